Background: an optimization exercise with open tools, aiming at small area. Do not read the settings as production practice.
RTL that was checked went through simulation tests only; none was proved equivalent to the original.
The runs stand in the order in which they began. Some may have run side by side, so a run need not build on the results above it, and the first need not be the original design.
Not every run is shown, and edits may drop behaviour that the tests do not exercise.
Function not checked in runs 8 and 9: the RTL went through the layout flow alone.

**config.mk**
```make
export PLATFORM = sky130hd
export DESIGN_NAME = four_digit_calculator_core
export DESIGN_NICKNAME = four_digit_calculator_core
export VERILOG_FILES = /design/flow/design.v
export SDC_FILE = /design/flow/constraint.sdc
export NUM_CORES = 4
export LEC_CHECK = 0
export CAP_MARGIN = 20
export CORE_MARGIN = 2
export CORE_UTILIZATION = 40
export SLEW_MARGIN = 20
```
**constraint.sdc**
```tcl
create_clock -name core_clock -period 10.0 [get_ports {aclk}]
set_input_delay 2.0000 -clock core_clock [delete_from_list [all_inputs] [get_ports {aclk}]]
set_output_delay 2.0000 -clock core_clock [all_outputs]
set_load 0.01 [all_outputs]
```
**design.v**
```verilog
module four_digit_calculator_core #(
    parameter int DIGITS = 4
) (
    input  logic        aclk,
    input  logic        aresetn,
    input  logic        s_tvalid,
    output logic        s_tready,
    input  logic [7:0]  s_tdata,    
    input  logic [1:0]  s_tuser,    
    output logic        m_tvalid,
    input  logic        m_tready,
    output logic [31:0] m_tdata,    
    output logic [3:0]  m_tuser     
);
    localparam logic [3:0] I_A  = 4'd0;    
    localparam logic [3:0] I_E  = 4'd1;    
    localparam logic [3:0] I_N  = 4'd2;    
    localparam logic [3:0] I_F  = 4'd3;    
    localparam logic [3:0] DMUL = 4'd4;    
    localparam logic [3:0] DMOD = 4'd5;    
    localparam logic [3:0] DCPY = 4'd6;    
    localparam logic [3:0] SER  = 4'd7;    
    localparam logic [3:0] AMUL = 4'd8;    
    localparam logic [3:0] NEG1 = 4'd9;    
    localparam logic [3:0] DIVN = 4'd10;   
    localparam logic [3:0] DIVP = 4'd11;   
    localparam logic [3:0] NEG2 = 4'd12;   
    localparam logic [3:0] CHK  = 4'd13;   
    localparam logic [3:0] AMOD = 4'd14;   
    localparam logic [3:0] ACPY = 4'd15;   
    localparam logic [1:0] K_DIGIT = 2'd0;
    localparam logic [1:0] K_OPER  = 2'd1;
    localparam logic [1:0] K_APPLY = 2'd2;
    localparam logic [1:0] K_CLEAR = 2'd3;
    localparam logic [1:0] OP_ADD = 2'd0;
    localparam logic [1:0] OP_MUL = 2'd1;
    localparam logic [1:0] OP_SUB = 2'd2;
    localparam logic [1:0] OP_DIV = 2'd3;
    logic [31:0] a_reg;
    logic [13:0] e_reg;
    logic [14:0] s_reg;
    logic [3:0]  ph;
    logic [4:0]  cnt;
    logic [1:0]  op_reg;
    logic        cy;
    logic        mv;
    logic        idle, mulm, divm, cpy, xe, serm, negm;
    logic        x0, xg, xmsb;
    logic [13:0] y;
    logic [14:0] op1, yv, sum;
    logic        co, keep;
    logic [3:0]  dsat;
    logic [14:0] initv;
    logic        sa, sb, ssum;
    logic        ez;
    logic        take;
    logic [3:0]  ph_next;
    logic        last14, last15, last32;
    assign idle = (ph[3:2] == 2'b00);
    assign mulm = (ph == DMUL) || (ph == AMUL);
    assign divm = (ph == DMOD) || (ph == DCPY) || (ph == DIVN) || (ph == DIVP)
                  || (ph == AMOD) || (ph == ACPY);
    assign cpy  = (ph == DCPY) || (ph == ACPY);
    assign xe   = (ph == DMUL) || (ph == DMOD) || (ph == DCPY);
    assign negm = (ph == NEG1) || (ph == NEG2);
    assign serm = negm || (ph == SER);
    assign last14 = (cnt == 5'd13);
    assign last15 = (cnt == 5'd14);
    assign last32 = (cnt == 5'd31);
    assign ez = (e_reg == 14'd0);
    assign x0   = xe ? e_reg[0] : a_reg[0];
    assign xg   = x0 && !((ph == DMUL) && last15);
    assign xmsb = xe ? e_reg[13] : a_reg[31];
    always_comb begin
        if ((ph == AMUL) || (ph == DIVN) || (ph == DIVP)) y = e_reg;
        else if (ph == DMUL)                             y = 14'd10;
        else                                             y = 14'd10000;
    end
    assign op1 = divm ? {s_reg[13:0], xmsb} : {1'b0, s_reg[14:1]};
    assign yv  = divm ? ~{1'b0, y} : (xg ? {1'b0, y} : 15'd0);
    assign {co, sum} = {1'b0, op1} + {1'b0, yv} + {15'd0, divm};
    assign keep = cpy || !co;
    assign dsat  = (s_tdata[3:0] > 4'd9) ? 4'd9 : s_tdata[3:0];
    assign initv = (s_tuser == K_DIGIT) ? {10'd0, dsat, 1'b0} : 15'd0;
    assign sa   = a_reg[0] ^ negm;
    assign sb   = (ph == SER) && (e_reg[0] ^ op_reg[1]);
    assign ssum = sa ^ sb ^ cy;
    always_comb begin
        ph_next = ph;
        take    = 1'b0;
        unique case (ph)
            I_A, I_E, I_N, I_F: begin
                if (s_tvalid && !mv) begin
                    unique case (s_tuser)
                        K_DIGIT: ph_next = DMUL;
                        K_OPER:  begin take = 1'b1; ph_next = I_N; end
                        K_APPLY: begin
                            unique case (op_reg)
                                OP_ADD, OP_SUB: ph_next = SER;
                                OP_MUL:         ph_next = AMUL;
                                default: begin
                                    if (ez) begin take = 1'b1; ph_next = I_F; end
                                    else if (a_reg[31]) ph_next = NEG1;
                                    else ph_next = DIVP;
                                end
                            endcase
                        end
                        default: begin take = 1'b1; ph_next = I_A; end
                    endcase
                end
            end
            DMUL: if (last15) ph_next = DMOD;
            DMOD: if (last14) ph_next = DCPY;
            DCPY: if (last14) begin take = 1'b1; ph_next = I_E; end
            SER:  if (last32) ph_next = CHK;
            AMUL: if (last32) ph_next = CHK;
            NEG1: if (last32) ph_next = DIVN;
            DIVN: if (last32) ph_next = NEG2;
            DIVP: if (last32) ph_next = CHK;
            NEG2: if (last32) ph_next = CHK;
            CHK: begin
                if (a_reg[31]) begin take = 1'b1; ph_next = I_A; end
                else ph_next = AMOD;
            end
            AMOD: if (last32) ph_next = ACPY;
            default: if (last14) begin take = 1'b1; ph_next = I_A; end
        endcase
    end
    assign s_tready = take;
    always_ff @(posedge aclk) begin
        if (!aresetn) begin
            ph     <= I_A;
            mv     <= 1'b0;
            op_reg <= OP_ADD;
        end else begin
            ph <= ph_next;
            if (take) mv <= 1'b1;
            else if (m_tready) mv <= 1'b0;
            if (take && (s_tuser == K_OPER))  op_reg <= op_reg + 2'd1;
            if (take && (s_tuser == K_CLEAR)) op_reg <= OP_ADD;
        end
    end
    always_ff @(posedge aclk) begin
        if (idle || (ph_next != ph)) cnt <= 5'd0;
        else cnt <= cnt + 5'd1;
        if (serm) cy <= (sa & sb) | (sa & cy) | (sb & cy);
        else      cy <= (op_reg != OP_ADD);
        if (!(mulm || divm)) s_reg <= initv;
        else if (divm && keep) s_reg <= op1;
        else s_reg <= sum;
    end
    always_ff @(posedge aclk) begin
        if (!aresetn || (take && (s_tuser == K_CLEAR))) begin
            a_reg <= 32'd0;
        end else if ((ph == AMUL) || serm) begin
            a_reg <= {(ph == AMUL) ? sum[0] : ssum, a_reg[31:1]};
        end else if ((ph == DIVN) || (ph == DIVP) || (ph == AMOD) || (ph == ACPY)) begin
            a_reg <= {a_reg[30:0], (ph == ACPY) ? s_reg[13] : (co && (ph != AMOD))};
        end
    end
    always_ff @(posedge aclk) begin
        if (!aresetn || (take && ((s_tuser == K_CLEAR) || (s_tuser == K_APPLY)))) begin
            e_reg <= 14'd0;
        end else if (((ph == DMUL) && !last15) || (ph == SER)) begin
            e_reg <= {(ph == DMUL) && sum[0], e_reg[13:1]};
        end else if ((ph == DMOD) || (ph == DCPY)) begin
            e_reg <= {e_reg[12:0], (ph == DCPY) ? s_reg[13] : co};
        end
    end
    assign m_tvalid = mv;
    assign m_tdata  = (ph == I_E) ? {18'd0, e_reg}
                    : ((ph == I_A) || (ph == I_F)) ? a_reg : 32'd0;
    assign m_tuser  = {ph == I_F, ph == I_N, op_reg};
endmodule
```
**run.sh**
```bash
#!/bin/bash
# synth_recipe.tcl (not shown) runs the flow's synth.tcl, then flattens the netlist and writes it again
# the make line also repeats each setting of config.mk as NAME=value (left out here)
make -C /OpenROAD-flow-scripts/flow DESIGN_CONFIG=/design/flow/config.mk WORK_HOME=/design/flow/orfs CLKGATE_MAP_FILE= SYNTH_SCRIPT=/design/flow/synth_recipe.tcl finish
```
==> run notes, run 1 <==
layout cell share with drive strength beyond 1=0.0756; Worst-path clk slew=0.06 ns; FF-to-FF path depth=14; ys async rst share=0; Max Clock Skew=0.00823 ns; first-iteration detailed-routing DRC count=491; CTS Sinks=74; post-synth top area cell=dfxtp_1; delay-heaviest family, CP=buffers and inverters; worst path buffer plus inverter count=2; CP peak stage delay=0.54 ns; Post-DRT Antenna Nets=0; Max Slew Vio Count=0; IO buf count=47; Final Hold Vio Count=0; Slowest-stage cell, CP=clkdlybuf4s50_1; Routed WL per cell=17.1 um; num rows=41; # placed instances=831; worst path required time=8.00 ns; instance count of the mapped netlist=647; met1 GRT Util=0.289; Worst EP arrival=3.86 ns; status=no timing/DRC/antenna violations; critical-path cell list=clkdlybuf4s50_1, nor4b_2, o21ai_0, nor2_1, o21a_1, clkdlybuf4s50_1; hold path depth=2; Slew headroom=0.333; Least-Margin Pin Slew=0.998 ns; Die W=117 um; endpoint class of the critical path=output pin; die area=0.0136 mm2; drt first pass iters=7; reg2reg setup slack=4.96 ns; initial antenna violation count=0; Post-CTS Setup Bufs=0; top_reg_cell synth=dfxtp_1; fin crit share=0.586; Max clock buf depth=2; Startpoint Class=input port; Tmin final=5.86 ns; Initial Utilization=0.407; reg2reg end=s_reg[8]; hold buffers post-CTS=0; grt total ovfl=0; H-tree level count=3; #FFs+latches synth=74; Synth area leaders=dfxtp_1, a21oi_1, a222oi_1; CP most frequent cell=clkdlybuf4s50_1; Via Count=5078; clock root buffer=clkbuf_16; Finished Layout Cells=847; I/O pin total=52; Min-Delay Endpoint=s_reg[6]; RSZ-0062 raised after global routing=false; global-route wire length before repair=23.4 mm; TritonCTS clock tree=done; library cells used by synthesis=66; Max Fclk=171 MHz; Yosys Warn Count=1; Placer Congestion=0.847; Layout Nets=708; global-route layer with the greatest usage=met2; Fill cells=1250; Clock Latency Late Sink=0.35 ns; setup_tns=0 ns; sequential share of the synthesized area=0.291; CTS Buf Count=9; MaxCap Viol Count=0; post-synth top area share=0.291; Total GRT Usage=0.216; met2 Usage GRT=0.336; Largest register FFs=32; reg-to-reg startpoint=ph[2]; drt drc=0; diodes inserted=0; Crit Path Max Fanout=5; Core ar.=0.0125 mm2; post-cts resize count=0; # setup viols final=0; Hold Crit Start=s_reg[5]; number of synthesized flops with an enable pin=0; Avg Cell Area, Syn=7.87 um2; global routing usage on met3=0.0536; number of global-route vias before repair=4766; Via density=6.00; Hold Path Class=reg -> reg; routed wire length=14.5 mm; largest net degree at the start of global routing=42; crit path kind=in -> out; synthesis-to-finish area growth=17.0%; Synth Cell Area=0.00509 mm2; die height=117 um; hpwl dp=9.88 mm
==> cell usage in the layout (no fill, tap or decap), types with 15 or more instances in the layout <==
cell type        instances
a222oi_1                30
o21ai_0                 24
dfxtp_1                 74
clkdlybuf4s50_1         47
nor2_1                  65
ha_1                    21
and2_1                  25
a22oi_1                 17
a21oi_1                 69
nand3_1                 17
a22o_1                  16
nand2_1                 60
inv_1                   15
==> synth_stat cells, types with 3 or more instances <==
cell / instances
a211oi_1: 4
a21boi_0: 3
a21o_1: 8
a21oi_1: 70
a222oi_1: 30
a22o_1: 16
a22oi_1: 17
a31oi_1: 12
a32o_1: 3
and2_1: 25
and3_1: 5
buf_1: 4
buf_2: 12
clkbuf_1: 28
dfxtp_1: 74
fa_1: 3
ha_1: 21
inv_1: 15
mux2_2: 12
mux2i_1: 4
nand2_1: 60
nand2b_1: 3
nand3_1: 17
nor2_1: 66
nor2b_1: 12
nor3_1: 9
nor4_1: 4
o211ai_1: 4
o21a_1: 8
o21ai_0: 24
o21ai_1: 5
o221ai_1: 4
o22ai_1: 4
o31ai_1: 8
or3_1: 3
xnor2_1: 4
xor2_1: 9
==> final cells by class <==
class,count,area (um2),area share
Clock buffer,11,233,0.0391
Multi-Input combinational cell,511,3370,0.565
Sequential cell,74,1480,0.249
Timing Repair Buffer,59,568,0.0953
Inverter,15,56.3,0.00945
Clock inverter,5,38.8,0.00651
Tap cell,172,215,0.0361
==> stage by stage <==
| stage | setup slack (ns) | area, um2 | util | hold slack [ns] |
|---|---|---|---|---|
| 3_5_place_dp | 4.15 | 5680 | 0.454 | 0.469 |
| 5_1_grt | 4.00 | 5960 | 0.476 | 0.494 |
| 6_report | 4.14 | 5960 | 0.476 | 0.468 |
| 3_3_place_gp | 4.18 | 5670 | 0.453 | 0.456 |
| 2_1_floorplan | 5.27 | 5090 | - | 0.437 |
| 4_1_cts | 4.15 | 5950 | 0.476 | 0.477 |
==> worst max path at each step <==
stage          cells after the start        to  startpoint
2_1_floorplan                      4  s_tready    s_tvalid
3_3_place_gp                       6  s_tready    s_tvalid
3_5_place_dp                       6  s_tready    s_tvalid
4_1_cts                            6  s_tready    s_tvalid
5_1_grt                            6  s_tready    s_tvalid
6_report                           6  s_tready    s_tvalid
==> tightest hold or removal path, delay by kind of cell (launching register included) <==
family / cells / cell delay, ns
AOI/OAI and AO/OA: 1 / 0.05
DFF: 1 / 0.32
and+or+nand+nor: 1 / 0.06
==> cells by family after synthesis <==
logic type      count (synthesis)  share of synthesized area
xor+xnor                       13                     0.0224
compound gates                241                      0.334
simple gates                  217                      0.203
buf+inv                        62                     0.0516
flops                          74                      0.291
fa+ha+maj                      24                     0.0634
mux                            16                     0.0344
==> layer usage <==
layer  vias to the layer above  routed length [um]  share of wire
li1                       2497                   -              -
met1                      2407                6580           0.46
met2                       150                6860           0.47
met3                        24                 748          0.052
met4                         0                 268          0.019
met5                         -                   0              0
Power of run 1 is not shown: the default activity estimate is doubtful for this run.
==> run 2: changes to the inputs <==
==> design.v (replaced) <==
module four_digit_calculator_core #(
    parameter int DIGITS = 4
) (
    input  logic        aclk,
    input  logic        aresetn,
    input  logic        s_tvalid,
    output logic        s_tready,
    input  logic [7:0]  s_tdata,    
    input  logic [1:0]  s_tuser,    
    output logic        m_tvalid,
    input  logic        m_tready,
    output logic [31:0] m_tdata,    
    output logic [3:0]  m_tuser     
);
    localparam logic [3:0] I_A  = 4'b0000;   
    localparam logic [3:0] I_E  = 4'b0001;   
    localparam logic [3:0] I_N  = 4'b0010;   
    localparam logic [3:0] I_F  = 4'b0011;   
    localparam logic [3:0] MOD  = 4'b0100;   
    localparam logic [3:0] CPY  = 4'b0101;   
    localparam logic [3:0] DIVN = 4'b0110;   
    localparam logic [3:0] DIVP = 4'b0111;   
    localparam logic [3:0] SER  = 4'b1000;   
    localparam logic [3:0] NEG1 = 4'b1001;   
    localparam logic [3:0] NEG2 = 4'b1010;   
    localparam logic [3:0] CHK  = 4'b1011;   
    localparam logic [3:0] MUL  = 4'b1100;   
    localparam logic [1:0] K_DIGIT = 2'd0;
    localparam logic [1:0] K_OPER  = 2'd1;
    localparam logic [1:0] K_APPLY = 2'd2;
    localparam logic [1:0] K_CLEAR = 2'd3;
    localparam logic [1:0] OP_ADD = 2'd0;
    localparam logic [1:0] OP_MUL = 2'd1;
    localparam logic [1:0] OP_SUB = 2'd2;
    localparam logic [1:0] OP_DIV = 2'd3;
    logic [31:0] a_reg;
    logic [13:0] e_reg;
    logic [14:0] s_reg;
    logic [3:0]  ph;
    logic [4:0]  cnt;
    logic [1:0]  op_reg;
    logic        cy;
    logic        mv;
    logic        idle, mulm, divm, cpy, divq, serm, negm, xe;
    logic        x0, xmsb;
    logic [13:0] y;
    logic [14:0] op1, yv, sum;
    logic [15:0] cc;
    logic        co;
    logic [3:0]  dsat;
    logic        sa, sb, ssum;
    logic        ez, last, take;
    logic [3:0]  ph_next;
    logic        a_clr, a_r, a_l, a_h, a_top, a_bot;
    logic        e_clr, e_r, e_l, e_h, e_top;
    logic        s_init, s_keep;
    assign idle = (ph[3:2] == 2'b00);
    assign divm = (ph[3:2] == 2'b01);
    assign mulm = (ph[3:2] == 2'b11);
    assign cpy  = (ph == CPY);
    assign divq = divm && ph[1];
    assign serm = (ph[3:2] == 2'b10) && !(ph[1] && ph[0]);
    assign negm = serm && (ph[1] || ph[0]);
    assign xe   = (s_tuser == K_DIGIT);
    assign ez = (e_reg == 14'd0);
    always_comb begin
        if (cpy || (mulm && xe)) last = (cnt == 5'd13);
        else if (divm && xe)     last = (cnt == 5'd12);
        else                     last = (cnt == 5'd31);
    end
    assign x0   = xe ? e_reg[0] : a_reg[0];
    assign xmsb = xe ? e_reg[12] : a_reg[31];
    always_comb begin
        if ((mulm && !xe) || divq) y = e_reg;
        else if (mulm)             y = 14'd10;
        else                       y = 14'd10000;
    end
    assign op1 = divm ? {s_reg[13:0], xmsb} : {1'b0, s_reg[14:1]};
    assign yv  = divm ? ~{1'b0, y} : (x0 ? {1'b0, y} : 15'd0);
    assign cc[0] = divm;
    for (genvar i = 0; i < 15; i++) begin : g_add
        assign sum[i]  = op1[i] ^ yv[i] ^ cc[i];
        assign cc[i+1] = (op1[i] & yv[i]) | (op1[i] & cc[i]) | (yv[i] & cc[i]);
    end
    assign co = cc[15];
    assign dsat = (s_tdata[3] && (s_tdata[2] || s_tdata[1])) ? 4'd9 : s_tdata[3:0];
    assign sa   = a_reg[0] ^ negm;
    assign sb   = (ph == SER) && (e_reg[0] ^ op_reg[1]);
    assign ssum = sa ^ sb ^ cy;
    always_comb begin
        ph_next = ph;
        take    = 1'b0;
        unique case (ph)
            I_A, I_E, I_N, I_F: begin
                if (s_tvalid && !mv) begin
                    unique case (s_tuser)
                        K_DIGIT: ph_next = MUL;
                        K_OPER:  begin take = 1'b1; ph_next = I_N; end
                        K_APPLY: begin
                            unique case (op_reg)
                                OP_ADD, OP_SUB: ph_next = SER;
                                OP_MUL:         ph_next = MUL;
                                default: begin
                                    if (ez) begin take = 1'b1; ph_next = I_F; end
                                    else if (a_reg[31]) ph_next = NEG1;
                                    else ph_next = DIVP;
                                end
                            endcase
                        end
                        default: begin take = 1'b1; ph_next = I_A; end
                    endcase
                end
            end
            MUL:  if (last) ph_next = xe ? MOD : CHK;
            MOD:  if (last) ph_next = CPY;
            CPY:  if (last) begin take = 1'b1; ph_next = xe ? I_E : I_A; end
            NEG1: if (last) ph_next = DIVN;
            DIVN: if (last) ph_next = NEG2;
            CHK: begin
                if (a_reg[31]) begin take = 1'b1; ph_next = I_A; end
                else ph_next = MOD;
            end
            default: if (last) ph_next = CHK;    
        endcase
    end
    assign s_tready = take;
    always_ff @(posedge aclk) begin
        if (!aresetn) begin
            ph     <= I_A;
            mv     <= 1'b0;
            op_reg <= OP_ADD;
        end else begin
            ph <= ph_next;
            if (take) mv <= 1'b1;
            else if (m_tready) mv <= 1'b0;
            if (take && (s_tuser == K_OPER))  op_reg <= op_reg + 2'd1;
            if (take && (s_tuser == K_CLEAR)) op_reg <= OP_ADD;
        end
    end
    assign s_init = !(mulm || divm);
    assign s_keep = divm && (cpy || !co);
    always_ff @(posedge aclk) begin
        if (idle || last || (ph == CHK)) cnt <= 5'd0;
        else cnt <= cnt + 5'd1;
        if (serm) cy <= (sa & sb) | (sa & cy) | (sb & cy);
        else      cy <= (op_reg != OP_ADD);
        if (s_init) s_reg <= xe ? {10'd0, dsat, 1'b0} : 15'd0;
        else if (s_keep) s_reg <= op1;
        else s_reg <= sum;
    end
    assign a_clr = !aresetn || (take && (s_tuser == K_CLEAR));
    assign a_r   = !a_clr && ((mulm && !xe) || serm);
    assign a_l   = !a_clr && divm && !xe;
    assign a_h   = !a_clr && !a_r && !a_l;
    assign a_top = mulm ? sum[0] : ssum;
    assign a_bot = cpy ? s_reg[13] : (divq && co);
    always_ff @(posedge aclk) begin
        if (a_clr) a_reg <= 32'd0;
        else if ((mulm && !xe) || serm) a_reg <= {a_top, a_reg[31:1]};
        else if (divm && !xe) a_reg <= {a_reg[30:0], a_bot};
    end
    assign e_clr = !aresetn || (take && ((s_tuser == K_CLEAR) || (s_tuser == K_APPLY)));
    assign e_r   = !e_clr && ((mulm && xe) || (ph == SER));
    assign e_l   = !e_clr && divm && xe;
    assign e_h   = !e_clr && !e_r && !e_l;
    assign e_top = mulm && sum[0];
    always_ff @(posedge aclk) begin
        if (e_clr) e_reg <= 14'd0;
        else if ((mulm && xe) || (ph == SER)) e_reg <= {e_top, e_reg[13:1]};
        else if (divm && xe) e_reg <= {e_reg[12:0], s_reg[13]};
    end
    assign m_tvalid = mv;
    for (genvar i = 0; i < 32; i++) begin : g_out
        if (i < 14) begin : g_lo
            assign m_tdata[i] = ((ph == I_E) && e_reg[i])
                              | (((ph == I_A) || (ph == I_F)) && a_reg[i]);
        end else begin : g_hi
            assign m_tdata[i] = ((ph == I_A) || (ph == I_F)) && a_reg[i];
        end
    end
    assign m_tuser = {ph == I_F, ph == I_N, op_reg};
endmodule
==> flow/run.sh (new file) <==
#!/bin/bash
# Standard layout, but the port buffers are the smallest buffer cell.
export BUFFER_PORTS_ARGS="-buffer_cell sky130_fd_sc_hd__buf_1"
cp standard.sh standard_sh_copy.txt
bash standard.sh > standard.log 2>&1
==> standard.sh (new file) <==
#!/bin/bash
# synth_recipe.tcl (not shown) runs the flow's synth.tcl, then flattens the netlist and writes it again
# the make line also repeats each setting of config.mk as NAME=value (left out here)
make -C /OpenROAD-flow-scripts/flow DESIGN_CONFIG=/design/flow/config.mk WORK_HOME=/design/flow/orfs CLKGATE_MAP_FILE= SYNTH_SCRIPT=/design/flow/synth_recipe.tcl "${@:-finish}"
removed: run.sh
==> run 2 against run 1 <==
Net effect: still clean; clock skew increased by 0.0019 ns; critical path depth up 29; count of clock-buffer cells in the layout decreased by 1; worst hold slack lost 0.00085 ns; register-to-register slack got worse by 2.7 ns; worst setup slack lost 3.1 ns; first-iteration DRC count is 22% lower.
==> run notes, run 2 <==
library cells used by synthesis=55 (-17%); die area=0.0123 mm2 (-10%); Core ar.=0.0110 mm2 (-12%); Max Clock Skew=0.0101 ns (+0.00187 ns); Total GRT Usage=0.201 (-0.0158); CTS Buf Count=9 (unchanged); num rows=38 (-7.3%); RSZ-0062 raised after global routing=false; Slew headroom=0.301 (-0.0322); commonest non-fill, non-tap cells in the layout=nand2_1, dfxtp_1, a21oi_1, buf_1, nor2_1; setup_tns=0 ns (unchanged); H-tree level count=3 (unchanged); status=no timing/DRC/antenna violations; Max Slew Vio Count=0 (unchanged); number of synthesized flops with an enable pin=0 (unchanged); initial antenna violation count=0 (unchanged); CP most frequent cell=fa_1; commonest non-fill, non-tap cell in the layout=nand2_1; post-cts resize count=0 (unchanged); Least-Margin Pin Slew=1.05 ns (+0.0508 ns); Crit Path Max Fanout=18 (+13); #FFs+latches synth=74 (unchanged); worst path required time=10.23 ns (+2.23 ns); number of global-route vias before repair=4123 (-13%); largest net degree at the start of global routing=49 (+17%); sequential share of the synthesized area=0.325 (+0.0342); global-route wire length before repair=20.5 mm (-12%); count leader, synth=nand2_1; CTS Sinks=74 (unchanged); Avg Cell Area, Syn=7.79 um2 (-1.0%); Initial Utilization=0.415 (+0.00805); Max Fclk=112 MHz (-35%); crit path kind=in -> reg; Max clock buf depth=2 (unchanged); fin crit share=0.896 (+0.310); hold buffers post-CTS=0 (unchanged); Layout Nets=639 (-9.7%); Final Hold Vio Count=0 (unchanged); Startpoint Class=input port; MaxCap Viol Count=0 (unchanged); CP peak stage delay=0.39 ns (-0.15 ns); Synth Cell Area=0.00456 mm2 (-11%); IO buf count=47 (unchanged); Post-DRT Antenna Nets=0 (unchanged); die height=111 um (-5.2%); clock root buffer=clkbuf_16; Routed WL per cell=16.2 um (-5.2%); I/O pin total=52 (unchanged); drt first pass iters=5 (-2); post-synth top area share=0.325 (+0.0342); Synth area leaders=dfxtp_1, nand2_1, fa_1; drt drc=0 (unchanged); Fill cells=1084 (-13%); endpoint class of the critical path=flip-flop; top_reg_cell synth=dfxtp_1; Post-synth top cells=nand2_1, dfxtp_1, a21oi_1, nor2_1, clkbuf_1; first-iteration detailed-routing DRC count=381 (-22%); Placer Congestion=0.849 (+0.26%); Post-CTS Setup Bufs=0 (unchanged); Tmin final=8.96 ns (+3.10 ns); Clock Latency Late Sink=0.34 ns (about the same); hpwl dp=8.12 mm (-18%); grt total ovfl=0 (unchanged); Slowest-stage cell, CP=fa_1; Worst EP arrival=9.19 ns (+5.33 ns); Largest register FFs=32 (unchanged); # setup viols final=0 (unchanged); instance count of the mapped netlist=585 (-9.6%); synthesis-to-finish area growth=12.4%; Via density=5.76 (-4.0%); ys async rst share=0 (unchanged); Hold Path Class=reg -> reg; Yosys Warn Count=1 (unchanged); post-synth top area cell=dfxtp_1; Via Count=4323 (-15%); routed wire length=12.1 mm (-16%); diodes inserted=0 (unchanged); layout cell share with drive strength beyond 1=0.0573 (-0.0183); Die W=111 um (-5.2%); TritonCTS clock tree=done; Worst-path clk slew=0.06 ns (about the same)
run 2: final timing paths:
path	from	endpoint	slack [ns]	cells after the start
worst min-delay path	s_reg[1]	s_reg[2]	0.47	2
worst min register to register	s_reg[1]	s_reg[2]	0.47	2
worst max register to register	ph[2]	s_reg[3]	2.22	35
worst max-delay path	s_tuser[0]	s_reg[3]	1.04	35
run 2: cell families (layout without fill, tap and decap cells):
group / after synthesis / after routing / share of synthesized area
adder cells (fa/ha/maj): 19 / 19 / 0.0769
multiplexers: 15 / 15 / 0.0330
buffers and inverters: 70 / 96 / 0.0612
AO/OA/AOI/OAI: 174 / 174 / 0.268
flip-flops: 74 / 74 / 0.325
AND/OR/NAND/NOR: 228 / 228 / 0.226
XOR/XNOR: 5 / 5 / 0.00961
run 2: cell type report:
| type | instances | area [um2] | share of cell area |
|---|---|---|---|
| clock inverters | 6 | 90.1 | 0.0176 |
| multi-input cells | 441 | 2810 | 0.550 |
| inverters | 25 | 93.8 | 0.0183 |
| well taps | 140 | 175 | 0.0342 |
| flip-flops and latches | 74 | 1480 | 0.289 |
| clock buffers | 10 | 229 | 0.0447 |
| repair buffers | 55 | 236 | 0.0462 |
run 2: routing by layer:
layer | share of wire | GRT usage | up-vias
li1 | - | - | 2105
met1 | 0.48 | 0.280 | 2073
met2 | 0.46 | 0.308 | 126
met3 | 0.047 | 0.0470 | 19
met4 | 0.015 | 0.0633 | 0
met5 | 0 | 0 | -
run 2: worst max-delay path: cells and delay by family:
family	cells	cell delay, ns
buf+inv	12	1.07
mux	2	0.49
fa+ha+maj	14	3.93
compound gates	1	0.37
simple gates	6	1.32
run 2: per-stage QoR:
step,setup slack [ns],util,instances,hold WS [ns],area [um2]
2_1_floorplan,1.44,-,585,0.431,4560
3_3_place_gp,0.933,0.437,735,0.458,4800
5_1_grt,0.554,0.466,751,0.493,5120
3_5_place_dp,0.766,0.437,735,0.460,4800
4_1_cts,1.13,0.466,751,0.469,5120
6_report,1.04,0.466,751,0.467,5120
Power of run 2 is not shown: the default activity estimate is doubtful for this run.
==> run 3: changes to the inputs <==
==> run.sh (new file) <==
#!/bin/bash
# synth_recipe.tcl (not shown) runs the flow's synth.tcl, then flattens the netlist and writes it again
# the make line also repeats each setting of config.mk as NAME=value (left out here)
make -C /OpenROAD-flow-scripts/flow DESIGN_CONFIG=/design/flow/config.mk WORK_HOME=/design/flow/orfs CLKGATE_MAP_FILE= SYNTH_SCRIPT=/design/flow/synth_recipe.tcl finish
--- a/config.mk
+++ b/config.mk
@@ -5,7 +5,9 @@
 export SDC_FILE = /design/flow/constraint.sdc
 export NUM_CORES = 4
 export LEC_CHECK = 0
+export ABC_AREA = 1
 export CAP_MARGIN = 20
 export CORE_MARGIN = 2
 export CORE_UTILIZATION = 40
+export CTS_BUF_LIST = sky130_fd_sc_hd__clkbuf_8
 export SLEW_MARGIN = 20
removed: flow/run.sh
removed: standard.sh
==> run 3 against run 2 <==
Net effect: still clean; final cell count rose by 9.9%; non-clock buffer count fell by 5; worst hold slack barely moved; cell area rose by 1.1%; count of clock-buffer cells in the layout fell by 1; sequential share of layout area fell by 0.33 points; area after synthesis fell by 2.7%.
==> run notes, run 3 <==
status=no timing/DRC/antenna violations; diodes inserted=0 (unchanged); Via Count=4349 (+0.60%); Metal-1 WL=5.49 mm (-6.3%); Synth Cell Area=0.00443 mm2 (-2.7%); #FFs+latches synth=74 (unchanged); layout cell share with drive strength beyond 1=0.0555 (-0.00181); drt drc=0 (unchanged); Largest register FFs=32 (unchanged); I/O pin total=52 (unchanged); Worst EP arrival=9.09 ns (-0.10 ns); Initial Utilization=0.409 (-0.00608); Slowest-stage cell, CP=clkdlybuf4s50_1; CTS Buf Count=9 (unchanged); Reg area=0.00148 mm2 (unchanged); Synth area leaders=dfxtp_1, nor2_1, inv_1; worst path buffer plus inverter count=15 (+3); Max Fclk=114 MHz (+1.7%); Slew headroom=0.372 (+0.0715); die height=109 um (-1.3%); fin crit share=0.881 (-0.0151); Max Slew Vio Count=0 (unchanged); instance count of the mapped netlist=647 (+11%); Total GRT Usage=0.205 (+0.00392); Post-CTS Setup Bufs=0 (unchanged); # setup viols final=0 (unchanged); synthesis-to-finish area growth=16.9%; routed wire length=11.7 mm (-3.6%); largest net degree at the start of global routing=35 (-29%); hpwl dp=8.41 mm (+3.6%); Tmin final=8.81 ns (-0.152 ns); post-cts resize count=0 (unchanged); Yosys Warn Count=1 (unchanged); commonest non-fill, non-tap cells in the layout=nor2_1, inv_1, nand2_1, dfxtp_1, a21oi_1; met3 WL=447 um (-21%); first-iteration detailed-routing DRC count=253 (-34%); Post-synth top cells=nor2_1, inv_1, nand2_1, dfxtp_1, a21oi_1; drt first pass iters=5 (unchanged); Avg Cell Area, Syn=6.85 um2 (-12%); RSZ-0062 raised after global routing=false; CTS Sinks=74 (unchanged); area of the multi-input gates=0.00244 mm2 (-13%); ys async rst share=0 (unchanged); CP peak stage delay=0.53 ns (+0.14 ns); Die W=109 um (-1.3%); MaxCap Viol Count=0 (unchanged); endpoint class of the critical path=flip-flop; setup_tns=0 ns (unchanged); Highest Signal Layer=met4; global-route wire length before repair=19.1 mm (-6.7%); Clock Latency Late Sink=0.36 ns (+0.02 ns); clock root buffer=clkbuf_8; count leader, synth=nor2_1; initial antenna violation count=0 (unchanged); Routed WL per cell=14.2 um (-12%); Final Hold Vio Count=0 (unchanged); Via density=5.27 (-8.4%); worst path required time=10.29 ns (+0.06 ns); delay-heaviest family, CP=adder cells; post-synth top area cell=dfxtp_1; number of synthesized flops with an enable pin=0 (unchanged); Startpoint Class=input port; Crit Path Max Fanout=12 (-6); TritonCTS clock tree=done; Core ar.=0.0108 mm2 (-1.3%); hold buffers post-CTS=0 (unchanged); num rows=38 (unchanged); commonest non-fill, non-tap cell in the layout=nor2_1; Fill cells=1112 (+2.6%); post-synth top area share=0.334 (+0.00918); IO buf count=47 (unchanged); sequential share of the synthesized area=0.334 (+0.00918); library cells used by synthesis=35 (-36%); H-tree level count=3 (unchanged); WL met2=5.56 mm (+0.36%); Layout Nets=713 (+12%); top_reg_cell synth=dfxtp_1; crit path kind=in -> reg; Least-Margin Pin Slew=0.939 ns (-0.110 ns); Max clock buf depth=2 (unchanged); Hold Path Class=reg -> reg; number of global-route vias before repair=4076 (-1.1%); Max Clock Skew=0.0123 ns (+0.00222 ns); grt total ovfl=0 (unchanged); Post-DRT Antenna Nets=0 (unchanged); Worst-path clk slew=0.08 ns (+0.02 ns); Placer Congestion=0.835 (-1.6%); die area=0.0119 mm2 (-2.6%)
run 3: cell types whose count changed after synthesis, moves of 17 or more:
cell      before  now
a22oi_1       32    3
and2_1        19    0
clkbuf_1      34   11
inv_1         25   93
nand2_1      118   88
nand3_1        7   24
nor2_1        43  118
o21ai_0       15   32
o22ai_1        3   55
run 3: path summary, 6_finish.rpt:
check / startpoint / to / slack [ns] / depth (start not counted)
hold / removal: cnt[0] / cnt[0] / 0.47 / 1
setup reg to reg: ph[2] / s_reg[6] / 2.22 / 40
setup / recovery: s_tuser[1] / s_reg[6] / 1.19 / 40
hold reg to reg: cnt[0] / cnt[0] / 0.47 / 1
run 3: kinds of logic after synthesis:
| logic type | synth area share |
|---|---|
| compound gates | 0.217 |
| xor+xnor | 0.00791 |
| fa+ha+maj | 0.0791 |
| buf+inv | 0.118 |
| flops | 0.334 |
| mux | 0.0136 |
| simple gates | 0.230 |
run 3: metrics by stage:
stage / std cells / hold WS (ns) / setup WS, ns / util / cell area [um2]
5_1_grt: 825 / 0.492 / 0.621 / 0.478 / 5180
2_1_floorplan: 647 / 0.430 / 2.16 / - / 4430
4_1_cts: 825 / 0.472 / 1.23 / 0.478 / 5180
3_3_place_gp: 809 / 0.449 / 0.985 / 0.457 / 4950
3_5_place_dp: 809 / 0.454 / 0.892 / 0.458 / 4960
6_report: 825 / 0.467 / 1.19 / 0.478 / 5180
run 3: per-layer routing:
layer  track usage  vias up
met5             0        -
met4        0.0759        0
met3        0.0442       15
met2         0.343      106
met1         0.257     2031
li1              -     2197
run 3: cell type report:
class / count / area share
Clock buffer: 9 / 0.0239
Clock inverter: 7 / 0.0181
Inverter: 99 / 0.0722
Multi-Input combinational cell: 446 / 0.471
Sequential cell: 74 / 0.286
Tap cell: 140 / 0.0338
Timing Repair Buffer: 50 / 0.0952
Power of run 3 is not shown: the default activity estimate is doubtful for this run.
==> run 4: changes to the inputs <==
==> flow/run.sh (new file) <==
#!/bin/bash
# The standard layout (standard.sh), with three changes to how it is made:
#  - the port buffers are the smallest buffer cell (every port still gets one);
#  - the buffers the synthesis's ABC step put in are taken out at floorplan, so
#    that repair adds only the buffers the layout needs;
#  - the clock tree uses mid-size clock buffers and no dummy loads.
export BUFFER_PORTS_ARGS="-buffer_cell sky130_fd_sc_hd__buf_1"
export REMOVE_ABC_BUFFERS=1
export CTS_ARGS="-sink_clustering_enable -repair_clock_nets -dont_use_dummy_load -buf_list sky130_fd_sc_hd__clkbuf_16 -root_buf sky130_fd_sc_hd__clkbuf_16 -sink_clustering_size 80 -sink_clustering_max_diameter 400"
bash standard.sh > standard.log 2>&1
==> standard.sh (new file) <==
#!/bin/bash
# synth_recipe.tcl (not shown) runs the flow's synth.tcl, then flattens the netlist and writes it again
# the make line also repeats each setting of config.mk as NAME=value (left out here)
make -C /OpenROAD-flow-scripts/flow DESIGN_CONFIG=/design/flow/config.mk WORK_HOME=/design/flow/orfs CLKGATE_MAP_FILE= SYNTH_SCRIPT=/design/flow/synth_recipe.tcl "${@:-finish}"
--- a/config.mk
+++ b/config.mk
@@ -9,5 +9,4 @@
 export CAP_MARGIN = 20
 export CORE_MARGIN = 2
 export CORE_UTILIZATION = 40
-export CTS_BUF_LIST = sky130_fd_sc_hd__clkbuf_8
 export SLEW_MARGIN = 20
removed: run.sh
==> run 4 against run 3 <==
Net effect: register-to-register slack lost 0.41 ns; sequential cell count stayed put; via count shrank 2.0%; routed wire length is 1.9% lower; area after synthesis unchanged; largest cell class unchanged.
==> run notes, run 4 <==
Fill cells=1181 (+6.2%); instance count of the mapped netlist=647 (unchanged); IO buf count=47 (unchanged); commonest non-fill, non-tap cells in the layout=nor2_1, inv_1, nand2_1, dfxtp_1, a21oi_1; Hold Path Class=reg -> reg; Total GRT Usage=0.203 (-0.00196); #FFs+latches synth=74 (unchanged); number of global-route vias before repair=4043 (-0.81%); CTS Buf Count=9 (unchanged); MaxCap Viol Count=0 (unchanged); initial antenna violation count=0 (unchanged); # placed instances=810 (+0.12%); met2 Usage GRT=0.335 (-0.00887); Reg area=0.00148 mm2 (unchanged); die area=0.0119 mm2 (unchanged); CP peak stage delay=0.39 ns (-0.14 ns); post-cts resize count=0 (unchanged); area of the multi-input gates=0.00243 mm2 (-0.41%); top_reg_cell synth=dfxtp_1; Avg Cell Area, Syn=6.85 um2 (unchanged); post-synth top area cell=dfxtp_1; Slew headroom=0.351 (-0.0216); layout cell share with drive strength beyond 1=0.0486 (-0.00687); Layout Cell Area excl Fill=0.00489 mm2 (-5.6%); CTS Sinks=74 (unchanged); drt drc=0 (unchanged); synthesis-to-finish area growth=10.4%; Core ar.=0.0108 mm2 (unchanged); RSZ-0062 raised after global routing=false; clock root buffer=clkbuf_16; Via Count=4262 (-2.0%); setup_tns=0 ns (unchanged); Initial Utilization=0.409 (unchanged); crit path kind=in -> reg; global-route layer with the greatest usage=met2; endpoint class of the critical path=flip-flop; hpwl dp=8.43 mm (+0.20%); sequential share of the synthesized area=0.334 (unchanged); # setup viols final=0 (unchanged); status=no timing/DRC/antenna violations; Worst Setup SP=s_tuser[1]; global routing usage on met3=0.0598 (+0.0155); Post-CTS Setup Bufs=0 (unchanged); Post-DP Area=0.00466 mm2 (-6.0%); hold buffers post-CTS=0 (unchanged); Least-Margin Pin Slew=0.971 ns (+0.0323 ns); first-iteration detailed-routing DRC count=354 (+40%); library cells used by synthesis=35 (unchanged); reg2reg setup slack=1.81 ns (-0.41 ns); Synth area leaders=dfxtp_1, nor2_1, inv_1; Placer Congestion=0.928 (+11%); diodes inserted=0 (unchanged); post-synth top area share=0.334 (unchanged); Worst-path clk slew=0.05 ns (-0.03 ns); drt first pass iters=4 (-1); Max Slew Vio Count=0 (unchanged); met1 GRT Util=0.254 (-0.00313); Layout Nets=714 (+0.14%); Largest register FFs=32 (unchanged); reg2reg end=s_reg[6]; Synth Cell Area=0.00443 mm2 (unchanged); Routed WL per cell=14.0 um (-1.1%); Via density=5.20 (-1.3%); I/O pin total=52 (unchanged); Slowest-stage cell, CP=fa_1; Finished Layout Cells=819 (-0.73%); die height=109 um (unchanged); Post-synth top cells=nor2_1, inv_1, nand2_1, dfxtp_1, a21oi_1; global-route wire length before repair=18.9 mm (-1.0%); Crit Path Max Fanout=17 (+5); Clock Latency Late Sink=0.34 ns (-0.02 ns); TritonCTS clock tree=done; Tmin final=8.83 ns (+0.0265 ns); reg-to-reg startpoint=ph[2]; largest net degree at the start of global routing=35 (unchanged); Yosys Warn Count=1 (unchanged); commonest non-fill, non-tap cell in the layout=nor2_1; grt total ovfl=0 (unchanged); count leader, synth=nor2_1; FF-to-FF path depth=41 (+2.5%); Final Hold Vio Count=0 (unchanged); Startpoint Class=input port; ys async rst share=0 (unchanged); worst path required time=10.26 ns (-0.03 ns); number of synthesized flops with an enable pin=0 (unchanged); Worst EP arrival=9.10 ns (about the same); fin crit share=0.883 (+0.00265); Critical Path End=s_reg[6]; routed wire length=11.5 mm (-1.9%); Max Clock Skew=0.0144 ns (+0.00207 ns); num rows=38 (unchanged); H-tree level count=3 (unchanged); Max clock buf depth=2 (unchanged); Die W=109 um (unchanged); Max Fclk=113 MHz (-0.30%); Post-DRT Antenna Nets=0 (unchanged)
[run 4: cell count changes in the layout (fill, tap and decap cells not counted), sizes merged]
| cell | change |
|---|---|
| buf | +48 |
| bufinv | -2 |
| clkdlybuf4s50 | -47 |
| clkinv | -2 |
| clkinvlp | -1 |
| inv | -2 |
[run 4: worst min-delay path by stage]
stage / depth (start not counted) / to / startpoint / slack (ns)
floorplan: 1 / cnt[0] / cnt[0] / 0.43
global placement: 1 / cnt[0] / cnt[0] / 0.45
detailed placement: 1 / cnt[0] / cnt[0] / 0.47
CTS: 2 / s_reg[8] / s_reg[7] / 0.47
global route: 1 / cnt[0] / cnt[0] / 0.49
finish: 2 / s_reg[8] / s_reg[7] / 0.47
[run 4: cell families (layout without fill, tap and decap cells)]
| kind of cell | count (synthesis) | in the layout | share of synthesized area |
|---|---|---|---|
| AOI/OAI and AO/OA | 169 | 169 | 0.217 |
| xor gates and xnor gates | 4 | 4 | 0.00791 |
| adders and majority gates | 19 | 19 | 0.0791 |
| buffers and inverters | 127 | 159 | 0.118 |
| DFF | 74 | 74 | 0.334 |
| muxes | 6 | 6 | 0.0136 |
| and+or+nand+nor | 248 | 248 | 0.230 |
[run 4: through the flow]
step,hold slack [ns],utilization,setup slack [ns]
after floorplan,0.430,-,1.88
after global placement,0.450,0.430,1.02
after detailed placement,0.465,0.430,0.870
after CTS,0.474,0.451,1.20
after global routing,0.489,0.451,0.635
final,0.470,0.451,1.17
[run 4: cell type report]
cell class / count / share of cell area
clock buffers: 9 / 0.0461
inverters: 99 / 0.0765
multi-input cells: 446 / 0.496
flip-flops and latches: 74 / 0.303
well taps: 140 / 0.0358
repair buffers: 51 / 0.0422
[run 4: routing by layer]
layer | up-vias | wire length [um]
met1 | 1970 | 5280
met4 | 0 | 195
met3 | 17 | 550
li1 | 2192 | -
met2 | 83 | 5460
met5 | - | 0
[run 4: worst max-delay path, delay by kind of cell]
family	cells	cell delay (ns)
fa+ha+maj	14	3.93
buf+inv	16	1.71
simple gates	8	1.08
compound gates	3	0.35
Power of run 4 is not shown: the default activity estimate is doubtful for this run.
==> run 5: changes to the inputs <==
--- a/flow/run.sh
+++ b/flow/run.sh
@@ -6,5 +6,5 @@
 #  - the clock tree uses mid-size clock buffers and no dummy loads.
 export BUFFER_PORTS_ARGS="-buffer_cell sky130_fd_sc_hd__buf_1"
 export REMOVE_ABC_BUFFERS=1
-export CTS_ARGS="-sink_clustering_enable -repair_clock_nets -dont_use_dummy_load -buf_list sky130_fd_sc_hd__clkbuf_16 -root_buf sky130_fd_sc_hd__clkbuf_16 -sink_clustering_size 80 -sink_clustering_max_diameter 400"
+export CTS_ARGS="-sink_clustering_enable -repair_clock_nets -dont_use_dummy_load -buf_list sky130_fd_sc_hd__clkbuf_4 -root_buf sky130_fd_sc_hd__clkbuf_8 -sink_clustering_size 12"
 bash standard.sh > standard.log 2>&1
==> run 5 against run 4 <==
Net effect: cell area shrank 2.1%; sequential cell count unchanged; critical path depth did not move; sequential share of layout area increased by 0.64 points; global-route usage barely moved; maximum frequency rose by 0.30%; clock skew rose by 0.0087 ns; synthesized cell count unchanged; worst hold slack better by 0.0014 ns; routed wire length is 0.18% higher; count of clock-buffer cells in the layout unchanged; area after synthesis unchanged.
==> run notes, run 5 <==
status=no timing/DRC/antenna violations; routed wire length=11.5 mm (+0.18%); Max Fclk=114 MHz (+0.30%); Die W=109 um (unchanged); Synth Cell Area=0.00443 mm2 (unchanged); sequential share of the synthesized area=0.334 (unchanged); count leader, synth=nor2_1; endpoint class of the critical path=flip-flop; library cells used by synthesis=35 (unchanged); drt drc=0 (unchanged); TritonCTS clock tree=done; Crit Path Max Fanout=17 (unchanged); reg2reg setup slack=1.81 ns (about the same); fin crit share=0.881 (-0.00265); Clock Latency Late Sink=0.38 ns (+0.04 ns); Startpoint Class=input port; post-synth top area share=0.334 (unchanged); ys async rst share=0 (unchanged); grt total ovfl=0 (unchanged); commonest non-fill, non-tap cell in the layout=nor2_1; CP peak stage delay=0.39 ns (about the same); H-tree level count=3 (unchanged); Initial Utilization=0.409 (unchanged); largest net degree at the start of global routing=35 (unchanged); Total GRT Usage=0.202 (-0.000251); Synth area leaders=dfxtp_1, nor2_1, inv_1; Tmin final=8.81 ns (-0.0266 ns); MaxCap Viol Count=0 (unchanged); Routed WL per cell=14.1 um (+0.18%); Hold Path Class=reg -> reg; num rows=38 (unchanged); #FFs+latches synth=74 (unchanged); Post-synth top cells=nor2_1, inv_1, nand2_1, dfxtp_1, a21oi_1; Largest register FFs=32 (unchanged); top_reg_cell synth=dfxtp_1; Placer Congestion=0.928 (unchanged); post-synthesis mux area share=0.0136 (unchanged); Max Slew Vio Count=0 (unchanged); xor/xnor share of the synthesized area=0.00791 (unchanged); post-synthesis simple-gate area fraction=0.230 (unchanged); Post-CTS Setup Bufs=0 (unchanged); global-route wire length before repair=18.8 mm (-0.55%); number of synthesized flops with an enable pin=0 (unchanged); Yosys Warn Count=1 (unchanged); post-synth top area cell=dfxtp_1; I/O pin total=52 (unchanged); Via Count=4253 (-0.21%); hpwl dp=8.43 mm (unchanged); first-iteration detailed-routing DRC count=263 (-26%); CTS Buf Count=9 (unchanged); Slowest-stage cell, CP=fa_1; worst path required time=10.29 ns (+0.03 ns); instance count of the mapped netlist=647 (unchanged); largest family of logic cells by synthesized area=simple AND/OR/NAND/NOR gates; RSZ-0062 raised after global routing=false; Layout Nets=714 (unchanged); Compound-Gate Fraction of Synth Area=0.217 (unchanged); initial antenna violation count=0 (unchanged); Core ar.=0.0108 mm2 (unchanged); commonest non-fill, non-tap cells in the layout=nor2_1, inv_1, nand2_1, dfxtp_1, a21oi_1; Via density=5.19 (-0.21%); diodes inserted=0 (unchanged); number of global-route vias before repair=4035 (-0.20%); Worst EP arrival=9.10 ns (about the same); IO buf count=47 (unchanged); synthesis-to-finish area growth=8.08%; setup_tns=0 ns (unchanged); clock root buffer=clkbuf_8; Least-Margin Pin Slew=0.961 ns (-0.0105 ns); Slew headroom=0.358 (+0.00702); post-cts resize count=0 (unchanged); Max clock buf depth=2 (unchanged); Worst-path clk slew=0.07 ns (+0.02 ns); CTS Sinks=74 (unchanged); Post-DRT Antenna Nets=0 (unchanged); crit path kind=in -> reg; post-synthesis adder-cell area fraction=0.0791 (unchanged); layout cell share with drive strength beyond 1=0.0486 (unchanged); die area=0.0119 mm2 (unchanged); Avg Cell Area, Syn=6.85 um2 (unchanged); drt first pass iters=5 (+1); hold buffers post-CTS=0 (unchanged); # setup viols final=0 (unchanged); Final Hold Vio Count=0 (unchanged); Max Clock Skew=0.0231 ns (+0.00869 ns); die height=109 um (unchanged)
run 5: layout make-up:
class	instances	area [um2]
tap	140	175
multi-input combinational	446	2430
sequential	74	1480
fill	1191	6050
inverter	99	374
timing repair buffer	51	206
clock buffer	9	124
run 5: layer usage:
metal  wire, um  track usage  vias up  part of all wire
met2       5480        0.331      105              0.48
met3        539       0.0622       10             0.047
met5          0            0        -                 0
li1           -            -     2192                 -
met4        177       0.0696        0             0.015
met1       5310        0.253     1946              0.46
run 5: worst paths after layout:
kind              start        to  cells past startpoint
max          s_tuser[1]  s_reg[6]                     41
min            s_reg[7]  s_reg[8]                      2
max reg2reg       ph[2]  s_reg[6]                     41
min reg2reg    s_reg[7]  s_reg[8]                      2
run 5: cells by family after synthesis:
kind of cell | after synthesis
DFF | 74
buffers and inverters | 127
AOI/OAI and AO/OA | 169
adders and majority gates | 19
muxes | 6
and+or+nand+nor | 248
xor gates and xnor gates | 4
run 5: through the flow:
step | setup WS [ns] | hold slack, ns | instance area (um2) | std cells | util
after floorplan | 1.88 | 0.430 | 4280 | 619 | -
after global placement | 1.02 | 0.450 | 4660 | 810 | 0.430
after detailed placement | 0.870 | 0.465 | 4660 | 810 | 0.430
after CTS | 1.24 | 0.471 | 4790 | 819 | 0.442
after global routing | 0.667 | 0.493 | 4790 | 819 | 0.442
final | 1.19 | 0.471 | 4790 | 819 | 0.442
run 5: worst max-delay path, delay by kind of cell:
kind	cells	cell delay [ns]
and+or+nand+nor	8	1.09
AOI/OAI and AO/OA	3	0.35
adders and majority gates	14	3.94
buffers and inverters	16	1.71
Power of run 5 is not shown: the default activity estimate is doubtful for this run.
==> run 6: changes to the inputs <==
--- a/flow/run.sh
+++ b/flow/run.sh
@@ -6,5 +6,5 @@
 #  - the clock tree uses mid-size clock buffers and no dummy loads.
 export BUFFER_PORTS_ARGS="-buffer_cell sky130_fd_sc_hd__buf_1"
 export REMOVE_ABC_BUFFERS=1
-export CTS_ARGS="-sink_clustering_enable -repair_clock_nets -dont_use_dummy_load -buf_list sky130_fd_sc_hd__clkbuf_4 -root_buf sky130_fd_sc_hd__clkbuf_8 -sink_clustering_size 12"
+export CTS_ARGS="-sink_clustering_enable -repair_clock_nets -dont_use_dummy_load -buf_list sky130_fd_sc_hd__clkbuf_8 -root_buf sky130_fd_sc_hd__clkbuf_8 -sink_clustering_size 25"
 bash standard.sh > standard.log 2>&1
--- a/config.mk
+++ b/config.mk
@@ -8,5 +8,5 @@
 export ABC_AREA = 1
 export CAP_MARGIN = 20
 export CORE_MARGIN = 2
-export CORE_UTILIZATION = 40
+export CORE_UTILIZATION = 75
 export SLEW_MARGIN = 20
==> run 6 against run 5 <==
Net effect: register-to-register slack got worse by 0.14 ns; still clean; sequential share of layout area increased by 0.59 points; non-clock buffer count decreased by 2; final cell count decreased by 8.5%; synthesized cell count unchanged; highest routed layer unchanged; critical path depth decreased by 2; die area decreased by 45%; via count increased by 7.3%; worst setup slack got worse by 0.096 ns; cell area decreased by 1.9%; maximum frequency decreased by 1.1%.
==> run notes, run 6 <==
status=no timing/DRC/antenna violations; post-synth top area share=0.334 (unchanged); commonest non-fill, non-tap cell in the layout=nor2_1; Largest register FFs=32 (unchanged); Final Hold Vio Count=0 (unchanged); Die W=80.9 um (-26%); global-route wire length before repair=18.4 mm (-2.2%); endpoint class of the critical path=flip-flop; Total GRT Usage=0.361 (+0.159); crit path kind=in -> reg; routed wire length=11.1 mm (-3.4%); Slowest-stage cell, CP=fa_1; num rows=27 (-29%); grt total ovfl=0 (unchanged); largest net degree at the start of global routing=35 (unchanged); worst path required time=10.18 ns (-0.11 ns); Worst-path clk slew=0.07 ns (about the same); CTS Buf Count=9 (unchanged); Startpoint Class=input port; RSZ-0062 raised after global routing=false; H-tree level count=3 (unchanged); count leader, synth=nor2_1; top_reg_cell synth=dfxtp_1; Slew headroom=0.359 (+0.00135); Least-Margin Pin Slew=0.959 ns (-0.00202 ns); CTS Sinks=74 (unchanged); Initial Utilization=0.790 (+0.381); layout cell share with drive strength beyond 1=0.0458 (-0.00281); clock root buffer=clkbuf_8; setup_tns=0 ns (unchanged); IO buf count=47 (unchanged); Max Clock Skew=0.0221 ns (-0.000961 ns); Max clock buf depth=2 (unchanged); drt drc=0 (unchanged); #FFs+latches synth=74 (unchanged); sequential share of the synthesized area=0.334 (unchanged); Avg Cell Area, Syn=6.85 um2 (unchanged); ys async rst share=0 (unchanged); # setup viols final=0 (unchanged); commonest non-fill, non-tap cells in the layout=nor2_1, inv_1, nand2_1, dfxtp_1, a21oi_1; Tmin final=8.90 ns (+0.0958 ns); die height=80.9 um (-26%); Post-CTS Setup Bufs=0 (unchanged); Crit Path Max Fanout=17 (unchanged); instance count of the mapped netlist=647 (unchanged); Max Fclk=112 MHz (-1.1%); number of global-route vias before repair=4170 (+3.3%); initial antenna violation count=0 (unchanged); Yosys Warn Count=1 (unchanged); Fill cells=402 (-66%); diodes inserted=0 (unchanged); first-iteration detailed-routing DRC count=490 (+86%); Hold Path Class=reg -> reg; Via Count=4564 (+7.3%); Max Slew Vio Count=0 (unchanged); Core ar.=0.00561 mm2 (-48%); post-cts resize count=0 (unchanged); Routed WL per cell=14.9 um (+5.7%); hold buffers post-CTS=0 (unchanged); Post-synth top cells=nor2_1, inv_1, nand2_1, dfxtp_1, a21oi_1; hpwl dp=7.83 mm (-7.1%); Layout Nets=712 (-0.28%); CP peak stage delay=0.40 ns (about the same); Via density=6.09 (+17%); Post-DRT Antenna Nets=0 (unchanged); Synth Cell Area=0.00443 mm2 (unchanged); drt first pass iters=6 (+1); Synth area leaders=dfxtp_1, nor2_1, inv_1; synthesis-to-finish area growth=6.04%; MaxCap Viol Count=0 (unchanged); die area=0.00654 mm2 (-45%); Worst EP arrival=9.08 ns (-0.02 ns); fin crit share=0.890 (+0.00958); library cells used by synthesis=35 (unchanged); Clock Latency Late Sink=0.36 ns (-0.02 ns); number of synthesized flops with an enable pin=0 (unchanged); TritonCTS clock tree=done; Placer Congestion=0.953 (+2.7%); I/O pin total=52 (unchanged); post-synth top area cell=dfxtp_1
==> run 6: cell counts after synthesis <==
Identical to the previous run, type by type.
==> run 6: final cells by class <==
class                      count  area [um2]  share of cell area
multi-input combinational    446        2440               0.519
sequential                    74        1480               0.315
inverter                      99         374              0.0796
timing repair buffer          49         191              0.0407
clock buffer                   9         124              0.0264
tap                           72        90.1              0.0192
==> run 6: metrics by stage <==
stage / setup WS, ns / util / cell area [um2] / hold slack (ns) / std cells
6_report: 1.10 / 0.838 / 4700 / 0.487 / 749
5_1_grt: 0.703 / 0.838 / 4700 / 0.519 / 749
4_1_cts: 1.24 / 0.836 / 4690 / 0.480 / 749
3_5_place_dp: 0.953 / 0.814 / 4560 / 0.457 / 740
3_3_place_gp: 1.13 / 0.814 / 4560 / 0.449 / 740
2_1_floorplan: 1.88 / - / 4280 / 0.430 / 619
==> run 6: kinds of logic (layout without fill, tap and decap cells) <==
logic type                 Yosys count  count (layout)  share of synthesized area
buffers and inverters              127             157                      0.118
DFF                                 74              74                      0.334
muxes                                6               6                     0.0136
and+or+nand+nor                    248             248                      0.230
adders and majority gates           19              19                     0.0791
AOI/OAI and AO/OA                  169             169                      0.217
xor gates and xnor gates             4               4                    0.00791
==> run 6: per-layer routing <==
| metal | GRT usage | up-vias | wire [um] |
|---|---|---|---|
| li1 | - | 2185 | - |
| met1 | 0.430 | 2072 | 4470 |
| met2 | 0.623 | 266 | 5410 |
| met3 | 0.0911 | 41 | 911 |
| met4 | 0.144 | 0 | 333 |
| met5 | 0 | - | 0 |
==> run 6: worst max-delay path: cells and delay by family <==
kind / cells / cell delay (ns)
adders and majority gates: 14 / 3.97
buffers and inverters: 16 / 1.86
AOI/OAI and AO/OA: 2 / 0.40
and+or+nand+nor: 7 / 0.86
==> run 6: final timing paths <==
kind | start | endpoint | slack, ns | cells past startpoint
worst max-delay path | s_tuser[1] | s_reg[1] | 1.10 | 39
worst min-delay path | cnt[0] | cnt[0] | 0.49 | 1
worst max register to register | ph[2] | s_reg[1] | 1.67 | 40
worst min register to register | cnt[0] | cnt[0] | 0.49 | 1
Power of run 6 is not shown: the default activity estimate is doubtful for this run.
==> run 7: changes to the inputs <==
--- a/config.mk
+++ b/config.mk
@@ -8,5 +8,5 @@
 export ABC_AREA = 1
 export CAP_MARGIN = 20
 export CORE_MARGIN = 2
-export CORE_UTILIZATION = 75
+export CORE_UTILIZATION = 40
 export SLEW_MARGIN = 20
==> run 7 against run 6 <==
Net effect: final cell count up 9.3%; worst setup slack improved by 0.096 ns; worst hold slack lost 0.016 ns; critical path depth up 2; clock skew increased by 0.00096 ns; count of clock-buffer cells in the layout unchanged; utilization down 40 points.
==> run notes, run 7 <==
PnR worst setup slack=1.19 ns (+0.0958 ns); H-tree level count=3 (unchanged); Synth Cell Area=0.00443 mm2 (unchanged); reg2reg setup slack=1.81 ns (+0.14 ns); FF-to-FF path depth=41 (+2.5%); diodes inserted=0 (unchanged); first-iteration detailed-routing DRC count=263 (-46%); post-synth top area share=0.334 (unchanged); Avg Cell Area, Syn=6.85 um2 (unchanged); CTS Buf Count=9 (unchanged); TritonCTS clock tree=done; synthesis-to-finish area growth=8.08%; IO buf count=47 (unchanged); Synth area leaders=dfxtp_1, nor2_1, inv_1; fin crit share=0.881 (-0.00958); RSZ-0062 raised after global routing=false; Via density=5.19 (-15%); drt drc=0 (unchanged); Final Hold Vio Count=0 (unchanged); Max Fclk=114 MHz (+1.1%); routed wire length=11.5 mm (+3.5%); #FFs+latches synth=74 (unchanged); pre-CTS setup slack=0.870 ns (-0.0838 ns); commonest non-fill, non-tap cell in the layout=nor2_1; die area=0.0119 mm2 (+83%); clock root buffer=clkbuf_8; Routed WL per cell=14.1 um (-5.4%); endpoint class of the critical path=flip-flop; Startpoint Class=input port; initial antenna violation count=0 (unchanged); Slowest-stage cell, CP=fa_1; global-route wire length before repair=18.8 mm (+2.2%); Via Count=4253 (-6.8%); Tmin final=8.81 ns (-0.0958 ns); Max Clock Skew=0.0231 ns (+0.000961 ns); Total GRT Usage=0.202 (-0.159); # setup viols final=0 (unchanged); largest net degree at the start of global routing=35 (unchanged); count leader, synth=nor2_1; Placer Congestion=0.928 (-2.6%); Layout Nets=714 (+0.28%); grt total ovfl=0 (unchanged); CP peak stage delay=0.39 ns (about the same); Worst-path clk slew=0.07 ns (about the same); post-cts resize count=0 (unchanged); top_reg_cell synth=dfxtp_1; Least-Margin Pin Slew=0.961 ns (+0.00202 ns); ys async rst share=0 (unchanged); Post-DRT Antenna Nets=0 (unchanged); library cells used by synthesis=35 (unchanged); commonest non-fill, non-tap cells in the layout=nor2_1, inv_1, nand2_1, dfxtp_1, a21oi_1; MaxCap Viol Count=0 (unchanged); Post-CTS Setup Bufs=0 (unchanged); sequential share of the synthesized area=0.334 (unchanged); hold path depth=2 (+1); instance count of the mapped netlist=647 (unchanged); Hold Path Class=reg -> reg; hpwl dp=8.43 mm (+7.7%); Die W=109 um (+35%); Worst Setup SP=s_tuser[1]; Core ar.=0.0108 mm2 (+93%); I/O pin total=52 (unchanged); die height=109 um (+35%); reg-to-reg startpoint=ph[2]; Clock Latency Late Sink=0.38 ns (+0.02 ns); post-synth top area cell=dfxtp_1; number of synthesized flops with an enable pin=0 (unchanged); crit path kind=in -> reg; Initial Utilization=0.409 (-0.381); Max clock buf depth=2 (unchanged); Worst Hold Margin=0.471 ns (-0.0160 ns); Worst EP arrival=9.10 ns (+0.02 ns); Yosys Warn Count=1 (unchanged); status=no timing/DRC/antenna violations; drt first pass iters=5 (-1); Slew headroom=0.358 (-0.00135); layout cell share with drive strength beyond 1=0.0486 (+0.00281); worst path required time=10.29 ns (+0.11 ns); Crit Path Max Fanout=17 (unchanged); Max Slew Vio Count=0 (unchanged); setup_tns=0 ns (unchanged); number of global-route vias before repair=4035 (-3.2%); hold buffers post-CTS=0 (unchanged); CTS Sinks=74 (unchanged); num rows=38 (+41%); Hold Crit Start=s_reg[7]; Post-synth top cells=nor2_1, inv_1, nand2_1, dfxtp_1, a21oi_1; Largest register FFs=32 (unchanged)
[run 7: changes by cell type in the layout (fill, tap and decap cells not counted), sizes merged]
| cell | before | now |
|---|---|---|
| buf | 49 | 51 |
[run 7: worst max-delay path: cells and delay by family]
kind,cells,cell delay (ns)
AOI/OAI and AO/OA,3,0.35
adders and majority gates,14,3.94
buffers and inverters,16,1.71
and+or+nand+nor,8,1.09
[run 7: path summary, 6_finish.rpt]
kind         endpoint
min reg2reg  s_reg[8]
max reg2reg  s_reg[6]
max          s_reg[6]
min          s_reg[8]
[run 7: final cells by class]
cell class	instances	area, um2
fill	1191	6050
multi-input combinational	446	2430
sequential	74	1480
inverter	99	374
timing repair buffer	51	206
tap	140	175
clock buffer	9	124
[run 7: cell families (layout without fill, tap and decap cells)]
logic type	after synthesis	in the layout	share of synthesized area
mux	6	6	0.0136
xor+xnor	4	4	0.00791
buf+inv	127	159	0.118
fa+ha+maj	19	19	0.0791
compound gates	169	169	0.217
flops	74	74	0.334
simple gates	248	248	0.230
[run 7: per-stage QoR]
stage / std cells / util / instance area, um2
after CTS: 819 / 0.442 / 4790
after global placement: 810 / 0.430 / 4660
after global routing: 819 / 0.442 / 4790
final: 819 / 0.442 / 4790
after detailed placement: 810 / 0.430 / 4660
after floorplan: 619 / - / 4280
[run 7: metal layers]
metal  global-route usage  routed length [um]  vias to the layer above
li1                     -                   -                     2192
met1                0.253                5310                     1946
met2                0.331                5480                      105
met3               0.0622                 539                       10
met4               0.0696                 177                        0
met5                    0                   0                        -
Power of run 7 is not shown: the default activity estimate is doubtful for this run.
==> run 8: changes to the inputs <==
--- a/design.v
+++ b/design.v
@@ -41,7 +41,7 @@
     logic [1:0]  op_reg;
     logic        cy;
     logic        mv;
-    logic        idle, mulm, divm, cpy, divq, serm, negm, xe;
+    logic        idle, mulm, divm, cpy, divq, dmod, serm, negm, xe;
     logic        x0, xmsb;
     logic [13:0] y;
     logic [14:0] op1, yv, sum;
@@ -59,12 +59,13 @@
     assign mulm = (ph[3:2] == 2'b11);
     assign cpy  = (ph == CPY);
     assign divq = divm && ph[1];
+    assign dmod = divm && !cpy;
     assign serm = (ph[3:2] == 2'b10) && !(ph[1] && ph[0]);
     assign negm = serm && (ph[1] || ph[0]);
     assign xe   = (s_tuser == K_DIGIT);
     assign ez = (e_reg == 14'd0);
     always_comb begin
-        if (cpy || (mulm && xe)) last = (cnt == 5'd13);
+        if ((cpy || mulm) && xe) last = (cnt == 5'd13);
         else if (divm && xe)     last = (cnt == 5'd12);
         else                     last = (cnt == 5'd31);
     end
@@ -75,9 +76,13 @@
         else if (mulm)             y = 14'd10;
         else                       y = 14'd10000;
     end
-    assign op1 = divm ? {s_reg[13:0], xmsb} : {1'b0, s_reg[14:1]};
-    assign yv  = divm ? ~{1'b0, y} : (x0 ? {1'b0, y} : 15'd0);
-    assign cc[0] = divm;
+    assign op1 = dmod ? {s_reg[13:0], xmsb} : {1'b0, s_reg[14:1]};
+    always_comb begin
+        if (dmod)      yv = {1'b0, y} ^ {15{!s_reg[14]}};
+        else if (cpy)  yv = s_reg[14] ? 15'd21384 : 15'd0;
+        else           yv = x0 ? {1'b0, y} : 15'd0;
+    end
+    assign cc[0] = dmod && !s_reg[14];
     for (genvar i = 0; i < 15; i++) begin : g_add
         assign sum[i]  = op1[i] ^ yv[i] ^ cc[i];
         assign cc[i+1] = (op1[i] & yv[i]) | (op1[i] & cc[i]) | (yv[i] & cc[i]);
@@ -138,36 +143,34 @@
         end
     end
     assign s_init = !(mulm || divm);
-    assign s_keep = divm && (cpy || !co);
     always_ff @(posedge aclk) begin
         if (idle || last || (ph == CHK)) cnt <= 5'd0;
         else cnt <= cnt + 5'd1;
         if (serm) cy <= (sa & sb) | (sa & cy) | (sb & cy);
         else      cy <= (op_reg != OP_ADD);
         if (s_init) s_reg <= xe ? {10'd0, dsat, 1'b0} : 15'd0;
-        else if (s_keep) s_reg <= op1;
         else s_reg <= sum;
     end
     assign a_clr = !aresetn || (take && (s_tuser == K_CLEAR));
-    assign a_r   = !a_clr && ((mulm && !xe) || serm);
-    assign a_l   = !a_clr && divm && !xe;
+    assign a_r   = !a_clr && (((mulm || cpy) && !xe) || serm);
+    assign a_l   = !a_clr && dmod && !xe;
     assign a_h   = !a_clr && !a_r && !a_l;
-    assign a_top = mulm ? sum[0] : ssum;
-    assign a_bot = cpy ? s_reg[13] : (divq && co);
+    assign a_top = cpy ? s_reg[0] : (mulm ? sum[0] : ssum);
+    assign a_bot = !sum[14];
     always_ff @(posedge aclk) begin
         if (a_clr) a_reg <= 32'd0;
-        else if ((mulm && !xe) || serm) a_reg <= {a_top, a_reg[31:1]};
-        else if (divm && !xe) a_reg <= {a_reg[30:0], a_bot};
+        else if (((mulm || cpy) && !xe) || serm) a_reg <= {a_top, a_reg[31:1]};
+        else if (dmod && !xe) a_reg <= {a_reg[30:0], a_bot};
     end
     assign e_clr = !aresetn || (take && ((s_tuser == K_CLEAR) || (s_tuser == K_APPLY)));
-    assign e_r   = !e_clr && ((mulm && xe) || (ph == SER));
-    assign e_l   = !e_clr && divm && xe;
+    assign e_r   = !e_clr && (((mulm || cpy) && xe) || (ph == SER));
+    assign e_l   = !e_clr && dmod && xe;
     assign e_h   = !e_clr && !e_r && !e_l;
-    assign e_top = mulm && sum[0];
+    assign e_top = cpy ? s_reg[0] : (mulm && sum[0]);
     always_ff @(posedge aclk) begin
         if (e_clr) e_reg <= 14'd0;
-        else if ((mulm && xe) || (ph == SER)) e_reg <= {e_top, e_reg[13:1]};
-        else if (divm && xe) e_reg <= {e_reg[12:0], s_reg[13]};
+        else if (((mulm || cpy) && xe) || (ph == SER)) e_reg <= {e_top, e_reg[13:1]};
+        else if (dmod && xe) e_reg <= {e_reg[12:0], 1'b0};
     end
     assign m_tvalid = mv;
     for (genvar i = 0; i < 32; i++) begin : g_out
==> run 8 against run 7 <==
Net effect: worst setup slack improved by 0.18 ns; clock skew barely moved; sequential share of layout area fell by 0.23 points; critical endpoint is now a_reg[0].
==> run notes, run 8 <==
endpoint class of the critical path=flip-flop; diodes inserted=0 (unchanged); drt drc=0 (unchanged); Final Hold Vio Count=0 (unchanged); Max Clock Skew=0.0227 ns (-0.000399 ns); Synth area leaders=dfxtp_1, nand2_1, nor2_1; initial antenna violation count=0 (unchanged); Slew headroom=0.390 (+0.0318); Post-synth top cells=nand2_1, nor2_1, inv_1, dfxtp_1, a21oi_1; Worst-path clk slew=0.07 ns (about the same); number of synthesized flops with an enable pin=0 (unchanged); Max clock buf depth=2 (unchanged); Core ar.=0.0109 mm2 (+0.88%); Least-Margin Pin Slew=0.914 ns (-0.0474 ns); post-synthesis mux area share=0.00666 (-0.00690); number of global-route vias before repair=3993 (-1.0%); Layout Nets=721 (+0.98%); routed wire length=11.2 mm (-2.3%); Startpoint Class=input port; largest net degree at the start of global routing=35 (unchanged); hold buffers post-CTS=0 (unchanged); hold path depth=1 (-1); ys async rst share=0 (unchanged); worst path required time=10.21 ns (-0.08 ns); Crit path depth=34 (-17%); CTS Sinks=74 (unchanged); setup_tns=0 ns (unchanged); instance count of the mapped netlist=656 (+1.4%); synthesis-to-finish area growth=6.99%; top_reg_cell synth=dfxtp_1; layout cell share with drive strength beyond 1=0.0525 (+0.00388); I/O pin total=52 (unchanged); largest family of logic cells by synthesized area=simple AND/OR/NAND/NOR gates; Placer Congestion=0.890 (-4.1%); CTS Buf Count=9 (unchanged); Post-DRT Antenna Nets=0 (unchanged); global-route wire length before repair=19.0 mm (+1.0%); CP most frequent cell=fa_1; Post-CTS Setup Bufs=0 (unchanged); num rows=38 (unchanged); Max Fclk=116 MHz (+2.1%); post-synthesis simple-gate area fraction=0.239 (+0.00958); post-synth top area share=0.329 (-0.00584); #FFs+latches synth=74 (unchanged); Largest register FFs=32 (unchanged); Tmin final=8.63 ns (-0.180 ns); post-synthesis adder-cell area fraction=0.0777 (-0.00138); Hold Path Class=reg -> reg; Worst EP arrival=8.83 ns (-0.27 ns); Compound-Gate Fraction of Synth Area=0.217 (about the same); status=no timing/DRC/antenna violations; hpwl dp=8.20 mm (-2.8%); Fill cells=1182 (-0.76%); delay-heaviest family, CP=adder cells; Clock Latency Late Sink=0.36 ns (-0.02 ns); library cells used by synthesis=37 (+5.7%); CP peak stage delay=0.53 ns (+0.14 ns); grt total ovfl=0 (unchanged); post-synth top area cell=dfxtp_1; die area=0.0121 mm2 (+1.7%); Total GRT Usage=0.200 (-0.00253); drt first pass iters=5 (unchanged); Max Slew Vio Count=0 (unchanged); TritonCTS clock tree=done; # setup viols final=0 (unchanged); Via Count=4267 (+0.33%); fin crit share=0.863 (-0.0180); MaxCap Viol Count=0 (unchanged); xor/xnor share of the synthesized area=0.00777 (-0.000138); die height=110 um (+0.85%); RSZ-0062 raised after global routing=false; sequential share of the synthesized area=0.329 (-0.00584); IO buf count=47 (unchanged); Via density=5.17 (-0.52%); Crit Path Max Fanout=12 (-5); clock root buffer=clkbuf_8; count leader, synth=nand2_1; Initial Utilization=0.412 (+0.00365); Avg Cell Area, Syn=6.87 um2 (+0.38%); first-iteration detailed-routing DRC count=299 (+14%); commonest non-fill, non-tap cell in the layout=nand2_1; worst path buffer plus inverter count=11 (-5); Synth Cell Area=0.00451 mm2 (+1.8%); Yosys Warn Count=1 (unchanged); Routed WL per cell=13.6 um (-3.1%); H-tree level count=3 (unchanged); Die W=110 um (+0.85%); FF-to-FF path depth=32 (-22%); commonest non-fill, non-tap cells in the layout=nand2_1, nor2_1, inv_1, dfxtp_1, a21oi_1; Slowest-stage cell, CP=nor2_2; post-cts resize count=0 (unchanged); crit path kind=in -> reg
## run 8: cell types whose count changed in the layout (fill, tap and decap cells not counted), moves of 3 or more
cell / previous run / this run
a21oi_1: 64 / 71
a221oi_1: 5 / 0
a22oi_1: 3 / 12
a31oi_1: 3 / 0
buf_4: 4 / 0
inv_1: 93 / 96
mux2i_1: 6 / 3
nand2_1: 88 / 114
nand3_1: 24 / 19
nor2_1: 117 / 99
o21ai_1: 1 / 5
o22ai_1: 55 / 46
## run 8: path summary, 6_finish.rpt
path	from	to	slack [ns]
max	s_tuser[1]	a_reg[0]	1.37
min	cnt[0]	cnt[0]	0.48
max reg2reg	ph[2]	a_reg[0]	2.74
min reg2reg	cnt[0]	cnt[0]	0.48
## run 8: stage by stage
stage                     hold slack, ns  instances  instance area (um2)  utilization  worst slack, ns
after detailed placement           0.469        817                 4700        0.430            0.966
after global placement             0.463        817                 4700        0.430             1.13
final                              0.483        826                 4820        0.441             1.37
after global routing               0.531        826                 4820        0.441            0.984
after floorplan                    0.441        630                 4350            -             1.84
after CTS                          0.489        826                 4820        0.441             1.31
## run 8: cells by family after synthesis
kind of cell | Yosys count
and+or+nand+nor | 255
buffers and inverters | 129
xor gates and xnor gates | 4
AOI/OAI and AO/OA | 172
adders and majority gates | 19
DFF | 74
muxes | 3
## run 8: routing by layer
| metal | global-route usage | wire length, um | up-vias |
|---|---|---|---|
| li1 | - | - | 2199 |
| met1 | 0.270 | 5400 | 1964 |
| met2 | 0.324 | 5210 | 91 |
| met3 | 0.0429 | 512 | 13 |
| met4 | 0.0536 | 116 | 0 |
| met5 | 0 | 0 | - |
## run 8: layout make-up
| class | count | area, um2 | share of cell area |
|---|---|---|---|
| inverters | 103 | 392 | 0.0812 |
| multi-input cells | 453 | 2480 | 0.513 |
| repair buffers | 47 | 176 | 0.0366 |
| clock buffers | 9 | 124 | 0.0257 |
| well taps | 140 | 175 | 0.0363 |
| flip-flops and latches | 74 | 1480 | 0.307 |
Power of run 8 is not shown: the default activity estimate is doubtful for this run.
==> run 9: changes to the inputs <==
--- a/design.v
+++ b/design.v
@@ -41,7 +41,8 @@
     logic [1:0]  op_reg;
     logic        cy;
     logic        mv;
-    logic        idle, mulm, divm, cpy, divq, dmod, serm, negm, xe;
+    logic        idle, mulm, divm, cpy, divq, divq_or_mod, serm, negm, xe;
+    logic        cbit;
     logic        x0, xmsb;
     logic [13:0] y;
     logic [14:0] op1, yv, sum;
@@ -59,7 +60,7 @@
     assign mulm = (ph[3:2] == 2'b11);
     assign cpy  = (ph == CPY);
     assign divq = divm && ph[1];
-    assign dmod = divm && !cpy;
+    assign divq_or_mod = divm && !cpy;
     assign serm = (ph[3:2] == 2'b10) && !(ph[1] && ph[0]);
     assign negm = serm && (ph[1] || ph[0]);
     assign xe   = (s_tuser == K_DIGIT);
@@ -76,21 +77,23 @@
         else if (mulm)             y = 14'd10;
         else                       y = 14'd10000;
     end
-    assign op1 = dmod ? {s_reg[13:0], xmsb} : {1'b0, s_reg[14:1]};
-    always_comb begin
-        if (dmod)      yv = {1'b0, y} ^ {15{!s_reg[14]}};
-        else if (cpy)  yv = s_reg[14] ? 15'd21384 : 15'd0;
-        else           yv = x0 ? {1'b0, y} : 15'd0;
-    end
-    assign cc[0] = dmod && !s_reg[14];
+    assign op1 = divq_or_mod ? {s_reg[13:0], xmsb} : {cpy && s_reg[14], s_reg[14:1]};
+    assign yv  = divq_or_mod ? ({1'b0, y} ^ {15{!s_reg[14]}}) : ((mulm && x0) ? {1'b0, y} : 15'd0);
+    assign cc[0] = divq_or_mod && !s_reg[14];
     for (genvar i = 0; i < 15; i++) begin : g_add
         assign sum[i]  = op1[i] ^ yv[i] ^ cc[i];
         assign cc[i+1] = (op1[i] & yv[i]) | (op1[i] & cc[i]) | (yv[i] & cc[i]);
     end
     assign co = cc[15];
     assign dsat = (s_tdata[3] && (s_tdata[2] || s_tdata[1])) ? 4'd9 : s_tdata[3:0];
-    assign sa   = a_reg[0] ^ negm;
-    assign sb   = (ph == SER) && (e_reg[0] ^ op_reg[1]);
+    always_comb begin
+        unique case (cnt)
+            5'd4, 5'd8, 5'd9, 5'd10, 5'd13: cbit = s_reg[14];
+            default: cbit = 1'b0;
+        endcase
+    end
+    assign sa   = cpy ? s_reg[0] : (a_reg[0] ^ negm);
+    assign sb   = cpy ? cbit : ((ph == SER) && (e_reg[0] ^ op_reg[1]));
     assign ssum = sa ^ sb ^ cy;
     always_comb begin
         ph_next = ph;
@@ -146,31 +149,31 @@
     always_ff @(posedge aclk) begin
         if (idle || last || (ph == CHK)) cnt <= 5'd0;
         else cnt <= cnt + 5'd1;
-        if (serm) cy <= (sa & sb) | (sa & cy) | (sb & cy);
-        else      cy <= (op_reg != OP_ADD);
+        if (serm || cpy) cy <= (sa & sb) | (sa & cy) | (sb & cy);
+        else             cy <= (op_reg != OP_ADD) && (ph != MOD);
         if (s_init) s_reg <= xe ? {10'd0, dsat, 1'b0} : 15'd0;
         else s_reg <= sum;
     end
     assign a_clr = !aresetn || (take && (s_tuser == K_CLEAR));
     assign a_r   = !a_clr && (((mulm || cpy) && !xe) || serm);
-    assign a_l   = !a_clr && dmod && !xe;
+    assign a_l   = !a_clr && divq_or_mod && !xe;
     assign a_h   = !a_clr && !a_r && !a_l;
-    assign a_top = cpy ? s_reg[0] : (mulm ? sum[0] : ssum);
+    assign a_top = mulm ? sum[0] : ssum;
     assign a_bot = !sum[14];
     always_ff @(posedge aclk) begin
         if (a_clr) a_reg <= 32'd0;
         else if (((mulm || cpy) && !xe) || serm) a_reg <= {a_top, a_reg[31:1]};
-        else if (dmod && !xe) a_reg <= {a_reg[30:0], a_bot};
+        else if (divq_or_mod && !xe) a_reg <= {a_reg[30:0], a_bot};
     end
     assign e_clr = !aresetn || (take && ((s_tuser == K_CLEAR) || (s_tuser == K_APPLY)));
     assign e_r   = !e_clr && (((mulm || cpy) && xe) || (ph == SER));
-    assign e_l   = !e_clr && dmod && xe;
+    assign e_l   = !e_clr && divq_or_mod && xe;
     assign e_h   = !e_clr && !e_r && !e_l;
-    assign e_top = cpy ? s_reg[0] : (mulm && sum[0]);
+    assign e_top = mulm ? sum[0] : (cpy && ssum);
     always_ff @(posedge aclk) begin
         if (e_clr) e_reg <= 14'd0;
         else if (((mulm || cpy) && xe) || (ph == SER)) e_reg <= {e_top, e_reg[13:1]};
-        else if (dmod && xe) e_reg <= {e_reg[12:0], 1'b0};
+        else if (divq_or_mod && xe) e_reg <= {e_reg[12:0], 1'b0};
     end
     assign m_tvalid = mv;
     for (genvar i = 0; i < 32; i++) begin : g_out
==> run 9 against run 8 <==
Net effect: still clean on timing, DRC and antenna; register-to-register slack worse by 0.78 ns; synthesized cell count is 0.15% lower; count of clock-buffer cells in the layout is the same; sequential cell count unchanged; non-clock buffer count is 2 higher; area after synthesis rose by 1.0%; cell area increased by 1.3%; die area up 0.99%; worst setup slack got worse by 0.27 ns; critical endpoint unchanged; largest cell class unchanged.
==> run notes, run 9 <==
status=no timing/DRC/antenna violations; Crit Path Max Fanout=10 (-2); Max Clock Skew=0.0311 ns (+0.00837 ns); Placer Congestion=0.909 (+2.1%); Hold Path Class=reg -> reg; diodes inserted=0 (unchanged); drt drc=0 (unchanged); routed wire length=11.2 mm (-0.37%); crit path kind=in -> reg; Max Slew Vio Count=0 (unchanged); commonest non-fill, non-tap cells in the layout=nor2_1, inv_1, nand2_1, dfxtp_1, a21oi_1; first-iteration detailed-routing DRC count=303 (+1.3%); CP most frequent cell=fa_1; Hold Crit Start=e_reg[1]; Fill cells=1180 (-0.17%); global-route wire length before repair=18.9 mm (-0.95%); initial antenna violation count=0 (unchanged); Tmin final=8.89 ns (+0.267 ns); hpwl dp=8.24 mm (+0.57%); Least-Margin Pin Slew=0.853 ns (-0.0606 ns); Final Hold Vio Count=0 (unchanged); grt total ovfl=0 (unchanged); num rows=38 (unchanged); fin crit share=0.889 (+0.0267); Max Fclk=112 MHz (-3.0%); # setup viols final=0 (unchanged); die height=111 um (+0.49%); sequential share of the synthesized area=0.325 (-0.00334); Slowest-stage cell, CP=fa_1; count leader, synth=nor2_1; Worst Setup SP=s_tuser[1]; #FFs+latches synth=74 (unchanged); instance count of the mapped netlist=655 (-0.15%); Post-CTS Setup Bufs=0 (unchanged); hold path depth=2 (+1); worst path required time=10.28 ns (+0.07 ns); Total GRT Usage=0.184 (-0.0154); Layout Nets=727 (+0.83%); Via density=5.24 (+1.4%); Clock Latency Late Sink=0.37 ns (about the same); Slew headroom=0.430 (+0.0405); MaxCap Viol Count=0 (unchanged); RSZ-0062 raised after global routing=false; Initial Utilization=0.415 (+0.00243); commonest non-fill, non-tap cell in the layout=nor2_1; post-cts resize count=0 (unchanged); Synth area leaders=dfxtp_1, nor2_1, o22ai_1; ys async rst share=0 (unchanged); largest net degree at the start of global routing=35 (unchanged); Die W=111 um (+0.49%); drt first pass iters=5 (unchanged); Post-synth top cells=nor2_1, inv_1, nand2_1, dfxtp_1, a21oi_1; top_reg_cell synth=dfxtp_1; post-synth top area share=0.325 (-0.00334); CTS Buf Count=9 (unchanged); Max clock buf depth=2 (unchanged); I/O pin total=52 (unchanged); die area=0.0123 mm2 (+0.99%); post-synth top area cell=dfxtp_1; Worst EP arrival=9.17 ns (+0.34 ns); Post-DRT Antenna Nets=0 (unchanged); Worst Hold Margin=0.473 ns (-0.00925 ns); hold buffers post-CTS=0 (unchanged); Startpoint Class=input port; area of the multi-input gates=0.00253 mm2 (+2.3%); synthesis-to-finish area growth=7.25%; CP peak stage delay=0.42 ns (-0.11 ns); FF-to-FF path depth=25 (-22%); Synth Cell Area=0.00456 mm2 (+1.0%); Post-Route Utilization=0.445 (+0.00367); number of global-route vias before repair=4024 (+0.78%); library cells used by synthesis=39 (+5.4%); clock root buffer=clkbuf_8; Worst-path clk slew=0.07 ns (about the same); Avg Cell Area, Syn=6.96 um2 (+1.2%); layout cell share with drive strength beyond 1=0.0625 (+0.0100); IO buf count=47 (unchanged); setup_tns=0 ns (unchanged); Yosys Warn Count=1 (unchanged); H-tree level count=3 (unchanged); reg-to-reg startpoint=ph[2]; CTS Sinks=74 (unchanged); number of synthesized flops with an enable pin=0 (unchanged); Via Count=4338 (+1.7%); endpoint class of the critical path=flip-flop; Reg area=0.00148 mm2 (unchanged); TritonCTS clock tree=done; Core ar.=0.0110 mm2 (+0.43%); Largest register FFs=32 (unchanged); Routed WL per cell=13.5 um (-0.61%)
run 9: cell count changes in the layout (fill, tap and decap cells not counted), moves of 3 or more:
cell,delta
a22oi_1,-9
a31oi_1,+3
ha_1,+4
nand2_1,-25
nand2_2,+4
nand3_1,-4
nor2_1,+12
nor3_1,+9
o21ai_0,-6
o21ai_1,-5
o22ai_1,+15
xor2_1,+3
run 9: worst paths after layout:
path                            slack (ns)  endpoint
worst max-delay path                  1.11  a_reg[0]
worst min-delay path                  0.47  e_reg[0]
worst max register to register        1.96  a_reg[0]
worst min register to register        0.47  e_reg[0]
run 9: worst max-delay path, delay by kind of cell:
family / cells / cell delay (ns)
fa+ha+maj: 14 / 5.33
compound gates: 3 / 0.39
buf+inv: 3 / 0.42
xor+xnor: 1 / 0.30
simple gates: 4 / 0.75
run 9: through the flow:
| stage | area (um2) | cells | setup WS [ns] |
|---|---|---|---|
| final | 4890 | 828 | 1.11 |
| after global routing | 4890 | 828 | 0.716 |
| after CTS | 4890 | 828 | 1.15 |
| after detailed placement | 4760 | 819 | 0.805 |
| after global placement | 4760 | 819 | 0.885 |
| after floorplan | 4390 | 630 | 1.54 |
run 9: cells by family (layout without fill, tap and decap cells):
logic type | count (synthesis) | after routing | synth area share
flops | 74 | 74 | 0.325
compound gates | 169 | 169 | 0.210
simple gates | 254 | 254 | 0.239
buf+inv | 126 | 159 | 0.120
xor+xnor | 8 | 8 | 0.0154
mux | 1 | 1 | 0.00220
fa+ha+maj | 23 | 23 | 0.0879
run 9: area by class of cell:
cell class | instances | share of cell area
Inverter | 101 | 0.0781
Tap cell | 140 | 0.0359
Clock buffer | 9 | 0.0254
Sequential cell | 74 | 0.303
Multi-Input combinational cell | 455 | 0.518
Timing Repair Buffer | 49 | 0.0392
run 9: routing by layer:
metal	track usage	routed length, um	up-vias
met5	0	0	-
met4	0.0642	128	0
met3	0.0284	559	10
met2	0.301	5180	113
met1	0.249	5340	2009
li1	-	-	2206
Power of run 9 is not shown: the default activity estimate is doubtful for this run.

## separate check: timing with driven ports
How much do the figures lean on ideal ports? The routed layouts below were timed once more, with nothing changed but the port constraints. Step 1, drivers: a clkbuf_16 drives aclk and a buf_2 each remaining input, both assumed. Step 2 also shifts input and output timing later by t, the mid clock arrival at the registers, as if the neighbouring blocks saw the same clock. Slacks: ideal / step 1 / step 2; pairs: ideal / step 1.
| run | t, ns | setup WS [ns] | hold WS [ns] | worst setup path after step 2 | cell pins on the clock port's net |
|---|---|---|---|---|---|
| run 1 | 0.388 | 4.141 / 4.113 / 4.113 | 0.468 / 0.468 / 0.468 | input to output | 1 |
| run 2 | 0.377 | 1.041 / 1.059 / 0.682 | 0.467 / 0.467 / 0.467 | input to register | 1 |
| run 3 | 0.390 | 1.193 / 1.203 / 0.813 | 0.467 / 0.467 / 0.467 | input to register | 1 |
| run 4 | 0.372 | 1.166 / 1.182 / 0.810 | 0.470 / 0.470 / 0.470 | input to register | 1 |
| run 5 | 0.399 | 1.193 / 1.207 / 0.808 | 0.471 / 0.471 / 0.471 | input to register | 1 |
| run 6 | 0.376 | 1.097 / 1.105 / 0.729 | 0.487 / 0.487 / 0.487 | input to register | 1 |
| run 7 | 0.399 | 1.193 / 1.207 / 0.808 | 0.471 / 0.471 / 0.471 | input to register | 1 |
| run 8 | 0.385 | 1.373 / 1.384 / 0.999 | 0.483 / 0.483 / 0.483 | input to register | 1 |
| run 9 | 0.390 | 1.105 / 1.118 / 0.728 | 0.473 / 0.473 / 0.473 | input to register | 1 |
After both steps setup and hold are still met in every run listed.
